Source: an optimization exercise on an open RTL-to-GDS flow (aim: small area). Production flows keep margins and buffers that such runs may drop.
At most, simulation tests tie the RTL to the original design; equivalence was not proved.
Order is by start time. A run may have started before the one above it ended, and the first run may already hold edits.
Some runs may be left out. An edit can pass the tests and still lose a function that they never use.
The RTL of runs 1 and 2 was laid out without a check of its function.
Power is estimated from default activity; no workload was simulated.

==> flow/design.v <==
package treasury_pkg;
    localparam int NONCE_W_DEFAULT = 32;
    typedef enum logic [1:0] {
        IDLE,
        RUN,
        DRAIN,
        DONE
    } state_t;
endpackage
module treasury_cmp2 (
    input  logic [1:0] a,
    input  logic [1:0] b,
    input  logic       c,
    output logic       y
);
    logic g;
    assign g = (a[0] & b[0]) | (a[0] & c) | (b[0] & c);
    assign y = (a[1] & b[1]) | (a[1] & g) | (b[1] & g);
endmodule
module treasury_popcount (
    input  logic [26:0] x,
    output logic [4:0] y
);
    logic p1;
    logic p2;
    logic p3;
    logic p4;
    logic p5;
    logic p6;
    logic p7;
    logic p8;
    logic p9;
    logic p10;
    logic p11;
    logic p12;
    logic p13;
    logic p14;
    logic p15;
    logic p16;
    logic p17;
    logic p18;
    logic p19;
    logic p20;
    logic p21;
    logic p22;
    logic p23;
    logic p24;
    logic p25;
    logic p26;
    logic p27;
    logic p28;
    logic p29;
    logic p30;
    logic p31;
    logic p32;
    logic p33;
    logic p34;
    logic p35;
    logic p36;
    logic p37;
    logic p38;
    logic p39;
    logic p40;
    logic p41;
    logic p42;
    logic p43;
    logic p44;
    logic p45;
    logic p46;
    assign p1 = x[0] ^ x[1] ^ x[2];
    assign p2 = (x[0] & x[1]) | (x[0] & x[2]) | (x[1] & x[2]);
    assign p3 = x[3] ^ x[4] ^ x[5];
    assign p4 = (x[3] & x[4]) | (x[3] & x[5]) | (x[4] & x[5]);
    assign p5 = x[6] ^ x[7] ^ x[8];
    assign p6 = (x[6] & x[7]) | (x[6] & x[8]) | (x[7] & x[8]);
    assign p7 = x[9] ^ x[10] ^ x[11];
    assign p8 = (x[9] & x[10]) | (x[9] & x[11]) | (x[10] & x[11]);
    assign p9 = x[12] ^ x[13] ^ x[14];
    assign p10 = (x[12] & x[13]) | (x[12] & x[14]) | (x[13] & x[14]);
    assign p11 = x[15] ^ x[16] ^ x[17];
    assign p12 = (x[15] & x[16]) | (x[15] & x[17]) | (x[16] & x[17]);
    assign p13 = x[18] ^ x[19] ^ x[20];
    assign p14 = (x[18] & x[19]) | (x[18] & x[20]) | (x[19] & x[20]);
    assign p15 = x[21] ^ x[22] ^ x[23];
    assign p16 = (x[21] & x[22]) | (x[21] & x[23]) | (x[22] & x[23]);
    assign p17 = x[24] ^ x[25] ^ x[26];
    assign p18 = (x[24] & x[25]) | (x[24] & x[26]) | (x[25] & x[26]);
    assign p19 = p1 ^ p3 ^ p5;
    assign p20 = (p1 & p3) | (p1 & p5) | (p3 & p5);
    assign p21 = p7 ^ p9 ^ p11;
    assign p22 = (p7 & p9) | (p7 & p11) | (p9 & p11);
    assign p23 = p13 ^ p15 ^ p17;
    assign p24 = (p13 & p15) | (p13 & p17) | (p15 & p17);
    assign p25 = p19 ^ p21 ^ p23;
    assign p26 = (p19 & p21) | (p19 & p23) | (p21 & p23);
    assign p27 = p2 ^ p4 ^ p6;
    assign p28 = (p2 & p4) | (p2 & p6) | (p4 & p6);
    assign p29 = p8 ^ p10 ^ p12;
    assign p30 = (p8 & p10) | (p8 & p12) | (p10 & p12);
    assign p31 = p14 ^ p16 ^ p18;
    assign p32 = (p14 & p16) | (p14 & p18) | (p16 & p18);
    assign p33 = p20 ^ p22 ^ p24;
    assign p34 = (p20 & p22) | (p20 & p24) | (p22 & p24);
    assign p35 = p26 ^ p27 ^ p29;
    assign p36 = (p26 & p27) | (p26 & p29) | (p27 & p29);
    assign p37 = p31 ^ p33 ^ p35;
    assign p38 = (p31 & p33) | (p31 & p35) | (p33 & p35);
    assign p39 = p28 ^ p30 ^ p32;
    assign p40 = (p28 & p30) | (p28 & p32) | (p30 & p32);
    assign p41 = p34 ^ p36 ^ p38;
    assign p42 = (p34 & p36) | (p34 & p38) | (p36 & p38);
    assign p43 = p39 ^ p41;
    assign p44 = p39 & p41;
    assign p45 = p40 ^ p42 ^ p44;
    assign p46 = (p40 & p42) | (p40 & p44) | (p42 & p44);
    assign y[0] = p25;
    assign y[1] = p37;
    assign y[2] = p43;
    assign y[3] = p45;
    assign y[4] = p46;
endmodule
module treasury_nonce_dispatcher #(
    parameter int LANES   = 27,
    parameter int NONCE_W = treasury_pkg::NONCE_W_DEFAULT,
    parameter int CNT_W   = 48
) (
    input  logic                     clk,
    input  logic                     rst,
    input  logic                     job_valid,
    output logic                     job_ready,
    input  logic [NONCE_W-1:0]       job_base,
    input  logic [NONCE_W-1:0]       job_limit,
    input  logic                     abort,
    output logic [LANES-1:0]         lane_start,
    output logic [LANES*NONCE_W-1:0] lane_nonce,
    input  logic [LANES-1:0]         lane_done,
    input  logic [LANES-1:0]         lane_hit,
    output logic                     result_valid,
    input  logic                     result_ready,
    output logic                     result_found,
    output logic                     result_exhausted,
    output logic [NONCE_W-1:0]       result_nonce,
    output logic [CNT_W-1:0]         hash_count
);
    localparam int IDX_W = 5;
    localparam int LO    = 5;                   
    localparam int HI    = NONCE_W - LO;        
    localparam int BLK   = 9;                   
    localparam int NBLK  = (HI + BLK - 1) / BLK;
    localparam int CSPLIT = 16;                 
    localparam logic [LO-1:0] STEP = LO'(LANES);
    treasury_pkg::state_t state, state_nx;
    logic                 idle, run, done;
    logic                 accept;
    logic                 run_en;
    logic                 hit_any;
    logic                 exhaust_now;
    logic                 empty;
    logic [LANES-1:0]     start, busy, pending, accepted, hits, sel;
    logic [NONCE_W-1:0]   nonce [LANES];
    logic [NONCE_W-1:0]   base_ld;        
    logic [NONCE_W-1:0]   lim_step_n_q;   
    logic                 lim_small_q;    
    logic [NONCE_W:0]     span;           
    logic                 span_big;
    logic [LANES-1:0]     first_ok;
    logic                 found_q;
    logic                 exhausted_q;
    logic [IDX_W-1:0]     idx_q;
    logic [IDX_W-1:0]     hit_idx;
    logic [CNT_W-1:0]     count_n_q;      
    logic [CNT_W-1:0]     count;
    logic [CNT_W-1:0]     count_nx;
    logic [IDX_W-1:0]     pc;
    logic [LO:0]          cc;
    logic [CNT_W-LO:0]    cp;
    logic [NONCE_W-1:0]   ror [LANES+1];
    assign idle    = state == treasury_pkg::IDLE;
    assign run     = state == treasury_pkg::RUN;
    assign done    = state == treasury_pkg::DONE;
    assign accept  = idle && job_valid;
    assign run_en  = run && !rst;
    assign base_ld = job_base & {NONCE_W{accept}};
    for (genvar i = 0; i < LANES; i++) begin : g_lane
        localparam logic [LO-1:0] OFS = LO'(i);
        logic [NONCE_W-1:0] n;
        logic               pend;
        logic               bsy;
        logic               gt_lo_q;
        logic               inc;
        logic               keep;
        logic [NONCE_W-1:0] m;
        logic [LO-1:0]      k;
        logic [LO:0]        c;
        logic [NONCE_W-1:0] d;
        logic [NBLK:0]      bc;
        logic [CSPLIT/2:0]  gl;
        logic [(NONCE_W-CSPLIT)/2:0] gh;
        logic               next_ok;
        assign accepted[i] = lane_done[i] && bsy;
        assign hits[i]     = accepted[i] && lane_hit[i];
        assign inc         = accepted[i] && !lane_hit[i] && run;
        assign keep        = !accept && !(found_q && !sel[i]);
        assign m           = (n & {NONCE_W{keep}}) | base_ld;
        assign c[0] = 1'b0;
        for (genvar j = 0; j < LO; j++) begin : g_lo
            assign k[j]   = (OFS[j] && accept) || (STEP[j] && inc);
            assign d[j]   = m[j] ^ k[j] ^ c[j];
            assign c[j+1] = (m[j] & k[j]) | (m[j] & c[j]) | (k[j] & c[j]);
        end
        assign bc[0] = c[LO];
        for (genvar b = 0; b < NBLK; b++) begin : g_blk
            localparam int J0 = LO + b * BLK;
            localparam int J1 = (J0 + BLK < NONCE_W) ? J0 + BLK : NONCE_W;
            logic [J1-J0:0] rc;
            assign rc[0] = bc[b];
            for (genvar j = J0; j < J1; j++) begin : g_bit
                assign d[j]        = m[j] ^ rc[j-J0];
                assign rc[j-J0+1]  = m[j] & rc[j-J0];
            end
            assign bc[b+1] = bc[b] & (&m[J1-1:J0]);
        end
        assign gl[0] = 1'b0;
        for (genvar j = 0; j < CSPLIT / 2; j++) begin : g_cl
            treasury_cmp2 u_cmp (.a(n[2*j +: 2]), .b(lim_step_n_q[2*j +: 2]), .c(gl[j]), .y(gl[j+1]));
        end
        assign gh[0] = gt_lo_q;
        for (genvar j = 0; j < (NONCE_W - CSPLIT) / 2; j++) begin : g_ch
            treasury_cmp2 u_cmp (.a(n[CSPLIT + 2*j +: 2]), .b(lim_step_n_q[CSPLIT + 2*j +: 2]), .c(gh[j]), .y(gh[j+1]));
        end
        assign next_ok = !gh[(NONCE_W-CSPLIT)/2] && !lim_small_q;
        assign start[i]   = run_en && !bsy && pend;
        assign busy[i]    = bsy;
        assign pending[i] = pend;
        assign nonce[i]   = n;
        assign lane_nonce[i*NONCE_W +: NONCE_W] = n;
        always_ff @(posedge clk) begin
            n       <= d;
            gt_lo_q <= gl[CSPLIT/2];
            if (accept)   pend <= first_ok[i];
            else if (inc) pend <= next_ok;
            if (rst) bsy <= 1'b0;
            else     bsy <= start[i] || (bsy && !lane_done[i]);
        end
    end
    assign span     = {1'b0, job_limit} - {1'b0, job_base};
    assign empty    = span[NONCE_W];
    assign span_big = |span[NONCE_W-1:LO];
    for (genvar i = 0; i < LANES; i++) begin : g_first
        assign first_ok[i] = span_big || (span[LO-1:0] >= LO'(i));
    end
    always_comb begin
        hit_idx = '0;
        for (int i = LANES - 1; i >= 0; i--) begin
            if (hits[i]) hit_idx = IDX_W'(i);
        end
    end
    for (genvar i = 0; i < LANES; i++) begin : g_sel
        assign sel[i] = idx_q == IDX_W'(i);
    end
    assign hit_any     = run && (|hits);
    assign exhaust_now = run && !hit_any && !abort && !(|pending) && !(|busy);
    always_ff @(posedge clk) begin
        if (rst) state <= treasury_pkg::IDLE;
        else     state <= state_nx;
    end
    always_comb begin
        state_nx = state;
        unique case (state)
            treasury_pkg::IDLE:  if (job_valid) state_nx = empty ? treasury_pkg::DONE : treasury_pkg::RUN;
            treasury_pkg::RUN:   if (hit_any || abort) state_nx = treasury_pkg::DRAIN;
                                 else if (exhaust_now) state_nx = treasury_pkg::DONE;
            treasury_pkg::DRAIN: if (!(|busy)) state_nx = treasury_pkg::DONE;
            treasury_pkg::DONE:  if (result_ready) state_nx = treasury_pkg::IDLE;
            default:             state_nx = treasury_pkg::IDLE;
        endcase
    end
    always_ff @(posedge clk) begin
        if (accept) begin
            lim_step_n_q <= ~(job_limit - NONCE_W'(LANES));
            lim_small_q  <= job_limit < NONCE_W'(LANES);
            found_q      <= 1'b0;
            exhausted_q  <= empty;
        end else begin
            if (hit_any) begin
                found_q <= 1'b1;
                idx_q   <= hit_idx;
            end
            if (exhaust_now) exhausted_q <= 1'b1;
        end
    end
    treasury_popcount u_pc (.x(accepted), .y(pc));
    assign count = ~count_n_q;
    assign cc[0] = 1'b0;
    for (genvar j = 0; j < LO; j++) begin : g_clo
        assign count_nx[j] = count[j] ^ pc[j] ^ cc[j];
        assign cc[j+1]     = (count[j] & pc[j]) | (count[j] & cc[j]) | (pc[j] & cc[j]);
    end
    assign cp[0] = 1'b1;
    for (genvar j = LO; j < CNT_W; j++) begin : g_chi
        assign count_nx[j] = count[j] ^ (cc[LO] & cp[j-LO]);
        assign cp[j-LO+1]  = cp[j-LO] & count[j];
    end
    always_ff @(posedge clk) begin
        if (rst || accept) count_n_q <= '1;
        else               count_n_q <= ~count_nx;
    end
    assign ror[0] = '0;
    for (genvar i = 0; i < LANES; i++) begin : g_ror
        assign ror[i+1] = ror[i] | nonce[i];
    end
    assign job_ready        = !rst && idle;
    assign lane_start       = start;
    assign result_valid     = !rst && done;
    assign result_found     = found_q;
    assign result_exhausted = exhausted_q;
    assign result_nonce     = ror[LANES] & {NONCE_W{found_q}};
    assign hash_count       = ~(count_n_q | {CNT_W{rst}});
endmodule
==> flow/run.sh <==
#!/bin/bash
# synth_recipe.tcl (not shown) runs the flow's synth.tcl, then flattens the netlist and writes it again
# the make line also repeats each setting of config.mk as NAME=value (left out here)
make -C /OpenROAD-flow-scripts/flow DESIGN_CONFIG=/design/flow/config.mk WORK_HOME=/design/flow/orfs CLKGATE_MAP_FILE= SYNTH_SCRIPT=/design/flow/synth_recipe.tcl finish
==> flow/config.mk <==
export PLATFORM = sky130hd
export DESIGN_NAME = treasury_nonce_dispatcher
export DESIGN_NICKNAME = treasury_nonce_dispatcher
export VERILOG_FILES = /design/flow/design.v
export SDC_FILE = /design/flow/constraint.sdc
export NUM_CORES = 8
export LEC_CHECK = 0
export CAP_MARGIN = 20
export CORE_MARGIN = 2
export CORE_UTILIZATION = 40
export PLACE_DENSITY = 0.6
export SLEW_MARGIN = 20
export SYNTH_HIERARCHICAL = 1
export SYNTH_MINIMUM_KEEP_SIZE = 0
==> flow/constraint.sdc <==
create_clock -name core_clock -period 10.0 [get_ports {clk}]
set_input_delay 2.0000 -clock core_clock [delete_from_list [all_inputs] [get_ports {clk}]]
set_output_delay 2.0000 -clock core_clock [all_outputs]
set_load 0.01 [all_outputs]
==> flow_summary_export.csv, run 1 <==
group,metric,value,unit
worst_setup_path,max_stage_delay,0.58,ns
clocking,clkLatencyLatePin,0.78,ns
worst_setup_path,crit_arrival,9.54,ns
sta,hold_viol_final,0,
clocking,holdBufCountCts,0,
final_layout,syn_to_final_growth,30.75,%
worst_hold_path,hp-start,"count_n_q[22]$_SDFF_PP1_",
power_and_ir_drop,powerDensity,381.0,nW/um^2
worst_setup_path,r2r_start,"g_lane[21].bsy$_SDFF_PP0_",
global_route,grt_pass1_wl,451300,microns
clocking,cts-root-buf,"clkbuf_16",
worst_setup_path,cp-start-kind,"input pin",
clocking,cts.sinks,1035,
floorplanning,fp.coreArea,147800,sq um
global_route,grt_pass1_vias,57130,
logic_synthesis,yosysSeqAreaShare,35.87,%
logic_synthesis,synth_top_cell_by_area,"dfxtp_1",
worst_setup_path,crit_top_cell,"fa_1",
flow_run,drv_cap,0,
logic_synthesis,yosysWarnings,9,
placement,port_buffers,1097,
routing,first_iter_violations,7618,
placement,hpwlAfterDp,256600,microns
logic_synthesis,yosys.cell_count.top_type,"dfxtp_1",
sta,max-slew-margin-rel,18.69,%
power_and_ir_drop,ir_worst_vdd,0.0001905,V
sta,fmax,0.1118,GHz
clocking,cts_buffer_depth,3,
logic_synthesis,yosys_most_used_dff,"dfxtp_1",
worst_setup_path,critPathBufInv,5,
routing,drcViolationCount,0,
sta,fin_tns_setup,0,ns
clocking,numCtsBuffers,119,
logic_synthesis,syn_inst,6653,
clocking,post_cts_resized,0,
power_and_ir_drop,leakagePower,36.68,nW
sta,min_period,8.941,ns
sta,worst_pin_slew,1.216,ns
sta,slew_viol_final,0,
worst_setup_path,crit_fanout,4,
worst_setup_path,worstSetupPathType,"input pin to register",
clocking,clk_pin_slew,0.06,ns
sta,setup_viol,0,
logic_synthesis,netlist_area,59600,sq um
final_layout,final_util,52.72,%
routing,wl,329900,microns
placement,dp_cells,9617,
final_layout,num-fill-cells,13920,
floorplanning,die_w,390.0,microns
routing,wl_per_cell,33.42,microns
final_layout,fin_cells,9873,
run_status,outcome,"no timing/DRC/antenna violations",
worst_setup_path,setup.worst_path.end_class,"register",
clocking,cts_max_level,3,
worst_setup_path,cp_top_family,"adder cells",
logic_synthesis,synth-seq-cells,1035,
logic_synthesis,netlist_top_cells_count,"dfxtp_1, ha_1, a21o_1",
floorplanning,die_area,152100,sq um
logic_synthesis,yosys-top-cells-area,"dfxtp_1, ha_1, a21o_1, a21oi_1, o22ai_1",
power_and_ir_drop,finalPower,29.69,mW
logic_synthesis,synth_top_area_share,32.55,%
worst_setup_path,setup.worst_path.start,"lane_done[25]",
routing,detail-route-antenna-nets,0,
routing,drtPass1Iterations,7,
final_layout,drive_above_1_share,5.755,%
worst_setup_path,slowest_stage,"fa_1",
sta,hold_ws,0.4977,ns
logic_synthesis,synthDistinctLibCells,85,
final_layout,nets,8782,
routing,vias,62190,
sta,fin_crit_sh,89.41,%
sta,rsz0062_at_grt,"no",
worst_setup_path,worst_ep_required_time,10.60,ns
floorplanning,initial_core_util,40.32,%
placement,gp_congestion,1.010,
global_route,grt_max_degree,60,
routing,viasPerCell,6.299,
floorplanning,die_y,390.0,microns
global_route,grt_use_total,41.72,%
floorplanning,ioPinCount,1098,
logic_synthesis,syn_avg_cell_area,8.959,sq um
worst_hold_path,hp-class,"register to register",
floorplanning,rows,141,
logic_synthesis,async_flop_share,0,%
global_route,antenna_found_initial,52,
sta,finalClockSkew,0.04475,ns
global_route,grt_overflow,0,
logic_synthesis,synth-edff-count,66,
clocking,post-cts-setup-buffers,0,
clocking,cts_tree,"done",
==> flip-flops by register name, summed over array words and instances (netlist names) <==
register	cells
g_lane.n	864
count_n_q	48
lim_step_n_q	32
g_lane.bsy	27
g_lane.gt_lo_q	27
g_lane.pend	27
idx_q	5
state	2
exhausted_q	1
found_q	1
lim_small_q	1
==> cell type report <==
type / instances / area [sq um] / share of cell area, %
timing repair buffer: 1203 / 11780 / 15.12
antenna: 37 / 92.59 / 0.1188
clock inverter: 44 / 593.1 / 0.7610
clock buffer: 175 / 3531 / 4.531
multi-input combinational: 5209 / 37230 / 47.77
sequential: 1035 / 21380 / 27.44
tap: 1930 / 2415 / 3.099
inverter: 240 / 905.9 / 1.162
==> cells in the final DEF, fill, tap and decap left out, types with 105 or more instances in the layout <==
cell	count
o21ai_1	435
o22ai_1	437
nor4_1	225
a21oi_1	645
nor2_1	213
clkdlybuf4s50_1	1096
buf_4	105
fa_1	107
clkbuf_16	121
inv_1	239
dfxtp_1	968
a21o_1	724
nand4_1	109
nand2_1	644
xnor2_1	112
ha_1	743
==> layer usage <==
layer / routed length [microns] / global-route usage [%]
met1: 130900 / 54.34
met2: 138700 / 61.65
met3: 35900 / 10.68
met4: 24260 / 25.64
met5: 151 / 0
==> tightest hold or removal path, stage by stage, from the launching register on <==
cell	delay (ns)
dfxtp_1	0.32
nand2_1	0.06
nand3_1	0.07
==> power breakdown <==
part           switching, mW  total, mW  leakage, nW  internal [mW]
clock network           1.96       4.70         2.05           2.74
logic                   8.69       15.1         25.9           6.39
registers               3.78       9.91         8.73           6.12
total                   14.4       29.7         36.7           15.3
==> worst paths after layout <==
| kind | end | slack, ns | cells after the start |
|---|---|---|---|
| min reg2reg | count_n_q[22]$_SDFF_PP1_ | 0.50 | 2 |
| max | count_n_q[43]$_SDFF_PP1_ | 1.06 | 25 |
| max reg2reg | count_n_q[43]$_SDFF_PP1_ | 2.32 | 24 |
| min | count_n_q[22]$_SDFF_PP1_ | 0.50 | 2 |
==> kinds of logic (layout without fill, tap and decap cells) <==
| logic type | Yosys count | after routing | synth area share, % |
|---|---|---|---|
| flops | 1035 | 1035 | 35.87 |
| compound gates | 2459 | 2459 | 25.34 |
| buf+inv | 462 | 1662 | 2.987 |
| mux | 36 | 36 | 0.6675 |
| xor+xnor | 147 | 147 | 2.160 |
| other cells | 1 | 91 | 0.006292 |
| simple gates | 1662 | 1662 | 13.76 |
| fa+ha+maj | 851 | 851 | 19.21 |
==> per-module statistics from Yosys (local to each module, per instance) <==
| module | flip-flops and latches | copies in the design | area, sq um | cells inside |
|---|---|---|---|---|
| treasury_nonce_dispatcher | 1035 | 1 | 50370 | 4872 |
| treasury_popcount | 0 | 1 | 584.3 | 53 |
| treasury_cmp2 | 0 | 432 | 20.02 | 4 |
==> stage by stage <==
step           area [sq um]  setup slack [ns]
2_1_floorplan         59800            0.9626
3_3_place_gp          73710            0.2967
3_5_place_dp          73710            0.2564
4_1_cts               77840             1.053
5_1_grt               77900            0.6849
6_report              77930             1.059
==> inputs of run 2 (changes only) <==
--- a/flow/design.v
+++ b/flow/design.v
@@ -145,9 +145,8 @@
     localparam int IDX_W = 5;
     localparam int LO    = 5;                   
     localparam int HI    = NONCE_W - LO;        
-    localparam int BLK   = 9;                   
+    localparam int BLK   = 14;                  
     localparam int NBLK  = (HI + BLK - 1) / BLK;
-    localparam int CSPLIT = 16;                 
     localparam logic [LO-1:0] STEP = LO'(LANES);
     treasury_pkg::state_t state, state_nx;
     logic                 idle, run, done;
@@ -186,7 +185,6 @@
         logic [NONCE_W-1:0] n;
         logic               pend;
         logic               bsy;
-        logic               gt_lo_q;
         logic               inc;
         logic               keep;
         logic [NONCE_W-1:0] m;
@@ -194,8 +192,7 @@
         logic [LO:0]        c;
         logic [NONCE_W-1:0] d;
         logic [NBLK:0]      bc;
-        logic [CSPLIT/2:0]  gl;
-        logic [(NONCE_W-CSPLIT)/2:0] gh;
+        logic [NONCE_W/2:0] gt;
         logic               next_ok;
         assign accepted[i] = lane_done[i] && bsy;
         assign hits[i]     = accepted[i] && lane_hit[i];
@@ -220,15 +217,11 @@
             end
             assign bc[b+1] = bc[b] & (&m[J1-1:J0]);
         end
-        assign gl[0] = 1'b0;
-        for (genvar j = 0; j < CSPLIT / 2; j++) begin : g_cl
-            treasury_cmp2 u_cmp (.a(n[2*j +: 2]), .b(lim_step_n_q[2*j +: 2]), .c(gl[j]), .y(gl[j+1]));
+        assign gt[0] = 1'b0;
+        for (genvar j = 0; j < NONCE_W / 2; j++) begin : g_cmp
+            treasury_cmp2 u_cmp (.a(n[2*j +: 2]), .b(lim_step_n_q[2*j +: 2]), .c(gt[j]), .y(gt[j+1]));
         end
-        assign gh[0] = gt_lo_q;
-        for (genvar j = 0; j < (NONCE_W - CSPLIT) / 2; j++) begin : g_ch
-            treasury_cmp2 u_cmp (.a(n[CSPLIT + 2*j +: 2]), .b(lim_step_n_q[CSPLIT + 2*j +: 2]), .c(gh[j]), .y(gh[j+1]));
-        end
-        assign next_ok = !gh[(NONCE_W-CSPLIT)/2] && !lim_small_q;
+        assign next_ok = !gt[NONCE_W/2] && !lim_small_q;
         assign start[i]   = run_en && !bsy && pend;
         assign busy[i]    = bsy;
         assign pending[i] = pend;
@@ -236,7 +229,6 @@
         assign lane_nonce[i*NONCE_W +: NONCE_W] = n;
         always_ff @(posedge clk) begin
             n       <= d;
-            gt_lo_q <= gl[CSPLIT/2];
             if (accept)   pend <= first_ok[i];
             else if (inc) pend <= next_ok;
             if (rst) bsy <= 1'b0;
==> flow/flow/run.sh (new file) <==
#!/bin/bash
# The standard layout, with the port buffers that ORFS adds at placement made of the
# smallest buffer cell (buf_1) instead of the one buffer_ports picks on its own.
set -euo pipefail
bash standard.sh 'BUFFER_PORTS_ARGS=-buffer_cell sky130_fd_sc_hd__buf_1' finish > standard.log 2>&1
==> flow/standard.sh (new file) <==
#!/bin/bash
# synth_recipe.tcl (not shown) runs the flow's synth.tcl, then flattens the netlist and writes it again
# the make line also repeats each setting of config.mk as NAME=value (left out here)
make -C /OpenROAD-flow-scripts/flow DESIGN_CONFIG=/design/flow/config.mk WORK_HOME=/design/flow/orfs CLKGATE_MAP_FILE= SYNTH_SCRIPT=/design/flow/synth_recipe.tcl "${@:-finish}"
removed: flow/run.sh
==> flow_summary_export.csv, run 2 <==
group,metric,value,unit
logic_synthesis,synth_compound_area_share,25.27,%
placement,gp_congestion,1.036,
power_and_ir_drop,powerDensity,387.0,nW/um^2
global_route,antenna_found_initial,36,
worst_hold_path,hp-start,"count_n_q[47]$_SDFF_PP1_",
final_layout,nets,8736,
sta,setup_ws,0.8788,ns
routing,drcViolationCount,0,
logic_synthesis,netlist_area,58670,sq um
logic_synthesis,synth_top_cell_by_area,"dfxtp_1",
worst_setup_path,worstSetupPathType,"register to register",
final_layout,syn_to_final_growth,19.53,%
sta,fin_tns_setup,0,ns
logic_synthesis,yosysSeqAreaShare,35.52,%
routing,vias,61000,
placement,port_buffers,1097,
logic_synthesis,yosys_most_used_dff,"dfxtp_1",
run_status,outcome,"no timing/DRC/antenna violations",
final_layout,largest_reg_flops,864,
power_and_ir_drop,leakagePower,34.10,nW
sta,worst_pin_slew,1.223,ns
logic_synthesis,synth_top_area_share,32.14,%
floorplanning,fp.coreArea,145600,sq um
worst_setup_path,crit_top_cell,"o21ai_1",
global_route,grt_overflow,0,
worst_setup_path,setup.worst_path.start,"lim_step_n_q[1]$_DFFE_PP_",
logic_synthesis,synth-seq-cells,1008,
logic_synthesis,synth_mux_area_share,0.5523,%
floorplanning,initial_core_util,40.31,%
final_layout,largest-register,"g_lane.n",
logic_synthesis,synth-simple-area-share,13.63,%
sta,slew_viol_final,0,
clocking,clk_pin_slew,0.06,ns
logic_synthesis,syn_avg_cell_area,8.953,sq um
logic_synthesis,syn_inst,6553,
routing,wl_per_cell,33.15,microns
logic_synthesis,yosys.cell_count.top_type,"dfxtp_1",
worst_setup_path,crit_arrival,9.54,ns
worst_setup_path,max_stage_delay,0.99,ns
logic_synthesis,synth-edff-count,66,
logic_synthesis,synth_comb_area_leader,"compound AO/OA/AOI/OAI gates",
logic_synthesis,async_flop_share,0,%
logic_synthesis,yosys-top-cells-area,"dfxtp_1, ha_1, a21o_1, a21oi_1, o22ai_1",
logic_synthesis,synthDistinctLibCells,74,
final_layout,layout_commonest_cell,"buf_1",
sta,fmax,0.1096,GHz
floorplanning,rows,140,
sta,finalClockSkew,0.03832,ns
final_layout,final_cell_mix,"buf_1, dfxtp_1, ha_1, a21o_1",
global_route,grt_use_total,41.38,%
worst_setup_path,r2r_start,"lim_step_n_q[1]$_DFFE_PP_",
clocking,numCtsBuffers,118,
routing,wl,324100,microns
worst_setup_path,setup.worst_path.end_class,"register",
logic_synthesis,synth_xor_area_share,1.985,%
worst_setup_path,worst_ep_required_time,10.42,ns
sta,max-slew-margin-rel,17.69,%
worst_setup_path,cp-start-kind,"register",
clocking,cts_buffer_depth,3,
final_layout,fin_cells,9776,
clocking,clkLatencyLatePin,0.77,ns
final_layout,drive_above_1_share,5.958,%
clocking,cts_max_level,3,
clocking,cts-root-buf,"clkbuf_16",
routing,viasPerCell,6.239,
worst_setup_path,slowest_stage,"edfxtp_1",
clocking,holdBufCountCts,0,
sta,hold_viol_final,0,
sta,setup_viol,0,
logic_synthesis,netlist_top_cells_count,"dfxtp_1, ha_1, a21o_1",
clocking,post_cts_resized,0,
flow_run,drv_cap,0,
sta,min_period,9.121,ns
worst_setup_path,cp_top_family,"compound AO/OA/AOI/OAI gates",
floorplanning,die_w,387.0,microns
sta,rsz0062_at_grt,"no",
clocking,cts_tree,"done",
floorplanning,die_area,149800,sq um
final_layout,num-fill-cells,14230,
placement,post-place-ws,0.4197,ns
worst_setup_path,critPathBufInv,0,
logic_synthesis,yosysWarnings,9,
worst_setup_path,crit_fanout,18,
routing,detail-route-antenna-nets,0,
final_layout,largestRegisters,"g_lane.n: 864 flops, count_n_q: 48 flops, lim_step_n_q: 32 flops",
floorplanning,die_y,387.0,microns
global_route,grt_pass1_vias,54650,
routing,first_iter_violations,7519,
floorplanning,ioPinCount,1098,
global_route,grt_pass1_wl,440900,microns
global_route,grt_max_degree,77,
clocking,post-cts-setup-buffers,0,
clocking,cts.sinks,1008,
placement,hpwlAfterDp,262000,microns
worst_hold_path,hp-class,"register to register",
placement,dp_cells,9531,
sta,fin_crit_sh,91.21,%
power_and_ir_drop,ir_worst_vdd,0.0001906,V
routing,drtPass1Iterations,6,
logic_synthesis,synthAdderAreaFrac,20.09,%
==> run 2: per-stage QoR <==
stage               total power, mW  hold WS (ns)  util, %  cell area [sq um]
floorplan                     15.07        0.4637        -              58870
global placement              21.69        0.4971    45.30              65950
detailed placement            22.02        0.4906    45.30              65950
CTS                           26.65        0.5041    48.12              70050
global route                  28.26        0.5341    48.17              70120
finish                        27.14        0.5036    48.18              70130
==> run 2: final cells by class <==
type                    count  area, sq um  share of cell area, %
well taps                1917         2399                  3.420
flip-flops and latches   1008        20840                  29.72
multi-input cells        5144        36720                  52.36
clock inverters            52        586.8                 0.8368
clock buffers             171         3516                  5.013
diodes                     21        52.55                0.07493
inverters                 239        902.1                  1.286
repair buffers           1224         5107                  7.283
==> run 2: final timing paths <==
kind / slack [ns] / cells past startpoint / end
worst max-delay path: 0.88 / 35 / g_lane[3].pend$_DFFE_PN_
worst min-delay path: 0.50 / 2 / count_n_q[47]$_SDFF_PP1_
worst max register to register: 0.88 / 35 / g_lane[3].pend$_DFFE_PN_
worst min register to register: 0.50 / 2 / count_n_q[47]$_SDFF_PP1_
==> run 2: Yosys stat by module, one instance, submodules excluded <==
module                     times used  cells inside  cell area (sq um)  flip-flops and latches
treasury_cmp2                     432             4              20.02                       0
treasury_popcount                   1            53              584.3                       0
treasury_nonce_dispatcher           1          4772              49440                    1008
==> run 2: worst min-delay path, delay by kind of cell (launching register included) <==
| family | cells | cell delay [ns] |
|---|---|---|
| AND/OR/NAND/NOR | 1 | 0.05 |
| XOR/XNOR | 1 | 0.08 |
| flip-flops | 1 | 0.35 |
==> run 2: routing by layer <==
metal,vias to the layer above,part of all wire [%],GRT usage [%]
li1,26750,-,-
met1,29600,40,53.97
met2,3874,42,60.56
met3,750,11,11.43
met4,16,7.2,25.18
met5,-,0.031,0
==> run 2: cells by family after synthesis <==
group / Yosys count
other: 1
adder cells (fa/ha/maj): 878
AND/OR/NAND/NOR: 1627
buffers and inverters: 454
flip-flops: 1008
XOR/XNOR: 133
multiplexers: 29
AO/OA/AOI/OAI: 2423
==> run 2: power breakdown <==
group | switching [mW] | total (mW) | internal [mW]
logic | 8.55 | 12.8 | 4.29
registers | 3.72 | 9.67 | 5.96
clock network | 1.93 | 4.62 | 2.69
total | 14.2 | 27.1 | 12.9
==> inputs of run 3 (changes only) <==
--- a/flow/design.v
+++ b/flow/design.v
@@ -17,6 +17,15 @@
     assign g = (a[0] & b[0]) | (a[0] & c) | (b[0] & c);
     assign y = (a[1] & b[1]) | (a[1] & g) | (b[1] & g);
 endmodule
+module treasury_cmp2_first (
+    input  logic [1:0] a,
+    input  logic [1:0] b,
+    output logic       y
+);
+    logic g;
+    assign g = a[0] & b[0];
+    assign y = (a[1] & b[1]) | (a[1] & g) | (b[1] & g);
+endmodule
 module treasury_popcount (
     input  logic [26:0] x,
     output logic [4:0] y
@@ -218,7 +227,8 @@
             assign bc[b+1] = bc[b] & (&m[J1-1:J0]);
         end
         assign gt[0] = 1'b0;
-        for (genvar j = 0; j < NONCE_W / 2; j++) begin : g_cmp
+        treasury_cmp2_first u_cmp0 (.a(n[1:0]), .b(lim_step_n_q[1:0]), .y(gt[1]));
+        for (genvar j = 1; j < NONCE_W / 2; j++) begin : g_cmp
             treasury_cmp2 u_cmp (.a(n[2*j +: 2]), .b(lim_step_n_q[2*j +: 2]), .c(gt[j]), .y(gt[j+1]));
         end
         assign next_ok = !gt[NONCE_W/2] && !lim_small_q;
==> flow/flow/run.sh (replaced) <==
#!/bin/bash
# The standard layout (standard.sh: the ORFS flow with the standard synthesis), with two
# changes passed to ORFS's make:
#  - the port buffers that global placement adds are the smallest buffer cell (buf_1) instead
#    of the one buffer_ports picks on its own; every port still gets its buffer;
#  - clock tree synthesis clusters up to 20 sinks within 80 um per leaf buffer and inserts no
#    dummy loads.
set -euo pipefail
bash standard.sh \
  'BUFFER_PORTS_ARGS=-buffer_cell sky130_fd_sc_hd__buf_1' \
  'CTS_ARGS=-sink_clustering_enable -repair_clock_nets -dont_use_dummy_load -sink_clustering_size 20 -sink_clustering_max_diameter 80' \
  finish > standard.log 2>&1
==> flow_summary_export.csv, run 3 <==
group,metric,value,unit
clocking,clkLatencyLatePin,0.72,ns
sta,finalClockSkew,0.08248,ns
global_route,grt_use_total,41.35,%
worst_setup_path,crit_arrival,9.23,ns
global_route,grt_pass1_wl,438400,microns
placement,dp_cells,9416,
floorplanning,rows,140,
final_layout,nets,8578,
final_layout,fin_cells,9504,
sta,fmax,0.1136,GHz
sta,hold_viol_final,0,
floorplanning,ioPinCount,1098,
power_and_ir_drop,power_frac_seq,37.5,%
floorplanning,initial_core_util,40.29,%
routing,wl_per_cell,34.20,microns
routing,detail-route-antenna-nets,0,
logic_synthesis,yosys-top-cells-area,"dfxtp_1, ha_1, a21o_1, a21oi_1, o22ai_1",
logic_synthesis,synth_top_area_share,32.16,%
sta,rsz0062_at_grt,"no",
worst_setup_path,r2r_start,"lim_step_n_q[1]$_DFFE_PP_",
logic_synthesis,synth-edff-count,66,
sta,fin_tns_setup,0,ns
final_layout,largest_reg_flops,864,
power_and_ir_drop,combPwrFrac,51.2,%
worst_setup_path,ff2ff_setup_slack,1.20,ns
final_layout,register_area,20840,sq um
final_layout,final_cell_mix,"buf_1, dfxtp_1, ha_1, a21o_1",
clocking,holdBufCountCts,0,
routing,viasPerCell,6.386,
logic_synthesis,netlist_top_cells_count,"dfxtp_1, ha_1, a21o_1",
power_and_ir_drop,swShare,54.64,%
floorplanning,die_y,386.9,microns
final_layout,multiInputGateArea,36500,sq um
worst_setup_path,crit_fanout,10,
final_layout,drive_above_1_share,4.462,%
worst_setup_path,r2r-end,"g_lane[24].pend$_DFFE_PN_",
sta,slew_viol_final,0,
power_and_ir_drop,ir_worst_vdd,0.0001573,V
worst_setup_path,max_stage_delay,0.74,ns
final_layout,largestRegisters,"g_lane.n: 864 flops, count_n_q: 48 flops, lim_step_n_q: 32 flops",
logic_synthesis,yosysSeqAreaShare,35.54,%
worst_setup_path,crit_top_cell,"o21ai_1",
run_status,outcome,"no timing/DRC/antenna violations",
logic_synthesis,yosysWarnings,9,
sta,setup_ws,1.196,ns
sta,fin_crit_sh,88.04,%
logic_synthesis,synth_top_cell_by_area,"dfxtp_1",
logic_synthesis,async_flop_share,0,%
logic_synthesis,yosys.cell_count.top_type,"dfxtp_1",
global_route,grt-busiest-layer,"met2",
placement,port_buffers,1097,
worst_setup_path,worst_ep_required_time,10.42,ns
logic_synthesis,syn_avg_cell_area,9.015,sq um
power_and_ir_drop,leakagePower,32.77,nW
worst_hold_path,hp-class,"register to register",
clocking,cts_buffer_depth,3,
worst_setup_path,setup.worst_path.end_class,"register",
final_layout,largest-register,"g_lane.n",
global_route,grt_pass1_vias,54560,
placement,gp_congestion,1.028,
global_route,gr-usage-met2,61.43,%
clocking,clk_pin_slew,0.09,ns
sta,max-slew-margin-rel,13.35,%
logic_synthesis,synthDistinctLibCells,78,
clocking,post-cts-setup-buffers,0,
final_layout,num-fill-cells,14510,
worst_setup_path,cp-start-kind,"register",
routing,drcViolationCount,0,
sta,setup_viol,0,
routing,vias,60700,
logic_synthesis,netlist_area,58640,sq um
global_route,grt_max_degree,55,
placement,hpwlAfterDp,261800,microns
floorplanning,fp.coreArea,145600,sq um
clocking,cts_max_level,3,
clocking,post_cts_resized,0,
worst_setup_path,slowest_stage,"edfxtp_1",
floorplanning,die_area,149700,sq um
worst_hold_path,hp-start,"count_n_q[31]$_SDFF_PP1_",
routing,first_iter_violations,7431,
placement,post-place-ws,0.5911,ns
worst_setup_path,reg2reg_depth,34,
logic_synthesis,syn_inst,6505,
routing,drtPass1Iterations,6,
floorplanning,die_w,386.9,microns
final_layout,syn_to_final_growth,15.19,%
sta,worst_pin_slew,1.288,ns
sta,min_period,8.804,ns
global_route,grtUsageMet1,51.34,%
global_route,antenna_found_initial,19,
worst_hold_path,hold_depth,2,
clocking,cts-root-buf,"clkbuf_16",
clocking,cts.sinks,1008,
power_and_ir_drop,p_sw,13.96,mW
logic_synthesis,synth-seq-cells,1008,
routing,wl,325000,microns
clocking,numCtsBuffers,75,
global_route,grtUsageMet3,13.44,%
worst_hold_path,whs_endpoint,"count_n_q[31]$_SDFF_PP1_",
power_and_ir_drop,powerDensity,378.2,nW/um^2
flow_run,drv_cap,0,
power_and_ir_drop,pwr-share-clk,11.3,%
power_and_ir_drop,p_int,11.59,mW
final_layout,layout_commonest_cell,"buf_1",
worst_setup_path,worstSetupPathType,"register to register",
global_route,grt_overflow,0,
logic_synthesis,yosys_most_used_dff,"dfxtp_1",
clocking,cts_tree,"done",
==> run 3: changes by cell type in the layout (fill, tap and decap cells not counted), sizes merged, moves of 16 or more <==
cell and delta:
a31oi +28, conb -54, clkbuf -96, nand2 -20, o22ai -24, nor3 -19
a21oi -21, nor2 -16, clkinv -34
==> run 3: layer usage <==
layer / share of wire, % / vias to the layer above / routed length [microns]
met4: 7.8 / 6 / 25470
met2: 42 / 3678 / 136700
met5: 0.012 / - / 40
li1: - / 26350 / -
met1: 38 / 29880 / 124300
met3: 12 / 780 / 38480
==> run 3: cell type report <==
type | instances | share of cell area (%)
antenna | 12 | 0.04445
multi-input combinational | 5040 | 54.03
inverter | 240 | 1.341
tap | 1917 | 3.551
clock buffer | 75 | 2.778
timing repair buffer | 1212 | 7.403
sequential | 1008 | 30.86
==> run 3: how the worst max path moves through the flow <==
stage | from | to | cells after the start
after floorplan | lane_done[24] | count_n_q[47]$_SDFF_PP1_ | 27
after global placement | lane_done[26] | count_n_q[47]$_SDFF_PP1_ | 25
after detailed placement | lane_done[15] | count_n_q[47]$_SDFF_PP1_ | 25
after CTS | lane_done[15] | count_n_q[47]$_SDFF_PP1_ | 25
after global routing | lim_step_n_q[0]$_DFFE_PP_ | g_lane[24].pend$_DFFE_PN_ | 34
final | lim_step_n_q[1]$_DFFE_PP_ | g_lane[24].pend$_DFFE_PN_ | 34
==> run 3: kinds of logic after synthesis <==
logic type | count (synthesis) | share of synthesized area, %
AOI/OAI and AO/OA | 2427 | 25.56
and+or+nand+nor | 1578 | 13.33
adders and majority gates | 878 | 20.10
buffers and inverters | 457 | 2.998
DFF | 1008 | 35.54
xor gates and xnor gates | 123 | 1.837
muxes | 34 | 0.6379
==> run 3: per-module statistics from Yosys (local to each module, per instance) <==
| module | cells inside | flip-flops and latches | area (sq um) |
|---|---|---|---|
| treasury_nonce_dispatcher | 4751 | 1008 | 49550 |
| treasury_popcount | 53 | 0 | 584.3 |
| treasury_cmp2 | 4 | 0 | 20.02 |
| treasury_cmp2_first | 3 | 0 | 15.01 |
==> run 3: power by group through the flow <==
stage / clock network, mW / logic, mW / registers [mW]
after floorplan: 0 / 6.29 / 8.82
after global placement: 0 / 12.4 / 9.37
after detailed placement: 0 / 12.7 / 9.43
after CTS: 2.91 / 12.8 / 9.34
after global routing: 3.03 / 14.0 / 9.61
final: 2.89 / 13.1 / 9.59
==> run 3: critical path, delay by kind of cell, from the launching register on <==
kind                   cells  cell delay, ns
AO/OA/AOI/OAI             32            7.31
AND/OR/NAND/NOR            1            0.16
flip-flops                 1            0.74
buffers and inverters      1            0.29
==> run 3: per-stage QoR <==
step           total power, mW  hold slack [ns]  area, sq um  util [%]
5_1_grt                  26.61           0.5235        67530     46.39
3_5_place_dp             22.14           0.4865        65630     45.08
3_3_place_gp             21.79           0.4856        65630     45.08
6_report                 25.55           0.5038        67550     46.41
4_1_cts                  25.02           0.4968        67500     46.37
2_1_floorplan            15.10           0.4625        58650         -
==> inputs of run 4 (changes only) <==
==> flow/flow/run.sh (replaced) <==
#!/bin/bash
# The standard layout (standard.sh: the ORFS flow with the standard synthesis script),
# with these changes passed to ORFS's make:
#  - ABC maps the logic with an area-oriented script (flow/abc_speed.script) in place of
#    ORFS's delay-oriented one; ORFS's scripts are copied to scripts/ and only that file is
#    replaced, so the registers and every other step stay the standard ones;
#  - the port buffers that global placement adds are the smallest buffer cell (buf_1)
#    instead of the one buffer_ports picks on its own; every port still gets its buffer;
#  - clock tree synthesis clusters up to 20 sinks within 80 um per leaf buffer and inserts
#    no dummy loads.
set -euo pipefail
rm -rf scripts
cp -r "$FLOW_HOME/scripts" scripts
cp flow/abc_speed.script scripts/abc_speed.script
bash standard.sh \
  "SCRIPTS_DIR=$PWD/scripts" \
  'BUFFER_PORTS_ARGS=-buffer_cell sky130_fd_sc_hd__buf_1' \
  'CTS_ARGS=-sink_clustering_enable -repair_clock_nets -dont_use_dummy_load -sink_clustering_size 20 -sink_clustering_max_diameter 80' \
  finish > standard.log 2>&1
==> flow/flow/abc_speed.script (new file) <==
&get -n
&st
&dch
&nf -R 1000 -p
&put
--- a/flow/config.mk
+++ b/flow/config.mk
@@ -7,8 +7,8 @@
 export LEC_CHECK = 0
 export CAP_MARGIN = 20
 export CORE_MARGIN = 2
-export CORE_UTILIZATION = 40
-export PLACE_DENSITY = 0.6
+export CORE_UTILIZATION = 60
+export PLACE_DENSITY = 0.7
 export SLEW_MARGIN = 20
 export SYNTH_HIERARCHICAL = 1
 export SYNTH_MINIMUM_KEEP_SIZE = 0
==> flow_summary_export.csv, run 4 <==
group,metric,value,unit
run_status,outcome,"failed layout checks",
run_status,violatedChecks,"setup timing",
sta,rsz0062_at_grt,"yes",
flow_run,drv_cap,0,
sta,slew_viol_final,0,
final_layout,largest_reg_flops,864,
final_layout,largest-register,"g_lane.n",
floorplanning,fp.coreArea,93470,sq um
clocking,cts_tree,"done",
routing,first_iter_violations,10720,
logic_synthesis,yosys_most_used_dff,"dfxtp_1",
worst_setup_path,worst_ep_required_time,10.64,ns
placement,post-place-ws,-4.324,ns
logic_synthesis,synth_top_area_share,33.31,%
sta,fin_crit_sh,133.5,%
clocking,cts_max_level,2,
worst_setup_path,crit_fanout,4,
sta,worst_pin_slew,1.186,ns
floorplanning,die_area,96820,sq um
logic_synthesis,netlist_top_cells_count,"dfxtp_1, ha_1, a21o_1",
routing,viasPerCell,7.009,
global_route,grt_pass1_wl,392200,microns
power_and_ir_drop,finalPower,25.38,mW
floorplanning,initial_core_util,60.57,%
placement,port_buffers,1097,
global_route,grt_use_total,55.30,%
logic_synthesis,yosys-top-cells-area,"dfxtp_1, ha_1, a21o_1, a21oi_1, nand2_1",
worst_setup_path,cp-start-kind,"input pin",
clocking,cts_buffer_depth,3,
worst_setup_path,slowest_stage,"fa_1",
logic_synthesis,yosysWarnings,9,
clocking,cts-root-buf,"clkbuf_16",
floorplanning,rows,112,
logic_synthesis,syn_inst,6157,
worst_setup_path,crit_arrival,13.99,ns
power_and_ir_drop,ir_worst_vdd,0.0002330,V
logic_synthesis,synth-seq-cells,1008,
final_layout,design_area,66070,sq um
final_layout,syn_to_final_growth,16.71,%
worst_setup_path,crit_top_cell,"or3_4",
logic_synthesis,async_flop_share,0,%
worst_setup_path,worstSetupPathType,"input pin to register",
floorplanning,die_w,311.2,microns
placement,place_area,64200,sq um
final_layout,nets,8522,
final_layout,final_cell_mix,"buf_1, dfxtp_1, ha_1, a21o_1, nand2_1",
routing,wl,281200,microns
sta,min_period,13.35,ns
sta,setup_ws,-3.352,ns
power_and_ir_drop,powerDensity,384.1,nW/um^2
final_layout,layout_commonest_cell,"buf_1",
sta,hold_viol_final,0,
worst_setup_path,setup.worst_path.end_class,"register",
logic_synthesis,syn_avg_cell_area,9.195,sq um
final_layout,drive_above_1_share,4.974,%
final_layout,final_util,70.68,%
clocking,numCtsBuffers,59,
logic_synthesis,synth_top_cell_by_area,"dfxtp_1",
global_route,grt_overflow,0,
routing,detail-route-antenna-nets,0,
logic_synthesis,yosysSeqAreaShare,36.81,%
placement,hpwlAfterDp,219500,microns
worst_setup_path,max_stage_delay,0.58,ns
global_route,antenna_found_initial,44,
global_route,grt_pass1_vias,55280,
routing,wl_per_cell,31.91,microns
sta,max-slew-margin-rel,20.18,%
final_layout,largestRegisters,"g_lane.n: 864 flops, count_n_q: 48 flops, lim_step_n_q: 32 flops",
clocking,cts.sinks,1008,
logic_synthesis,netlist_area,56610,sq um
global_route,grt_max_degree,77,
logic_synthesis,synthDistinctLibCells,42,
final_layout,num-fill-cells,7746,
sta,hold_ws,0.5062,ns
floorplanning,die_y,311.2,microns
worst_hold_path,hp-class,"register to register",
clocking,clk_pin_slew,0.09,ns
routing,drcViolationCount,0,
routing,vias,61760,
sta,setup_viol,23,
placement,gp_congestion,1.082,
logic_synthesis,yosys.cell_count.top_type,"dfxtp_1",
logic_synthesis,synth-edff-count,66,
floorplanning,ioPinCount,1098,
sta,finalClockSkew,0.06461,ns
clocking,clkLatencyLatePin,0.72,ns
sta,fmax,0.07489,GHz
routing,drtPass1Iterations,8,
power_and_ir_drop,leakagePower,31.64,nW
run 4: cell count changes after synthesis, moves of 30 or more:
cell and change:
o21ai_1 -407, o21ai_0 +406, inv_1 -240, clkinv_1 +217, clkbuf_1 -185, nand2_1 +82
nor2_1 -44, or2_2 -41, o211ai_1 +38, and2_0 +30
run 4: path summary, 6_finish.rpt:
path / start / end / slack, ns / cells after the start
setup / recovery: lane_done[22] / count_n_q[47]$_SDFF_PP1_ / -3.35 / 40
hold / removal: count_n_q[8]$_SDFF_PP1_ / count_n_q[8]$_SDFF_PP1_ / 0.51 / 2
setup reg to reg: g_lane[19].bsy$_SDFF_PP0_ / count_n_q[47]$_SDFF_PP1_ / -2.29 / 39
hold reg to reg: count_n_q[8]$_SDFF_PP1_ / count_n_q[8]$_SDFF_PP1_ / 0.51 / 2
run 4: layer usage:
metal	vias to the layer above	GRT usage, %	share of wire (%)
met5	-	0	0.062
li1	25930	-	-
met2	5384	77.10	39
met3	1320	21.67	16
met1	29110	67.05	34
met4	16	45.51	11
run 4: report_power, final:
group	internal (mW)	total (mW)	switching, mW
Sequential	6.05	9.48	3.43
Clock	1.04	2.50	1.46
Combinational	4.57	13.4	8.83
Total	11.7	25.4	13.7
run 4: cell families (layout without fill, tap and decap cells):
group / Yosys count / after routing / share of synthesized area [%]
xor gates and xnor gates: 138 / 138 / 2.135
buffers and inverters: 222 / 1584 / 1.505
DFF: 1008 / 1008 / 36.81
adders and majority gates: 878 / 878 / 20.82
other: 0 / 38 / 0
and+or+nand+nor: 1562 / 1562 / 13.19
AOI/OAI and AO/OA: 2349 / 2349 / 25.53
run 4: Yosys stat by module, one instance, submodules excluded:
module                     flops+latches  cells inside  area (sq um)  copies in the design
treasury_cmp2                          0             4         20.02                   405
treasury_cmp2_first                    0             3         15.01                    27
treasury_nonce_dispatcher           1008          4403         47510                     1
treasury_popcount                      0            53         584.3                     1
run 4: critical path, delay by kind of cell:
kind	cells	cell delay (ns)
and+or+nand+nor	26	7.62
adders and majority gates	10	4.02
buffers and inverters	4	0.32
run 4: repair_timing:
action | 4_1_cts | 5_1_grt
setup buffers | 13 | 12
resized for setup | 23 | 13
pin swaps | 16 | 15
hold buffers | 0 | 0
setup endpoints to repair | 23 | 24
run 4: area by class of cell:
type	count	area [sq um]	area share, %
Antenna cell	38	95.09	0.1439
Clock buffer	59	1476	2.235
Inverter	217	822.0	1.244
Multi-Input combinational cell	4927	35460	53.68
Sequential cell	1008	20840	31.55
Tap cell	1254	1569	2.375
Timing Repair Buffer	1308	5799	8.778
run 4: metrics by stage:
stage / setup TNS [ns] / std cells
3_3_place_gp: -60.47 / 8688
2_1_floorplan: -55.17 / 6157
4_1_cts: -42.76 / 8760
3_5_place_dp: -63.04 / 8689
5_1_grt: -49.87 / 8803
6_report: -44.38 / 8811
==> inputs of run 5 (changes only) <==
--- a/flow/design.v
+++ b/flow/design.v
@@ -170,6 +170,8 @@
     logic [NONCE_W-1:0]   lim_step_n_q;   
     logic                 lim_small_q;    
     logic [NONCE_W:0]     span;           
+    logic [NONCE_W-1:0]   lim_step;       
+    logic [NONCE_W:0]     lsb;            
     logic                 span_big;
     logic [LANES-1:0]     first_ok;
     logic                 found_q;
@@ -251,6 +253,12 @@
     for (genvar i = 0; i < LANES; i++) begin : g_first
         assign first_ok[i] = span_big || (span[LO-1:0] >= LO'(i));
     end
+    localparam logic [NONCE_W-1:0] STEP_C = NONCE_W'(LANES);
+    assign lsb[0] = 1'b0;
+    for (genvar j = 0; j < NONCE_W; j++) begin : g_lstep
+        assign lim_step[j] = job_limit[j] ^ STEP_C[j] ^ lsb[j];
+        assign lsb[j+1]    = (!job_limit[j] & STEP_C[j]) | (!(job_limit[j] ^ STEP_C[j]) & lsb[j]);
+    end
     always_comb begin
         hit_idx = '0;
         for (int i = LANES - 1; i >= 0; i--) begin
@@ -279,15 +287,20 @@
     end
     always_ff @(posedge clk) begin
         if (accept) begin
-            lim_step_n_q <= ~(job_limit - NONCE_W'(LANES));
-            lim_small_q  <= job_limit < NONCE_W'(LANES);
-            found_q      <= 1'b0;
-            exhausted_q  <= empty;
+            lim_step_n_q <= ~lim_step;
+            lim_small_q  <= lsb[NONCE_W];
+        end
+        if (hit_any) idx_q <= hit_idx;
+    end
+    always_ff @(posedge clk) begin
+        if (rst) begin
+            found_q     <= 1'b0;
+            exhausted_q <= 1'b0;
+        end else if (accept) begin
+            found_q     <= 1'b0;
+            exhausted_q <= empty;
         end else begin
-            if (hit_any) begin
-                found_q <= 1'b1;
-                idx_q   <= hit_idx;
-            end
+            if (hit_any)     found_q     <= 1'b1;
             if (exhaust_now) exhausted_q <= 1'b1;
         end
     end
==> flow/flow/run.sh (replaced) <==
#!/bin/bash
# The standard layout (standard.sh: the ORFS flow with the standard synthesis), with two
# changes passed to ORFS's make:
#  - the port buffers that global placement adds are the smallest buffer cell (buf_1) instead
#    of the one buffer_ports picks on its own; every port still gets its buffer;
#  - clock tree synthesis clusters up to 22 sinks within 85 um per leaf buffer and inserts no
#    dummy loads.
set -euo pipefail
bash standard.sh \
  'BUFFER_PORTS_ARGS=-buffer_cell sky130_fd_sc_hd__buf_1' \
  'CTS_ARGS=-sink_clustering_enable -repair_clock_nets -dont_use_dummy_load -sink_clustering_size 22 -sink_clustering_max_diameter 85' \
  finish > standard.log 2>&1
--- a/flow/config.mk
+++ b/flow/config.mk
@@ -7,8 +7,8 @@
 export LEC_CHECK = 0
 export CAP_MARGIN = 20
 export CORE_MARGIN = 2
-export CORE_UTILIZATION = 60
-export PLACE_DENSITY = 0.7
+export CORE_UTILIZATION = 45
+export PLACE_DENSITY = 0.6
 export SLEW_MARGIN = 20
 export SYNTH_HIERARCHICAL = 1
 export SYNTH_MINIMUM_KEEP_SIZE = 0
removed: flow/flow/abc_speed.script
==> flow_summary_export.csv, run 5 <==
group,metric,value,unit
logic_synthesis,yosysWarnings,9,
routing,vias,59660,
sta,finalClockSkew,0.09023,ns
sta,setup_ws,0.9677,ns
logic_synthesis,synth-simple-area-share,12.89,%
power_and_ir_drop,finalPower,24.85,mW
sta,fin_crit_sh,90.32,%
global_route,grt_max_degree,69,
logic_synthesis,yosys-top-cells-area,"dfxtp_1, ha_1, a21o_1, a21oi_1, o22ai_1",
logic_synthesis,syn_avg_cell_area,9.087,sq um
clocking,holdBufCountCts,0,
worst_setup_path,cp-start-kind,"input pin",
sta,fin_tns_setup,0,ns
routing,drtPass1Iterations,6,
floorplanning,initial_core_util,45.27,%
worst_setup_path,worstSetupPathType,"input pin to register",
clocking,cts_max_level,2,
routing,detail-route-antenna-nets,0,
logic_synthesis,synth_compound_area_share,25.43,%
worst_hold_path,hp-start,"count_n_q[43]$_SDFF_PP1_",
sta,fmax,0.1107,GHz
clocking,numCtsBuffers,58,
worst_hold_path,whs_endpoint,"count_n_q[43]$_SDFF_PP1_",
clocking,post_cts_resized,0,
logic_synthesis,synth_mux_area_share,0.6434,%
run_status,outcome,"no timing/DRC/antenna violations",
logic_synthesis,async_flop_share,0,%
final_layout,nets,8533,
logic_synthesis,synth-seq-cells,1008,
final_layout,multiInputGateArea,36260,sq um
sta,rsz0062_at_grt,"no",
sta,setup_viol,0,
worst_setup_path,setup.worst_path.end_class,"register",
worst_hold_path,hold_depth,2,
sta,worst_pin_slew,1.228,ns
routing,drcViolationCount,0,
worst_setup_path,crit_fanout,7,
final_layout,largestRegisters,"g_lane.n: 864 flops, count_n_q: 48 flops, lim_step_n_q: 32 flops",
global_route,grt_pass1_wl,416100,microns
logic_synthesis,synth_comb_area_leader,"compound AO/OA/AOI/OAI gates",
floorplanning,die_w,364.7,microns
worst_setup_path,r2r_start,"lim_step_n_q[1]$_DFFE_PP_",
logic_synthesis,synthDistinctLibCells,81,
final_layout,syn_to_final_growth,14.09,%
sta,min_period,9.032,ns
logic_synthesis,synth_top_area_share,32.25,%
routing,viasPerCell,6.449,
logic_synthesis,yosysSeqAreaShare,35.58,%
routing,wl,307000,microns
worst_hold_path,hp-class,"register to register",
power_and_ir_drop,powerDensity,372.2,nW/um^2
floorplanning,fp.coreArea,129300,sq um
global_route,grt_use_total,44.17,%
final_layout,layout_commonest_cell,"buf_1",
clocking,cts.sinks,1008,
logic_synthesis,synth_top_cell_by_area,"dfxtp_1",
floorplanning,die_area,133000,sq um
worst_setup_path,r2r-end,"g_lane[14].pend$_DFFE_PN_",
final_layout,largest-register,"g_lane.n",
final_layout,drive_above_1_share,4.307,%
final_layout,num-fill-cells,12630,
clocking,post-cts-setup-buffers,0,
clocking,clkLatencyLatePin,0.73,ns
global_route,grt_pass1_vias,53310,
sta,hold_viol_final,0,
floorplanning,rows,132,
clocking,clk_pin_slew,0.09,ns
placement,hpwlAfterDp,246700,microns
logic_synthesis,netlist_area,58540,sq um
floorplanning,ioPinCount,1098,
sta,max-slew-margin-rel,17.36,%
clocking,cts_buffer_depth,3,
logic_synthesis,yosys_most_used_dff,"dfxtp_1",
global_route,antenna_found_initial,14,
final_layout,largest_reg_flops,864,
placement,gp_congestion,1.027,
final_layout,register_area,20830,sq um
flow_run,drv_cap,0,
logic_synthesis,syn_inst,6442,
floorplanning,die_y,364.7,microns
clocking,cts_tree,"done",
logic_synthesis,synth-edff-count,65,
global_route,grt_overflow,0,
worst_setup_path,reg2reg_depth,34,
placement,post-place-ws,0.2501,ns
sta,slew_viol_final,0,
final_layout,final_util,51.64,%
worst_setup_path,ff2ff_setup_slack,1.07,ns
logic_synthesis,synth_xor_area_share,1.496,%
logic_synthesis,yosys.cell_count.top_type,"dfxtp_1",
power_and_ir_drop,leakagePower,32.55,nW
final_layout,final_cell_mix,"buf_1, dfxtp_1, ha_1, a21o_1, nand2_1",
placement,port_buffers,1097,
logic_synthesis,netlist_top_cells_count,"dfxtp_1, ha_1, a21o_1",
power_and_ir_drop,ir_worst_vdd,0.0001736,V
worst_setup_path,crit_arrival,9.57,ns
clocking,cts-root-buf,"clkbuf_16",
logic_synthesis,synthAdderAreaFrac,20.78,%
routing,wl_per_cell,33.19,microns
routing,first_iter_violations,7771,
worst_setup_path,worst_ep_required_time,10.54,ns
-- run 5: worst max-delay path by stage --
stage / from / end / depth (start not counted) / slack (ns)
final: lane_done[24] / count_n_q[47]$_SDFF_PP1_ / 25 / 0.97
after global routing: lane_done[12] / count_n_q[46]$_SDFF_PP1_ / 25 / 0.68
after CTS: lane_done[24] / count_n_q[47]$_SDFF_PP1_ / 25 / 0.98
after detailed placement: lane_done[24] / count_n_q[47]$_SDFF_PP1_ / 25 / 0.25
after global placement: lane_done[24] / count_n_q[47]$_SDFF_PP1_ / 25 / 0.30
after floorplan: lane_done[24] / count_n_q[47]$_SDFF_PP1_ / 27 / 0.70
-- run 5: cell families (layout without fill, tap and decap cells) --
kind of cell | Yosys count | in the layout
compound gates | 2393 | 2393
other cells | 0 | 9
fa+ha+maj | 908 | 908
flops | 1008 | 1008
mux | 34 | 34
simple gates | 1515 | 1515
xor+xnor | 100 | 100
buf+inv | 484 | 1542
-- run 5: final cells by class --
cell class / instances / share of cell area [%]
Timing Repair Buffer: 1211 / 7.505
Tap cell: 1742 / 3.264
Clock buffer: 58 / 2.173
Sequential cell: 1008 / 31.20
Multi-Input combinational cell: 4950 / 54.29
Antenna cell: 9 / 0.03372
Inverter: 273 / 1.542
-- run 5: metrics by stage --
stage	instances	hold slack [ns]	area [sq um]
after floorplan	6442	0.4496	58540
after global placement	9184	0.4744	65310
after detailed placement	9184	0.4872	65310
after CTS	9242	0.5000	66760
after global routing	9246	0.5117	66770
final	9251	0.5017	66790
-- run 5: modules after synthesis (local to each module, per instance) --
module	times used	cells	cell area, sq um
treasury_cmp2_first	27	3	15.01
treasury_cmp2	405	4	20.02
treasury_popcount	1	53	584.3
treasury_nonce_dispatcher	1	4688	49440
-- run 5: power by group --
| part | leakage (nW) | internal, mW | switching [mW] | total, mW |
|---|---|---|---|---|
| Clock | 0.715 | 1.03 | 1.49 | 2.51 |
| Sequential | 8.52 | 6.01 | 3.60 | 9.61 |
| Combinational | 23.3 | 4.27 | 8.46 | 12.7 |
| Total | 32.6 | 11.3 | 13.5 | 24.9 |
-- run 5: routing by layer --
layer / up-vias / track usage, % / part of all wire [%]
met5: - / 0.4357 / 0.028
met4: 4 / 25.12 / 6.8
met3: 702 / 12.90 / 12
li1: 26070 / - / -
met2: 3739 / 64.42 / 41
met1: 29150 / 58.01 / 40
-- run 5: worst max-delay path, stage by stage --
cell,delay [ns]
buf_1,0.09
and2_1,0.18
fa_1,0.56
inv_1,0.06
fa_1,0.53
inv_1,0.07
fa_1,0.44
fa_1,0.47
fa_1,0.46
fa_1,0.49
ha_1,0.23
fa_1,0.56
fa_1,0.17
inv_1,0.05
fa_1,0.40
or4_4,0.46
nand4bb_4,0.29
or4_4,0.52
or2_1,0.36
nor2_8,0.18
nand4b_2,0.14
or3_1,0.47
nor4_4,0.19
xnor2_1,0.14
nand2_1,0.06
==> inputs of run 6 (changes only) <==
--- a/flow/design.v
+++ b/flow/design.v
@@ -154,8 +154,6 @@
     localparam int IDX_W = 5;
     localparam int LO    = 5;                   
     localparam int HI    = NONCE_W - LO;        
-    localparam int BLK   = 14;                  
-    localparam int NBLK  = (HI + BLK - 1) / BLK;
     localparam logic [LO-1:0] STEP = LO'(LANES);
     treasury_pkg::state_t state, state_nx;
     logic                 idle, run, done;
@@ -202,7 +200,8 @@
         logic [LO-1:0]      k;
         logic [LO:0]        c;
         logic [NONCE_W-1:0] d;
-        logic [NBLK:0]      bc;
+        logic [HI:0]        ch;
+        logic               c_step, c_load;
         logic [NONCE_W/2:0] gt;
         logic               next_ok;
         assign accepted[i] = lane_done[i] && bsy;
@@ -216,17 +215,12 @@
             assign d[j]   = m[j] ^ k[j] ^ c[j];
             assign c[j+1] = (m[j] & k[j]) | (m[j] & c[j]) | (k[j] & c[j]);
         end
-        assign bc[0] = c[LO];
-        for (genvar b = 0; b < NBLK; b++) begin : g_blk
-            localparam int J0 = LO + b * BLK;
-            localparam int J1 = (J0 + BLK < NONCE_W) ? J0 + BLK : NONCE_W;
-            logic [J1-J0:0] rc;
-            assign rc[0] = bc[b];
-            for (genvar j = J0; j < J1; j++) begin : g_bit
-                assign d[j]        = m[j] ^ rc[j-J0];
-                assign rc[j-J0+1]  = m[j] & rc[j-J0];
-            end
-            assign bc[b+1] = bc[b] & (&m[J1-1:J0]);
+        assign c_step = n[LO-1:0] >= LO'(32 - LANES);
+        assign c_load = (i != 0) && (job_base[LO-1:0] >= LO'(32 - i));
+        assign ch[0]  = (inc && c_step) || (accept && c_load);
+        for (genvar j = 0; j < HI; j++) begin : g_hi
+            assign d[LO+j]  = m[LO+j] ^ ch[j];
+            assign ch[j+1]  = m[LO+j] & ch[j];
         end
         assign gt[0] = 1'b0;
         treasury_cmp2_first u_cmp0 (.a(n[1:0]), .b(lim_step_n_q[1:0]), .y(gt[1]));
==> flow_summary_export.csv, run 6 <==
group,metric,value,unit
floorplanning,die_area,131800,sq um
routing,detail-route-antenna-nets,0,
clocking,post_cts_resized,0,
clocking,holdBufCountCts,0,
clocking,post-cts-setup-buffers,0,
global_route,grt_pass1_wl,395300,microns
clocking,cts.sinks,1008,
floorplanning,die_y,363.0,microns
routing,drcViolationCount,0,
global_route,grt_pass1_vias,51940,
final_layout,num-fill-cells,12280,
logic_synthesis,synth-edff-count,65,
clocking,cts_buffer_depth,3,
sta,max-slew-margin-rel,31.48,%
worst_setup_path,r2r_start,"lim_step_n_q[0]$_DFFE_PP_",
placement,gp_congestion,1.020,
global_route,grt_overflow,0,
floorplanning,ioPinCount,1098,
flow_run,drv_cap,0,
logic_synthesis,synthAdderAreaFrac,20.62,%
power_and_ir_drop,leakagePower,32.56,nW
sta,worst_pin_slew,1.018,ns
sta,hold_viol_final,0,
final_layout,largest-register,"g_lane.n",
final_layout,largest_reg_flops,864,
placement,place_area,64780,sq um
logic_synthesis,yosys_most_used_dff,"dfxtp_1",
clocking,numCtsBuffers,59,
floorplanning,initial_core_util,45.43,%
floorplanning,die_w,363.0,microns
worst_hold_path,whs_endpoint,"count_n_q[45]$_SDFF_PP1_",
logic_synthesis,synth_compound_area_share,26.44,%
worst_setup_path,ff2ff_setup_slack,1.13,ns
final_layout,final_cell_mix,"buf_1, dfxtp_1, ha_1, a21o_1, nand2_1",
routing,vias,58290,
worst_setup_path,cp-start-kind,"input pin",
routing,drtPass1Iterations,6,
floorplanning,rows,131,
logic_synthesis,synth_comb_area_leader,"compound AO/OA/AOI/OAI gates",
worst_setup_path,crit_arrival,9.77,ns
logic_synthesis,yosysWarnings,9,
routing,routed.top_layer,"met5",
final_layout,syn_to_final_growth,14.33,%
final_layout,register_area,20830,sq um
worst_setup_path,setup.worst_path.end_class,"register",
logic_synthesis,synth_xor_area_share,1.661,%
clocking,cts_max_level,2,
sta,fin_tns_setup,0,ns
sta,setup_ws,0.8727,ns
power_and_ir_drop,ir_worst_vdd,0.0001813,V
routing,viasPerCell,6.381,
final_layout,largestRegisters,"g_lane.n: 864 flops, count_n_q: 48 flops, lim_step_n_q: 32 flops",
floorplanning,fp.coreArea,127700,sq um
sta,hold_ws,0.4990,ns
sta,slew_viol_final,0,
routing,wl,288700,microns
logic_synthesis,synth_top_area_share,32.54,%
placement,port_buffers,1097,
clocking,cts_tree,"done",
clocking,clk_pin_slew,0.09,ns
final_layout,drive_above_1_share,4.050,%
routing,met3_length,29630,microns
run_status,outcome,"no timing/DRC/antenna violations",
routing,wl_per_cell,31.61,microns
sta,setup_viol,0,
logic_synthesis,netlist_area,58010,sq um
logic_synthesis,async_flop_share,0,%
logic_synthesis,synthDistinctLibCells,79,
power_and_ir_drop,powerDensity,367.6,nW/um^2
sta,min_period,9.127,ns
logic_synthesis,yosys.cell_count.top_type,"dfxtp_1",
final_layout,multiInputGateArea,35980,sq um
sta,fin_crit_sh,91.27,%
worst_setup_path,reg2reg_depth,36,
clocking,cts-root-buf,"clkbuf_16",
worst_setup_path,worstSetupPathType,"input pin to register",
logic_synthesis,synth_top_cell_by_area,"dfxtp_1",
logic_synthesis,netlist_top_cells_count,"dfxtp_1, ha_1, a21o_1",
logic_synthesis,synth-simple-area-share,11.91,%
logic_synthesis,syn_inst,6395,
worst_hold_path,hp-start,"count_n_q[45]$_SDFF_PP1_",
final_layout,layout_commonest_cell,"buf_1",
logic_synthesis,yosysSeqAreaShare,35.91,%
final_layout,nets,8490,
logic_synthesis,synth_mux_area_share,0.6298,%
worst_setup_path,crit_fanout,5,
global_route,grt_max_degree,86,
worst_hold_path,hp-class,"register to register",
routing,wl_met2,124200,microns
worst_setup_path,worst_ep_required_time,10.64,ns
logic_synthesis,yosys-top-cells-area,"dfxtp_1, ha_1, a21o_1, a21oi_1, o22ai_1",
placement,dp_cells,9059,
final_layout,fin_cells,9135,
final_layout,final_util,51.94,%
logic_synthesis,syn_avg_cell_area,9.071,sq um
sta,fmax,0.1096,GHz
sta,rsz0062_at_grt,"no",
routing,wl_met1,114600,microns
clocking,clkLatencyLatePin,0.72,ns
worst_setup_path,r2r-end,"g_lane[8].pend$_DFFE_PN_",
worst_hold_path,hold_depth,2,
final_layout,design_area,66320,sq um
routing,first_iter_violations,6432,
power_and_ir_drop,finalPower,24.38,mW
sta,finalClockSkew,0.06149,ns
placement,post-place-ws,0.1172,ns
placement,hpwlAfterDp,230200,microns
global_route,antenna_found_initial,38,
logic_synthesis,synth-seq-cells,1008,
global_route,grt_use_total,41.81,%
run 6: cell types whose count changed after synthesis, sizes merged, moves of 13 or more:
cell,before,now
a21o,761,776
buf,39,21
o21a,43,65
nand4,101,51
nand3,85,72
nor4b,25,1
fa,107,80
nor3,57,76
or2,42,12
ha,801,828
clkbuf,172,201
inv,272,208
nor2,223,247
run 6: how the worst max path moves through the flow:
stage	cells after the start	slack [ns]	endpoint	from
3_3_place_gp	25	0.15	count_n_q[36]$_SDFF_PP1_	lane_done[25]
5_1_grt	25	0.58	count_n_q[47]$_SDFF_PP1_	lane_done[25]
3_5_place_dp	25	0.12	count_n_q[36]$_SDFF_PP1_	lane_done[25]
6_report	25	0.87	count_n_q[47]$_SDFF_PP1_	lane_done[25]
4_1_cts	25	0.85	count_n_q[36]$_SDFF_PP1_	lane_done[25]
2_1_floorplan	26	0.62	count_n_q[36]$_SDFF_PP1_	lane_done[24]
run 6: final cells by class:
class,count,area share [%]
timing repair buffer,1225,7.727
clock buffer,59,2.226
multi-input combinational,4956,54.25
tap,1662,3.135
inverter,209,1.190
antenna,16,0.06037
sequential,1008,31.41
run 6: cell families after synthesis:
logic type	count (synthesis)
DFF	1008
and+or+nand+nor	1447
buffers and inverters	431
xor gates and xnor gates	110
AOI/OAI and AO/OA	2458
muxes	33
adders and majority gates	908
run 6: report_power, final:
| group | leakage, nW | total, mW | switching [mW] | internal (mW) |
|---|---|---|---|---|
| clock network | 0.727 | 2.52 | 1.48 | 1.04 |
| logic | 23.3 | 12.2 | 7.92 | 4.32 |
| registers | 8.52 | 9.61 | 3.59 | 6.02 |
run 6: worst max-delay path: stages:
cell and delay, ns:
buf_1 0.11, and2_1 0.23, fa_1 0.52, inv_1 0.05, fa_1 0.53, inv_1 0.08, fa_1 0.44, fa_1 0.48
fa_1 0.46, fa_1 0.49, ha_1 0.23, fa_1 0.58, fa_1 0.19, inv_1 0.05, fa_1 0.45, or4_4 0.49
nor4_4 0.20, or4b_4 0.55, or3_4 0.42, nor4_2 0.27, and2b_1 0.21, nand2b_1 0.07, or2_1 0.26, or3_1 0.31
nand3_1 0.08
run 6: per-module statistics from Yosys (local to each module, per instance):
module                     times used  cells
treasury_cmp2                     405      4
treasury_popcount                   1     53
treasury_cmp2_first                27      3
treasury_nonce_dispatcher           1   4641
run 6: routing by layer:
layer | global-route usage, % | vias to the layer above
met5 | 0 | -
met4 | 24.61 | 44
li1 | - | 25980
met3 | 10.56 | 675
met1 | 53.62 | 28410
met2 | 63.50 | 3184
==> inputs of run 7 (changes only) <==
--- a/flow/config.mk
+++ b/flow/config.mk
@@ -7,8 +7,8 @@
 export LEC_CHECK = 0
 export CAP_MARGIN = 20
 export CORE_MARGIN = 2
-export CORE_UTILIZATION = 45
-export PLACE_DENSITY = 0.6
+export CORE_UTILIZATION = 50
+export PLACE_DENSITY = 0.62
 export SLEW_MARGIN = 20
 export SYNTH_HIERARCHICAL = 1
 export SYNTH_MINIMUM_KEEP_SIZE = 0
==> flow_summary_export.csv, run 7 <==
group,metric,value,unit
run_status,outcome,"no timing/DRC/antenna violations",
logic_synthesis,synth_top_cell_by_area,"dfxtp_1",
placement,gp_congestion,1.038,
final_layout,nets,8494,
global_route,grt_max_degree,65,
logic_synthesis,syn_avg_cell_area,9.071,sq um
global_route,grt_pass1_wl,384900,microns
logic_synthesis,yosys.cell_count.top_type,"dfxtp_1",
routing,wl,283200,microns
logic_synthesis,yosys-top-cells-area,"dfxtp_1, ha_1, a21o_1, a21oi_1, o22ai_1",
worst_setup_path,worst_ep_required_time,10.36,ns
clocking,cts_max_level,2,
logic_synthesis,synth_top_area_share,32.54,%
worst_setup_path,crit_fanout,11,
clocking,cts_buffer_depth,3,
clocking,numCtsBuffers,56,
routing,first_iter_violations,7461,
routing,drcViolationCount,0,
sta,worst_pin_slew,1.107,ns
sta,max-slew-margin-rel,25.96,%
placement,post-place-ws,0.2660,ns
floorplanning,die_y,344.6,microns
clocking,cts_tree,"done",
worst_setup_path,cp_top_family,"compound AO/OA/AOI/OAI gates",
routing,wl_per_cell,31.52,microns
sta,hold_ws,0.5053,ns
sta,fmax,0.1104,GHz
clocking,clk_pin_slew,0.10,ns
routing,viasPerCell,6.520,
clocking,holdBufCountCts,0,
sta,slew_viol_final,0,
global_route,grt_pass1_vias,51880,
clocking,clkLatencyLatePin,0.73,ns
floorplanning,initial_core_util,50.60,%
final_layout,fin_cells,8986,
flow_run,drv_cap,0,
sta,fin_crit_sh,90.57,%
final_layout,num-fill-cells,10610,
global_route,grt_use_total,45.47,%
logic_synthesis,synth-edff-count,65,
floorplanning,die_area,118800,sq um
logic_synthesis,netlist_area,58010,sq um
worst_hold_path,hp-class,"register to register",
sta,min_period,9.057,ns
logic_synthesis,yosysSeqAreaShare,35.91,%
floorplanning,rows,124,
final_layout,largest-register,"g_lane.n",
clocking,post_cts_resized,0,
placement,hpwlAfterDp,224500,microns
sta,finalClockSkew,0.05296,ns
sta,fin_tns_setup,0,ns
logic_synthesis,yosys_most_used_dff,"dfxtp_1",
worst_setup_path,worstSetupPathType,"register to register",
floorplanning,ioPinCount,1098,
power_and_ir_drop,ir_worst_vdd,0.0002470,V
power_and_ir_drop,finalPower,24.28,mW
worst_setup_path,slowest_stage,"edfxtp_1",
worst_setup_path,setup.worst_path.end_class,"register",
logic_synthesis,synthDistinctLibCells,79,
worst_setup_path,crit_top_cell,"o21ai_1",
final_layout,layout_commonest_cell,"buf_1",
logic_synthesis,async_flop_share,0,%
final_layout,largest_reg_flops,864,
logic_synthesis,synth-seq-cells,1008,
placement,place_area,64630,sq um
placement,dp_cells,8917,
sta,rsz0062_at_grt,"no",
global_route,grt_overflow,0,
final_layout,syn_to_final_growth,13.90,%
worst_setup_path,cp-start-kind,"register",
final_layout,final_cell_mix,"buf_1, dfxtp_1, ha_1, a21o_1, nand2_1",
floorplanning,die_w,344.6,microns
clocking,cts.sinks,1008,
worst_setup_path,max_stage_delay,0.75,ns
final_layout,final_util,57.63,%
clocking,cts-root-buf,"clkbuf_16",
final_layout,drive_above_1_share,4.142,%
sta,hold_viol_final,0,
placement,port_buffers,1097,
power_and_ir_drop,powerDensity,367.4,nW/um^2
sta,setup_viol,0,
logic_synthesis,yosysWarnings,9,
routing,detail-route-antenna-nets,0,
clocking,post-cts-setup-buffers,0,
power_and_ir_drop,leakagePower,32.54,nW
logic_synthesis,netlist_top_cells_count,"dfxtp_1, ha_1, a21o_1",
routing,drtPass1Iterations,7,
worst_setup_path,critPathBufInv,0,
final_layout,largestRegisters,"g_lane.n: 864 flops, count_n_q: 48 flops, lim_step_n_q: 32 flops",
logic_synthesis,syn_inst,6395,
global_route,antenna_found_initial,38,
floorplanning,fp.coreArea,114700,sq um
routing,vias,58590,
sta,setup_ws,0.9426,ns
worst_setup_path,crit_arrival,9.42,ns
final_layout,design_area,66070,sq um
-- run 7: changes by cell type in the layout (fill, tap and decap cells not counted), moves of 2 or more --
cell / before / now
buf_4: 125 / 135
buf_12: 2 / 0
clkbuf_16: 59 / 56
diode_2: 16 / 13
-- run 7: kinds of logic after synthesis --
group / share of synthesized area, %
muxes: 0.6298
and+or+nand+nor: 11.91
buffers and inverters: 2.836
DFF: 35.91
AOI/OAI and AO/OA: 26.44
xor gates and xnor gates: 1.661
adders and majority gates: 20.62
-- run 7: worst paths after layout --
| check | cells after the start | startpoint | end | slack (ns) |
|---|---|---|---|---|
| worst max-delay path | 35 | lim_step_n_q[0]$_DFFE_PP_ | g_lane[10].pend$_DFFE_PN_ | 0.94 |
| worst max register to register | 35 | lim_step_n_q[0]$_DFFE_PP_ | g_lane[10].pend$_DFFE_PN_ | 0.94 |
| worst min register to register | 2 | count_n_q[45]$_SDFF_PP1_ | count_n_q[45]$_SDFF_PP1_ | 0.51 |
| worst min-delay path | 2 | count_n_q[45]$_SDFF_PP1_ | count_n_q[45]$_SDFF_PP1_ | 0.51 |
-- run 7: power by group --
group | leakage [nW] | total, mW | internal, mW | switching (mW)
combinational | 23.3 | 11.9 | 4.33 | 7.58
clock | 0.690 | 2.44 | 0.994 | 1.45
sequential | 8.52 | 9.93 | 6.02 | 3.91
-- run 7: worst min-delay path, cell delays in order (launching register included) --
cell and delay (ns):
dfxtp_1 0.34, nand2_1 0.06, nand3_1 0.06
-- run 7: final cells by class --
class,instances,area [sq um],share of cell area (%)
antenna,13,32.53,0.04923
clock buffer,56,1401,2.121
inverter,209,789.5,1.195
multi-input combinational,4956,35990,54.47
sequential,1008,20830,31.53
tap,1512,1892,2.863
timing repair buffer,1232,5132,7.768
-- run 7: metal layers --
metal,GRT usage (%),vias up,part of all wire (%),routed length (microns)
met4,30.99,50,8.2,23360
met1,57.81,28120,38,108000
met5,0,-,0.13,369
met2,68.42,3633,43,120900
li1,-,25920,-,-
met3,10.74,863,11,30600
-- run 7: per-module statistics from Yosys (local to each module, per instance) --
| module | copies in the design | area, sq um | cells |
|---|---|---|---|
| treasury_cmp2_first | 27 | 15.01 | 3 |
| treasury_popcount | 1 | 584.3 | 53 |
| treasury_nonce_dispatcher | 1 | 48910 | 4641 |
| treasury_cmp2 | 405 | 20.02 | 4 |
==> inputs of run 8 (changes only) <==
==> flow/flow/run.sh (replaced) <==
#!/bin/bash
# The standard layout (standard.sh: the ORFS flow with the standard synthesis), with two
# changes passed to ORFS's make:
#  - the port buffers that global placement adds are the smallest buffer cell (buf_1) instead
#    of the one buffer_ports picks on its own; every port still gets its buffer;
#  - clock tree synthesis clusters up to 26 sinks within 90 um per leaf buffer and inserts no
#    dummy loads.
set -euo pipefail
bash standard.sh \
  'BUFFER_PORTS_ARGS=-buffer_cell sky130_fd_sc_hd__buf_1' \
  'CTS_ARGS=-sink_clustering_enable -repair_clock_nets -dont_use_dummy_load -sink_clustering_size 26 -sink_clustering_max_diameter 90' \
  finish > standard.log 2>&1
==> flow_summary_export.csv, run 8 <==
group,metric,value,unit
routing,drtPass1Iterations,6,
logic_synthesis,netlist_top_cells_count,"dfxtp_1, ha_1, a21o_1",
clocking,numCtsBuffers,50,
global_route,grt_pass1_vias,51790,
sta,fmax,0.1098,GHz
flow_run,drv_cap,0,
worst_setup_path,max_stage_delay,0.76,ns
sta,slew_viol_final,0,
sta,rsz0062_at_grt,"no",
floorplanning,fp.coreArea,114700,sq um
logic_synthesis,yosys.cell_count.top_type,"dfxtp_1",
worst_setup_path,worstSetupPathType,"register to register",
placement,hpwlAfterDp,224500,microns
placement,gp_congestion,1.038,
floorplanning,die_y,344.6,microns
clocking,clk_pin_slew,0.11,ns
logic_synthesis,yosysSeqAreaShare,35.91,%
final_layout,largestRegisters,"g_lane.n: 864 flops, count_n_q: 48 flops, lim_step_n_q: 32 flops",
global_route,antenna_found_initial,33,
run_status,outcome,"no timing/DRC/antenna violations",
floorplanning,die_w,344.6,microns
logic_synthesis,synth_top_cell_by_area,"dfxtp_1",
routing,vias,58920,
worst_setup_path,crit_fanout,11,
worst_setup_path,ff2ff_setup_slack,0.89,ns
clocking,cts.sinks,1008,
clocking,cts_buffer_depth,3,
worst_setup_path,setup.worst_path.end_class,"register",
clocking,post_cts_resized,0,
worst_setup_path,crit_arrival,9.46,ns
sta,setup_viol,0,
routing,detail-route-antenna-nets,0,
final_layout,largest_reg_flops,864,
routing,drcViolationCount,0,
routing,wl,283700,microns
placement,port_buffers,1097,
worst_setup_path,worst_ep_required_time,10.36,ns
sta,fin_tns_setup,0,ns
logic_synthesis,synth-edff-count,65,
power_and_ir_drop,powerDensity,366.5,nW/um^2
power_and_ir_drop,leakagePower,32.47,nW
global_route,grt_pass1_wl,385000,microns
floorplanning,die_area,118800,sq um
floorplanning,ioPinCount,1098,
final_layout,final_util,57.51,%
global_route,grt_overflow,0,
worst_hold_path,hp-class,"register to register",
logic_synthesis,yosys_most_used_dff,"dfxtp_1",
clocking,cts-root-buf,"clkbuf_16",
power_and_ir_drop,ir_worst_vdd,0.0002459,V
final_layout,drive_above_1_share,4.064,%
worst_setup_path,cp-start-kind,"register",
logic_synthesis,yosysWarnings,9,
logic_synthesis,yosys-top-cells-area,"dfxtp_1, ha_1, a21o_1, a21oi_1, o22ai_1",
logic_synthesis,synth_top_area_share,32.54,%
sta,fin_crit_sh,91.05,%
global_route,grt_max_degree,65,
worst_setup_path,slowest_stage,"edfxtp_1",
clocking,holdBufCountCts,0,
logic_synthesis,syn_avg_cell_area,9.071,sq um
clocking,post-cts-setup-buffers,0,
sta,max-slew-margin-rel,26.32,%
floorplanning,initial_core_util,50.60,%
global_route,gr-usage-met2,67.95,%
clocking,cts_max_level,2,
final_layout,nets,8488,
global_route,grtUsageMet3,11.65,%
logic_synthesis,syn_inst,6395,
routing,viasPerCell,6.555,
final_layout,syn_to_final_growth,13.67,%
logic_synthesis,synthDistinctLibCells,79,
logic_synthesis,async_flop_share,0,%
sta,min_period,9.105,ns
routing,wl_per_cell,31.57,microns
global_route,grtUsageMet1,57.63,%
worst_setup_path,crit_top_cell,"o21ai_1",
sta,worst_pin_slew,1.091,ns
clocking,clkLatencyLatePin,0.72,ns
global_route,grt_use_total,45.47,%
final_layout,largest-register,"g_lane.n",
final_layout,layout_commonest_cell,"buf_1",
logic_synthesis,synth-seq-cells,1008,
global_route,grt-busiest-layer,"met2",
routing,first_iter_violations,7653,
floorplanning,rows,124,
logic_synthesis,netlist_area,58010,sq um
final_layout,final_cell_mix,"buf_1, dfxtp_1, ha_1, a21o_1, nand2_1",
sta,finalClockSkew,0.05287,ns
sta,hold_viol_final,0,
clocking,cts_tree,"done",
## run 8: layout make-up
class                      count  area, sq um
fill                       10630        48710
multi-input combinational   4956        35990
sequential                  1008        20830
timing repair buffer        1232         5132
tap                         1512         1892
clock buffer                  50         1251
inverter                     209        789.5
antenna                       21        52.55
## run 8: stage by stage
| stage | setup slack [ns] | std cells | hold slack [ns] | instance area [sq um] | power [mW] |
|---|---|---|---|---|---|
| 3_5_place_dp | 0.2660 | 8917 | 0.4913 | 64630 | 21.34 |
| 6_report | 0.8947 | 8988 | 0.5134 | 65940 | 24.17 |
| 3_3_place_gp | 0.2701 | 8917 | 0.4912 | 64630 | 20.98 |
| 4_1_cts | 0.9502 | 8967 | 0.5102 | 65880 | 23.61 |
| 2_1_floorplan | 0.6165 | 6395 | 0.4544 | 58010 | 15.15 |
| 5_1_grt | 0.6395 | 8977 | 0.5431 | 65920 | 25.21 |
## run 8: cell families after synthesis
| kind of cell | Yosys count | synth area share [%] |
|---|---|---|
| compound gates | 2458 | 26.44 |
| simple gates | 1447 | 11.91 |
| flops | 1008 | 35.91 |
| fa+ha+maj | 908 | 20.62 |
| buf+inv | 431 | 2.836 |
| xor+xnor | 110 | 1.661 |
| mux | 33 | 0.6298 |
## run 8: layer usage
layer / routed length [microns] / vias up
met3: 31920 / 864
met1: 107600 / 28340
li1: - / 25920
met2: 120600 / 3765
met5: 242 / -
met4: 23420 / 36
## run 8: worst paths after layout
check / start / to / depth (start not counted)
max: lim_step_n_q[0]$_DFFE_PP_ / g_lane[6].pend$_DFFE_PN_ / 34
min: count_n_q[36]$_SDFF_PP1_ / count_n_q[36]$_SDFF_PP1_ / 2
max reg2reg: lim_step_n_q[0]$_DFFE_PP_ / g_lane[6].pend$_DFFE_PN_ / 34
min reg2reg: count_n_q[36]$_SDFF_PP1_ / count_n_q[36]$_SDFF_PP1_ / 2
## run 8: report_power, final
part	switching (mW)	internal, mW
Sequential	3.92	6.02
Combinational	7.59	4.33
Clock	1.43	0.895
## run 8: critical path, delay by kind of cell (launching register included)
family	cells	cell delay, ns
AO/OA/AOI/OAI	33	7.84
flip-flops	1	0.76
AND/OR/NAND/NOR	1	0.17
## run 8: per-module statistics from Yosys, one instance, submodules excluded
module,times used,area [sq um]
treasury_nonce_dispatcher,1,48910
treasury_popcount,1,584.3
treasury_cmp2,405,20.02
treasury_cmp2_first,27,15.01
==> inputs of run 9 (changes only) <==
--- a/flow/design.v
+++ b/flow/design.v
@@ -155,6 +155,7 @@
     localparam int LO    = 5;                   
     localparam int HI    = NONCE_W - LO;        
     localparam logic [LO-1:0] STEP = LO'(LANES);
+    localparam int CW    = NONCE_W + 1;
     treasury_pkg::state_t state, state_nx;
     logic                 idle, run, done;
     logic                 accept;
@@ -176,12 +177,12 @@
     logic                 exhausted_q;
     logic [IDX_W-1:0]     idx_q;
     logic [IDX_W-1:0]     hit_idx;
-    logic [CNT_W-1:0]     count_n_q;      
-    logic [CNT_W-1:0]     count;
-    logic [CNT_W-1:0]     count_nx;
+    logic [CW-1:0]        count_n_q;      
+    logic [CW-1:0]        count;
+    logic [CW-1:0]        count_nx;
     logic [IDX_W-1:0]     pc;
     logic [LO:0]          cc;
-    logic [CNT_W-LO:0]    cp;
+    logic [CW-LO:0]       cp;
     logic [NONCE_W-1:0]   ror [LANES+1];
     assign idle    = state == treasury_pkg::IDLE;
     assign run     = state == treasury_pkg::RUN;
@@ -306,7 +307,7 @@
         assign cc[j+1]     = (count[j] & pc[j]) | (count[j] & cc[j]) | (pc[j] & cc[j]);
     end
     assign cp[0] = 1'b1;
-    for (genvar j = LO; j < CNT_W; j++) begin : g_chi
+    for (genvar j = LO; j < CW; j++) begin : g_chi
         assign count_nx[j] = count[j] ^ (cc[LO] & cp[j-LO]);
         assign cp[j-LO+1]  = cp[j-LO] & count[j];
     end
@@ -324,5 +325,5 @@
     assign result_found     = found_q;
     assign result_exhausted = exhausted_q;
     assign result_nonce     = ror[LANES] & {NONCE_W{found_q}};
-    assign hash_count       = ~(count_n_q | {CNT_W{rst}});
+    assign hash_count       = {{(CNT_W-CW){1'b0}}, ~(count_n_q | {CW{rst}})};
 endmodule
==> flow/flow/run.sh (replaced) <==
#!/bin/bash
# The standard layout (standard.sh: the ORFS flow with the standard synthesis), with two
# changes passed to ORFS's make:
#  - the port buffers that global placement adds are the smallest buffer cell (buf_1) instead
#    of the one buffer_ports picks on its own; every port still gets its buffer;
#  - clock tree synthesis clusters up to 22 sinks within 85 um per leaf buffer and inserts no
#    dummy loads.
set -euo pipefail
bash standard.sh \
  'BUFFER_PORTS_ARGS=-buffer_cell sky130_fd_sc_hd__buf_1' \
  'CTS_ARGS=-sink_clustering_enable -repair_clock_nets -dont_use_dummy_load -sink_clustering_size 22 -sink_clustering_max_diameter 85' \
  finish > standard.log 2>&1
==> flow_summary_export.csv, run 9 <==
group,metric,value,unit
run_status,outcome,"no timing/DRC/antenna violations",
logic_synthesis,netlist_top_cells_count,"dfxtp_1, ha_1, a21o_1",
floorplanning,die_y,343.0,microns
sta,slew_viol_final,0,
clocking,cts-root-buf,"clkbuf_16",
clocking,cts_max_level,2,
worst_setup_path,r2r-end,"g_lane[7].pend$_DFFE_PN_",
sta,fmax,0.1066,GHz
routing,wl_per_cell,30.52,microns
worst_setup_path,r2r_start,"lim_step_n_q[0]$_DFFE_PP_",
routing,wl_met2,115300,microns
clocking,cts.sinks,993,
logic_synthesis,synth-edff-count,65,
routing,wl_met1,104800,microns
sta,hold_viol_final,0,
logic_synthesis,yosysWarnings,9,
clocking,cts_buffer_depth,3,
placement,dp_cells,8816,
clocking,post_cts_resized,0,
clocking,numCtsBuffers,56,
final_layout,layout_commonest_cell,"buf_1",
logic_synthesis,synth_top_area_share,32.33,%
global_route,grt_max_degree,79,
global_route,grt_pass1_wl,371100,microns
floorplanning,ioPinCount,1098,
worst_setup_path,worst_ep_required_time,10.36,ns
final_layout,drive_above_1_share,3.872,%
sta,rsz0062_at_grt,"no",
clocking,cts_tree,"done",
placement,place_area,63770,sq um
global_route,antenna_found_initial,23,
worst_hold_path,hold_depth,2,
floorplanning,initial_core_util,50.32,%
placement,port_buffers,1082,
final_layout,largest_reg_flops,864,
sta,worst_pin_slew,1.058,ns
worst_setup_path,reg2reg_depth,35,
final_layout,nets,8394,
placement,hpwlAfterDp,215000,microns
worst_setup_path,setup.worst_path.end_class,"register",
worst_setup_path,cp-start-kind,"register",
sta,finalClockSkew,0.08113,ns
worst_setup_path,ff2ff_setup_slack,0.62,ns
logic_synthesis,yosys-top-cells-area,"dfxtp_1, ha_1, a21o_1, a21oi_1, o22ai_1",
worst_setup_path,crit_arrival,9.74,ns
sta,min_period,9.377,ns
final_layout,final_cell_mix,"buf_1, dfxtp_1, ha_1, a21o_1, a21oi_1",
flow_run,drv_cap,0,
logic_synthesis,async_flop_share,0,%
logic_synthesis,netlist_area,57460,sq um
worst_hold_path,hp-class,"register to register",
power_and_ir_drop,ir_worst_vdd,0.0002198,V
sta,fin_tns_setup,0,ns
logic_synthesis,syn_inst,6328,
clocking,post-cts-setup-buffers,0,
worst_setup_path,worstSetupPathType,"register to register",
logic_synthesis,synth_top_cell_by_area,"dfxtp_1",
worst_setup_path,slowest_stage,"edfxtp_1",
routing,drcViolationCount,0,
routing,viasPerCell,6.416,
clocking,clkLatencyLatePin,0.74,ns
logic_synthesis,yosys.cell_count.top_type,"dfxtp_1",
clocking,holdBufCountCts,0,
final_layout,largest-register,"g_lane.n",
global_route,grt_overflow,0,
floorplanning,die_w,343.0,microns
worst_setup_path,crit_fanout,23,
clocking,clk_pin_slew,0.09,ns
floorplanning,fp.coreArea,114200,sq um
routing,wl,271100,microns
routing,first_iter_violations,6664,
logic_synthesis,synthDistinctLibCells,75,
placement,gp_congestion,1.016,
final_layout,num-fill-cells,10570,
logic_synthesis,syn_avg_cell_area,9.080,sq um
logic_synthesis,synth-seq-cells,993,
global_route,grt_pass1_vias,49970,
power_and_ir_drop,leakagePower,32.31,nW
placement,post-place-ws,0.3314,ns
worst_setup_path,max_stage_delay,0.96,ns
sta,fin_crit_sh,93.77,%
routing,met3_length,29880,microns
final_layout,design_area,65210,sq um
routing,detail-route-antenna-nets,0,
routing,routed.top_layer,"met5",
final_layout,syn_to_final_growth,13.50,%
sta,setup_ws,0.6232,ns
floorplanning,die_area,117600,sq um
floorplanning,rows,124,
final_layout,fin_cells,8883,
logic_synthesis,yosysSeqAreaShare,35.73,%
worst_hold_path,whs_endpoint,"count_n_q[23]$_SDFF_PP1_",
power_and_ir_drop,powerDensity,364.5,nW/um^2
routing,vias,57000,
global_route,grt_use_total,43.76,%
sta,setup_viol,0,
logic_synthesis,yosys_most_used_dff,"dfxtp_1",
sta,max-slew-margin-rel,29.37,%
routing,drtPass1Iterations,6,
final_layout,largestRegisters,"g_lane.n: 864 flops, count_n_q: 33 flops, lim_step_n_q: 32 flops",
worst_hold_path,hp-start,"count_n_q[23]$_SDFF_PP1_",
## run 9: layout make-up
cell class	instances	area [sq um]	share of cell area (%)
Timing Repair Buffer	1192	4908	7.527
Multi-Input combinational cell	4891	35590	54.57
Inverter	229	864.6	1.326
Antenna cell	10	25.02	0.03837
Tap cell	1512	1892	2.901
Clock buffer	56	1401	2.149
Sequential cell	993	20530	31.49
## run 9: modules after synthesis, one instance, submodules excluded
module | flops+latches | cells inside | copies in the design | area, sq um
treasury_cmp2 | 0 | 4 | 405 | 20.02
treasury_cmp2_first | 0 | 3 | 27 | 15.01
treasury_nonce_dispatcher | 993 | 4574 | 1 | 48360
treasury_popcount | 0 | 53 | 1 | 584.3
## run 9: layer usage
metal / up-vias / GRT usage [%]
li1: 25520 / -
met5: - / 0
met3: 705 / 11.46
met1: 27550 / 55.93
met2: 3199 / 65.53
met4: 26 / 27.85
## run 9: kinds of logic after synthesis
family                   synth area share (%)
flip-flops                              35.73
multiplexers                           0.5814
adder cells (fa/ha/maj)                 20.82
AO/OA/AOI/OAI                           26.70
buffers and inverters                   3.151
AND/OR/NAND/NOR                         11.23
XOR/XNOR                                1.784
other                                0.006527
## run 9: how the worst max path moves through the flow
stage	end	cells after the start	start
after CTS	count_n_q[32]$_SDFF_PP1_	25	lane_done[16]
after global routing	g_lane[7].pend$_DFFE_PN_	35	lim_step_n_q[0]$_DFFE_PP_
after floorplan	count_n_q[32]$_SDFF_PP1_	27	lane_done[24]
after global placement	count_n_q[32]$_SDFF_PP1_	25	lane_done[16]
after detailed placement	count_n_q[32]$_SDFF_PP1_	25	lane_done[16]
final	g_lane[7].pend$_DFFE_PN_	35	lim_step_n_q[0]$_DFFE_PP_
## run 9: worst max-delay path, delay by kind of cell, from the launching register on
| kind | cells | cell delay, ns |
|---|---|---|
| AOI/OAI and AO/OA | 32 | 7.57 |
| DFF | 1 | 0.96 |
| and+or+nand+nor | 3 | 0.44 |
## run 9: report_power, final
| group | switching, mW | internal, mW | leakage, nW |
|---|---|---|---|
| Sequential | 3.52 | 5.95 | 8.39 |
| Combinational | 7.63 | 4.25 | 23.2 |
| Clock | 1.43 | 0.993 | 0.690 |
## run 9: metrics by stage
step	utilization [%]	total power [mW]	hold WS, ns
finish	57.11	23.77	0.4973
global route	57.10	24.90	0.5128
CTS	57.08	23.32	0.4996
detailed placement	55.85	20.93	0.4839
global placement	55.85	20.55	0.4784
floorplan	-	15.00	0.4524

re-timing with driven ports:
The flow's constraints put no driver on any port. The routed layouts listed below were extracted and timed again, unchanged, in two steps.
Step 1 (the two cells are an assumption about what drives the block):
set clk [get_ports {clk}]
set_driving_cell -lib_cell sky130_fd_sc_hd__clkbuf_16 $clk
set_driving_cell -lib_cell sky130_fd_sc_hd__buf_2 [delete_from_list [all_inputs] $clk]
Step 2 also shifts input and output timing later by t, the mid clock arrival at the registers, as if the neighbouring blocks saw the same clock.
a / b / c = no drivers / after step 1 / after step 2; a / b = the first two.
run | t, ns | setup slack, ns | hold slack, ns | worst setup path at the end | worst data-port slew with drivers (ns)
run 1 | 0.849 | 1.059 / 1.095 / 0.246 | 0.498 / 0.498 / 0.498 | input to register | 0.29
run 2 | 0.841 | 0.879 / 0.879 / 0.433 | 0.504 / 0.504 / 0.504 | input to register | 0.25
run 3 | 0.768 | 1.196 / 1.196 / 0.570 | 0.504 / 0.504 / 0.504 | input to register | 0.15
run 4 | 0.771 | -3.352 / -3.295 / -4.066 | 0.506 / 0.506 / 0.506 | input to register | 0.28
run 5 | 0.769 | 0.968 / 1.011 / 0.242 | 0.502 / 0.502 / 0.502 | input to register | 0.13
run 6 | 0.776 | 0.873 / 0.934 / 0.158 | 0.499 / 0.499 / 0.499 | input to register | 0.18
run 7 | 0.786 | 0.943 / 0.943 / 0.249 | 0.505 / 0.505 / 0.505 | input to register | 0.31
run 8 | 0.776 | 0.895 / 0.895 / 0.217 | 0.513 / 0.513 / 0.513 | input to register | 0.29
run 9 | 0.786 | 0.623 / 0.623 / 0.341 | 0.497 / 0.497 / 0.497 | input to register | 0.21
For run 1, which loses most, drivers alone change the setup slack by +0.036 ns; drivers and shift together by -0.813 ns.
